This is an optimization exercise on Yosys and OpenROAD, whose aim is a short achievable clock period and few clock cycles, not a production implementation. At most, simulation tests tie the RTL to the original design; equivalence was not proved. The runs stand in the order in which they began. Some may have run side by side, so a run need not build on the results above it, and the first need not be the original design. Not every run is shown, and edits may drop behaviour that the tests do not exercise. Function not checked in run 1: the RTL went through the layout flow alone. The clock port is modelled as an ideal driver; clocking choices that lean on that would not hold on a real chip. Power and IR drop assume default switching activity.

[flow/config.mk]
export PLATFORM = sky130hd
export DESIGN_NAME = dm_cache
export DESIGN_NICKNAME = dm_cache
export VERILOG_FILES = /design/flow/design.v
export SDC_FILE = /design/flow/constraint.sdc
export NUM_CORES = 4
export LEC_CHECK = 0
export CAP_MARGIN = 20
export CORE_MARGIN = 2
export CORE_UTILIZATION = 35
export SLEW_MARGIN = 20
[flow/constraint.sdc]
create_clock -name core_clock -period 4.8 [get_ports {clk}]
set_input_delay 0.9600 -clock core_clock [delete_from_list [all_inputs] [get_ports {clk}]]
set_output_delay 0.9600 -clock core_clock [all_outputs]
set_load 0.01 [all_outputs]
[flow/design.v]
package dm_cache_pkg;
    localparam int WORD_W          = 32;
    localparam int WORDS_PER_BLOCK = 4;
    localparam int BLOCK_W         = WORD_W * WORDS_PER_BLOCK;
    localparam int ADDR_W          = 30;    
    localparam int OFFSET_W        = $clog2(WORDS_PER_BLOCK);
    typedef logic [WORD_W-1:0] word_t;
    typedef word_t [WORDS_PER_BLOCK-1:0] block_t;
    typedef logic [ADDR_W-1:0] word_addr_t;
    typedef logic [ADDR_W-OFFSET_W-1:0] block_addr_t;    
    typedef logic [OFFSET_W-1:0] offset_t;
    typedef enum logic [1:0] {
        S_LOOKUP,        
        S_WRITEBACK,     
        S_REFILL         
    } ctrl_state_e;
endpackage
module cache_line #(
    parameter int TAG_W = 25
) (
    input  logic                   clk,
    input  logic                   rst_n,
    input  logic                   sel,           
    input  logic                   wr_word,       
    input  logic                   fill,          
    input  logic [TAG_W-1:0]       req_tag,
    input  dm_cache_pkg::offset_t  req_offset,
    input  dm_cache_pkg::word_t    wdata,
    input  dm_cache_pkg::block_t   fill_block,
    output logic                   hit,
    output logic                   dirty,
    output logic [TAG_W-1:0]       tag_q,
    output logic [dm_cache_pkg::BLOCK_W-1:0] data_q
);
    logic valid_q;
    always_ff @(posedge clk or negedge rst_n) begin
        if (!rst_n) begin
            valid_q <= 1'b0;
            dirty   <= 1'b0;
        end else if (fill) begin
            valid_q <= 1'b1;
            dirty   <= 1'b0;
        end else if (wr_word) begin
            dirty   <= 1'b1;           
        end
    end
    always_ff @(posedge clk) begin
        if (fill) begin
            tag_q  <= req_tag;
            data_q <= fill_block;
        end else if (wr_word) begin
            data_q[req_offset*dm_cache_pkg::WORD_W +: dm_cache_pkg::WORD_W] <= wdata;
        end
    end
    assign hit = sel && valid_q && (tag_q == req_tag);
endmodule
module cache_ctrl #(
    parameter  int NUM_LINES = 8,
    localparam int IDX_W     = $clog2(NUM_LINES),
    localparam int TAG_W     = dm_cache_pkg::ADDR_W - dm_cache_pkg::OFFSET_W - IDX_W
) (
    input  logic                       clk,
    input  logic                       rst_n,
    input  logic                       proc_read_i,
    input  logic                       proc_write_i,
    input  dm_cache_pkg::word_addr_t   proc_addr_i,
    output logic                       proc_stall_o,
    input  logic                       mem_ready_i,
    output logic                       mem_read_o,
    output logic                       mem_write_o,
    output dm_cache_pkg::block_addr_t  mem_addr_o,
    output dm_cache_pkg::block_t       mem_wdata_o,
    input  logic                       hit_i,
    input  logic                       dirty_i,
    input  logic [TAG_W-1:0]           victim_tag_i,
    input  dm_cache_pkg::block_t       victim_block_i,
    output logic [NUM_LINES-1:0]       sel_o,
    output logic [NUM_LINES-1:0]       wr_word_o,
    output logic [NUM_LINES-1:0]       fill_o
);
    logic [TAG_W-1:0]             req_tag;
    logic [IDX_W-1:0]             req_idx;
    dm_cache_pkg::offset_t        req_off;
    logic                         access;
    logic                         do_write;
    logic                         do_fill;
    dm_cache_pkg::ctrl_state_e    state_q;
    dm_cache_pkg::ctrl_state_e    state_d;
    assign {req_tag, req_idx, req_off} = proc_addr_i;
    assign access = proc_read_i || proc_write_i;
    for (genvar i = 0; i < NUM_LINES; i++) begin : g_line_ctrl
        assign sel_o[i]     = (req_idx == IDX_W'(i));
        assign wr_word_o[i] = (req_idx == IDX_W'(i)) && do_write;
        assign fill_o[i]    = (req_idx == IDX_W'(i)) && do_fill;
    end
    always_ff @(posedge clk or negedge rst_n) begin
        if (!rst_n) begin
            state_q <= dm_cache_pkg::S_LOOKUP;
        end else begin
            state_q <= state_d;
        end
    end
    always_comb begin
        state_d     = state_q;
        do_write    = 1'b0;
        do_fill     = 1'b0;
        mem_read_o  = 1'b0;
        mem_write_o = 1'b0;
        mem_addr_o  = {req_tag, req_idx};
        case (state_q)
            dm_cache_pkg::S_LOOKUP: begin
                if (access && hit_i) begin
                    do_write = proc_write_i;     
                end else if (access) begin
                    state_d = dirty_i ? dm_cache_pkg::S_WRITEBACK
                                      : dm_cache_pkg::S_REFILL;
                end
            end
            dm_cache_pkg::S_WRITEBACK: begin
                mem_write_o = 1'b1;
                mem_addr_o  = {victim_tag_i, req_idx};    
                if (mem_ready_i) begin
                    state_d = dm_cache_pkg::S_REFILL;
                end
            end
            dm_cache_pkg::S_REFILL: begin
                mem_read_o = 1'b1;
                if (mem_ready_i) begin
                    do_fill = 1'b1;                       
                    state_d = dm_cache_pkg::S_LOOKUP;
                end
            end
            default: begin
                state_d = dm_cache_pkg::S_LOOKUP;
            end
        endcase
    end
    assign mem_wdata_o = victim_block_i;
    assign proc_stall_o = (state_q != dm_cache_pkg::S_LOOKUP) || (access && !hit_i);
endmodule
module line_select #(
    parameter  int NUM_LINES = 8,
    localparam int IDX_W     = $clog2(NUM_LINES),
    localparam int TAG_W     = dm_cache_pkg::ADDR_W - dm_cache_pkg::OFFSET_W - IDX_W
) (
    input  dm_cache_pkg::word_addr_t                       proc_addr_i,
    input  logic [NUM_LINES-1:0]                           hit_v,
    input  logic [NUM_LINES-1:0]                           dirty_v,
    input  logic [NUM_LINES-1:0][TAG_W-1:0]                tag_v,
    input  logic [NUM_LINES-1:0][dm_cache_pkg::BLOCK_W-1:0] block_v,
    output logic                                           hit_o,
    output logic                                           dirty_o,
    output logic [TAG_W-1:0]                               victim_tag_o,
    output dm_cache_pkg::block_t                           victim_block_o,
    output dm_cache_pkg::word_t                            rdata_o
);
    logic [IDX_W-1:0]       idx;
    dm_cache_pkg::offset_t  off;
    logic [dm_cache_pkg::BLOCK_W-1:0] blk;      
    assign idx = proc_addr_i[dm_cache_pkg::OFFSET_W +: IDX_W];
    assign off = proc_addr_i[dm_cache_pkg::OFFSET_W-1:0];
    assign hit_o          = hit_v[idx];
    assign dirty_o        = dirty_v[idx];
    assign victim_tag_o   = tag_v[idx];
    assign blk            = block_v[idx];
    assign victim_block_o = blk;
    assign rdata_o        = blk[off*dm_cache_pkg::WORD_W +: dm_cache_pkg::WORD_W];    
endmodule
module dm_cache #(
    parameter int NUM_LINES = 8      
) (
    input  logic           clk,
    input  logic           rst_n,
    input  logic           proc_read_i,
    input  logic           proc_write_i,
    input  logic [29:0]    proc_addr_i,      
    input  logic [31:0]    proc_wdata_i,
    output logic           proc_stall_o,
    output logic [31:0]    proc_rdata_o,
    output logic           mem_read_o,
    output logic           mem_write_o,
    output logic [27:0]    mem_addr_o,       
    output logic [127:0]   mem_wdata_o,      
    input  logic [127:0]   mem_rdata_i,
    input  logic           mem_ready_i
);
    localparam int IDX_W = $clog2(NUM_LINES);
    localparam int TAG_W = dm_cache_pkg::ADDR_W - dm_cache_pkg::OFFSET_W - IDX_W;
    logic                   sel_hit;
    logic                   sel_dirty;
    logic [TAG_W-1:0]       sel_tag;
    dm_cache_pkg::block_t   sel_block;
    logic [NUM_LINES-1:0]                             line_sel;
    logic [NUM_LINES-1:0]                             line_wr_word;
    logic [NUM_LINES-1:0]                             line_fill;
    logic [NUM_LINES-1:0]                             line_hit;
    logic [NUM_LINES-1:0]                             line_dirty;
    logic [NUM_LINES-1:0][TAG_W-1:0]                  line_tag;
    logic [NUM_LINES-1:0][dm_cache_pkg::BLOCK_W-1:0]  line_data;
    cache_ctrl #(
        .NUM_LINES (NUM_LINES)
    ) i_cache_ctrl (
        .clk            (clk),
        .rst_n          (rst_n),
        .proc_read_i    (proc_read_i),
        .proc_write_i   (proc_write_i),
        .proc_addr_i    (proc_addr_i),
        .proc_stall_o   (proc_stall_o),
        .mem_ready_i    (mem_ready_i),
        .mem_read_o     (mem_read_o),
        .mem_write_o    (mem_write_o),
        .mem_addr_o     (mem_addr_o),
        .mem_wdata_o    (mem_wdata_o),
        .hit_i          (sel_hit),
        .dirty_i        (sel_dirty),
        .victim_tag_i   (sel_tag),
        .victim_block_i (sel_block),
        .sel_o          (line_sel),
        .wr_word_o      (line_wr_word),
        .fill_o         (line_fill)
    );
    for (genvar i = 0; i < NUM_LINES; i++) begin : g_line
        cache_line #(
            .TAG_W (TAG_W)
        ) i_cache_line (
            .clk        (clk),
            .rst_n      (rst_n),
            .sel        (line_sel[i]),
            .wr_word    (line_wr_word[i]),
            .fill       (line_fill[i]),
            .req_tag    (proc_addr_i[dm_cache_pkg::ADDR_W-1 -: TAG_W]),
            .req_offset (proc_addr_i[dm_cache_pkg::OFFSET_W-1:0]),
            .wdata      (proc_wdata_i),
            .fill_block (mem_rdata_i),
            .hit        (line_hit[i]),
            .dirty      (line_dirty[i]),
            .tag_q      (line_tag[i]),
            .data_q     (line_data[i])
        );
    end
    line_select #(
        .NUM_LINES (NUM_LINES)
    ) i_line_select (
        .proc_addr_i    (proc_addr_i),
        .hit_v          (line_hit),
        .dirty_v        (line_dirty),
        .tag_v          (line_tag),
        .block_v        (line_data),
        .hit_o          (sel_hit),
        .dirty_o        (sel_dirty),
        .victim_tag_o   (sel_tag),
        .victim_block_o (sel_block),
        .rdata_o        (proc_rdata_o)
    );
endmodule
[flow/run.sh]
#!/bin/bash
# synth_recipe.tcl (not shown) runs the flow's synth.tcl, then flattens the netlist and writes it again
# the make line also repeats each setting of config.mk as NAME=value (left out here)
make -C /OpenROAD-flow-scripts/flow DESIGN_CONFIG=/design/flow/config.mk WORK_HOME=/design/flow/orfs CLKGATE_MAP_FILE= SYNTH_SCRIPT=/design/flow/synth_recipe.tcl finish
==> results of run 1 <==
-- sequential cells by signal, indices dropped and copies added (netlist names) --
name / flops
g_line.i_cache_line.data_q: 1024
g_line.i_cache_line.tag_q: 200
g_line.i_cache_line.dirty: 8
g_line.i_cache_line.valid_q: 8
i_cache_ctrl.state_q: 2
-- worst max-delay path: cells and delay by family --
family	cells	cell delay, ps
AOI/OAI and AO/OA	2	440
xor gates and xnor gates	1	250
buffers and inverters	4	1690
and+or+nand+nor	3	330
-- power by group through the flow --
stage / clock network (mW) / logic, mW / registers, mW
floorplan: 0 / 2.50 / 13.0
global placement: 0 / 4.65 / 13.0
detailed placement: 0 / 4.73 / 13.0
CTS: 11.1 / 4.74 / 12.8
global route: 11.5 / 5.05 / 12.9
finish: 11.0 / 4.81 / 12.8
-- layout make-up --
type	instances	share of cell area [%]
diodes	45	0.139
inverters	17	0.178
clock inverters	83	1.06
well taps	2526	3.91
multi-input cells	4353	33.8
clock buffers	180	4.68
repair buffers	742	10.2
flip-flops and latches	1242	46.1
-- metrics by stage --
step | hold WS (ps) | utilization [%]
floorplan | 434 | -
global placement | 454 | 39.4
detailed placement | 452 | 39.4
CTS | 474 | 41.8
finish | 148 | 41.9
global route | 147 | 41.9
-- layer usage --
metal	share of wire, %	GRT usage, %
met3	12	6.49
met1	36	33.6
met5	0.069	0
met4	6.6	15.7
met2	45	38.8
-- cells in the final DEF (no fill, tap or decap), types with 6 or more instances in the layout --
cell	synthesis	routed
mux4_2	340	340
xor2_1	45	45
clkinv_2	0	15
nand3_1	9	8
nand2b_1	7	6
o21ai_4	0	6
dfrtp_1	18	18
mux2i_1	26	26
nor2_1	7	6
buf_4	123	223
nor4_1	15	14
diode_2	0	45
nand4_1	44	44
o31ai_1	6	6
clkbuf_8	0	6
xnor2_1	155	152
clkdlybuf4s50_1	0	377
edfxtp_1	1224	1224
nor3_1	11	8
bufinv_16	0	11
clkinv_1	1	35
nand2_1	1448	1448
o21ai_0	1054	1052
clkbuf_16	0	143
inv_6	0	12
clkbuf_1	404	31
a21oi_1	1027	1025
inv_8	0	8
and2_1	128	128
buf_12	0	135
-- cells by family after synthesis --
logic type / count (synthesis)
AO/OA/AOI/OAI: 2096
AND/OR/NAND/NOR: 1687
multiplexers: 366
XOR/XNOR: 200
adder cells (fa/ha/maj): 4
buffers and inverters: 765
flip-flops: 1242
-- how the worst max path moves through the flow --
stage	to	slack, ps	cells past startpoint
final	proc_stall_o	160	10
after global routing	proc_stall_o	20	9
after CTS	proc_stall_o	130	10
after detailed placement	proc_rdata_o[18]	150	8
after global placement	proc_stall_o	130	10
after floorplan	g_line[1].i_cache_line.data_q[0]	2	9
==> results_dict.tcl, run 1 <==
set metrics [dict create \
    status "no timing/DRC/antenna violations" \
    fin_area_mm2 0.0808 \
    ff2ff_path_depth 11 \
    max-slew-margin-rel_pct 15.7 \
    clock-root-buffer "clkbuf_16" \
    hold_viol_final 0 \
    synth_edf_count 1224 \
    synthMuxAreaShare_pct 11.6 \
    p_int_mw 20.7 \
    post_cts_resize_count 0 \
    endpoint_kind "output pin" \
    core.rowCount 161 \
    synth.cell_area_mm2 0.0680 \
    grt.overflow.total 0 \
    wl_um 263000 \
    core_area_mm2 0.193 \
    worstMarginPinSlew_ps 1260 \
    fin_cells 9188 \
    clkPwrFrac_pct 38.5 \
    drtIter0Drc 7800 \
    die_w_um 445 \
    dieArea_mm2 0.198 \
    path_class "in2out" \
    cpPeakStageDelay_ps 730 \
    ys_types 40 \
    grt_antenna_before_repair 75 \
    min_path_type "in2async" \
    wire_per_inst_um 28.6 \
    final-setup-viol-count 0 \
    regArea_mm2 0.0372 \
    worstPathArrival_ps 3680 \
    period_minus_slack_ps 4640 \
    synth_top_area_cell "edfxtp_1" \
    ys.flop_type "edfxtp_1" \
    ff2ff_setup_slack_ps 1640 \
    r2r_end "g_line[6].i_cache_line.data_q[95]" \
    placed_cell_area_mm2 0.0760 \
    synthAdderAreaFrac_pct 0.0736 \
    startpoint_type "input pin" \
    cts.sinks 1242 \
    seq_power_share_pct 44.7 \
    p_leak_nw 25.6 \
    area_growth_pct 18.7 \
    worst_clock_skew_ps 42.4 \
    grt_max_degree 193 \
    synth.most_common_cell "nand2_1" \
    numCtsBuffers 143 \
    fmax_mhz 216 \
    dieHeight_um 445 \
    finalSetupTns_ps 0 \
    vias_per_cell 5.89 \
    synth-async-reset-ratio_pct 1.45 \
    synth_compound_area_share_pct 15.5 \
    ys_seq_area_share_pct 54.7 \
    cp_cell_sequence "clkdlybuf4s50_1, buf_4, xor2_1, nor4_1, buf_4, nand4_1, nand4_1, o21a_1, o21ai_0, clkdlybuf4s50_1" \
    cts_max_path_buffers 3 \
    dp_cells 8880 \
    reg2reg_from "g_line[0].i_cache_line.tag_q[5]" \
    clkLatencyLatePin_ps 800 \
    place_ws_ps 150 \
    first_global_vias 50400 \
    synthCells 6360 \
    hold_buffers 0 \
    synth_top_area_share_pct 54.0 \
    combPwrFrac_pct 16.8 \
    startpoint "proc_addr_i[18]" \
    avgSynthCellArea_um2 10.7 \
    critPathSlowestCell "clkdlybuf4s50_1" \
    place.gp.congestion 0.953 \
    ant_nets 0 \
    grt_use_total_pct 25.9 \
    portBuffers 385 \
    multi_input_area_mm2 0.0273 \
    drive_gt1_share_pct 14.1 \
    grt_pass1_wl_um 372000 \
    io_pins 386 \
    clkTransAtPathRegs_ps 60 \
    slew_violations 0 \
    drv_cap 0 \
    synth_xor_area_share_pct 2.57 \
    fillers 17900 \
    synth-seq-cells 1242 \
    synth_simple_gate_area_share_pct 10.2 \
    synth_area_leaders "edfxtp_1, mux4_2, nand2_1, o21ai_0, a21oi_1" \
    yosysWarnings 2 \
    swShare_pct 27.9 \
    drc 0 \
    dp_hpwl_um 173000 \
    vdd_drop_max_mv 0.224 \
    cts_tree "built" \
    h-tree-depth 4 \
    synth_comb_area_leader "compound AO/OA/AOI/OAI gates" \
    crit_required_ps 3840 \
    postCtsSetupBuffers 0 \
    cp_max_fo 7 \
    start_util_pct 35.3 \
    p_total_mw 28.7 \
    firstDrtPassIters 7 \
    fin_crit_sh_pct 96.6 \
    grt_setup_unrepaired "no" \
    synthTopCellsByCount "nand2_1, edfxtp_1, o21ai_0" \
    layout.nets 6698 \
    power_density_mw_per_mm2 355 \
    fin_ws_ps 163 \
    num_vias 54200 \
    p_switching_mw 7.99 \
]
==> run 2: changes to the inputs <==
--- a/flow/design.v
+++ b/flow/design.v
@@ -27,5 +27,5 @@
     input  dm_cache_pkg::offset_t  req_offset,
     input  dm_cache_pkg::word_t    wdata,
-    input  dm_cache_pkg::block_t   fill_block,
+    input  logic [dm_cache_pkg::BLOCK_W-1:0] fill_block,    
     output logic                   hit,
     output logic                   dirty,
@@ -40,5 +40,5 @@
         end else if (fill) begin
             valid_q <= 1'b1;
-            dirty   <= 1'b0;
+            dirty   <= wr_word;
         end else if (wr_word) begin
             dirty   <= 1'b1;           
@@ -47,8 +47,15 @@
     always_ff @(posedge clk) begin
         if (fill) begin
-            tag_q  <= req_tag;
-            data_q <= fill_block;
-        end else if (wr_word) begin
-            data_q[req_offset*dm_cache_pkg::WORD_W +: dm_cache_pkg::WORD_W] <= wdata;
+            tag_q <= req_tag;
+        end
+    end
+    for (genvar w = 0; w < dm_cache_pkg::WORDS_PER_BLOCK; w++) begin : g_word
+        always_ff @(posedge clk) begin
+            if (wr_word && (req_offset == dm_cache_pkg::offset_t'(w))) begin
+                data_q[w*dm_cache_pkg::WORD_W +: dm_cache_pkg::WORD_W] <= wdata;
+            end else if (fill) begin
+                data_q[w*dm_cache_pkg::WORD_W +: dm_cache_pkg::WORD_W] <=
+                    fill_block[w*dm_cache_pkg::WORD_W +: dm_cache_pkg::WORD_W];
+            end
         end
     end
@@ -75,4 +82,5 @@
     input  logic [TAG_W-1:0]           victim_tag_i,
     input  dm_cache_pkg::block_t       victim_block_i,
+    output logic                       refill_o,
     output logic [NUM_LINES-1:0]       sel_o,
     output logic [NUM_LINES-1:0]       wr_word_o,
@@ -85,6 +93,7 @@
     logic                         do_write;
     logic                         do_fill;
-    dm_cache_pkg::ctrl_state_e    state_q;
-    dm_cache_pkg::ctrl_state_e    state_d;
+    logic                         lookup_q;
+    logic                         wback_q;
+    logic                         refill_q;
     assign {req_tag, req_idx, req_off} = proc_addr_i;
     assign access = proc_read_i || proc_write_i;
@@ -96,46 +105,38 @@
     always_ff @(posedge clk or negedge rst_n) begin
         if (!rst_n) begin
-            state_q <= dm_cache_pkg::S_LOOKUP;
+            lookup_q <= 1'b1;
+            wback_q  <= 1'b0;
+            refill_q <= 1'b0;
         end else begin
-            state_q <= state_d;
-        end
-    end
-    always_comb begin
-        state_d     = state_q;
-        do_write    = 1'b0;
-        do_fill     = 1'b0;
-        mem_read_o  = 1'b0;
-        mem_write_o = 1'b0;
-        mem_addr_o  = {req_tag, req_idx};
-        case (state_q)
-            dm_cache_pkg::S_LOOKUP: begin
-                if (access && hit_i) begin
-                    do_write = proc_write_i;     
-                end else if (access) begin
-                    state_d = dirty_i ? dm_cache_pkg::S_WRITEBACK
-                                      : dm_cache_pkg::S_REFILL;
+            if (lookup_q) begin
+                if (access && !hit_i) begin
+                    lookup_q <= 1'b0;
+                    wback_q  <= dirty_i;
+                    refill_q <= !dirty_i;
                 end
+            end else if (wback_q) begin
+                if (mem_ready_i) begin
+                    wback_q  <= 1'b0;
+                    refill_q <= 1'b1;
+                end
+            end else if (refill_q) begin
+                if (mem_ready_i) begin
+                    refill_q <= 1'b0;
+                    lookup_q <= 1'b1;
+                end
+            end else begin
+                lookup_q <= 1'b1;
             end
-            dm_cache_pkg::S_WRITEBACK: begin
-                mem_write_o = 1'b1;
-                mem_addr_o  = {victim_tag_i, req_idx};    
-                if (mem_ready_i) begin
-                    state_d = dm_cache_pkg::S_REFILL;
-                end
-            end
-            dm_cache_pkg::S_REFILL: begin
-                mem_read_o = 1'b1;
-                if (mem_ready_i) begin
-                    do_fill = 1'b1;                       
-                    state_d = dm_cache_pkg::S_LOOKUP;
-                end
-            end
-            default: begin
-                state_d = dm_cache_pkg::S_LOOKUP;
-            end
-        endcase
-    end
+        end
+    end
+    assign do_write = (lookup_q && hit_i && proc_write_i) ||
+                      (refill_q && mem_ready_i && proc_write_i);
+    assign do_fill  = refill_q && mem_ready_i;
+    assign mem_write_o = wback_q || (lookup_q && access && !hit_i && dirty_i);
+    assign mem_read_o  = refill_q || (lookup_q && access && !hit_i && !dirty_i);
+    assign mem_addr_o  = {(wback_q || (lookup_q && dirty_i)) ? victim_tag_i : req_tag, req_idx};
     assign mem_wdata_o = victim_block_i;
-    assign proc_stall_o = (state_q != dm_cache_pkg::S_LOOKUP) || (access && !hit_i);
+    assign proc_stall_o = !((lookup_q && hit_i) || (refill_q && mem_ready_i));
+    assign refill_o = refill_q;
 endmodule
 module line_select #(
@@ -145,4 +146,6 @@
 ) (
     input  dm_cache_pkg::word_addr_t                       proc_addr_i,
+    input  logic                                           refill_i,
+    input  logic [dm_cache_pkg::BLOCK_W-1:0]               fill_block_i,
     input  logic [NUM_LINES-1:0]                           hit_v,
     input  logic [NUM_LINES-1:0]                           dirty_v,
@@ -155,15 +158,46 @@
     output dm_cache_pkg::word_t                            rdata_o
 );
-    logic [IDX_W-1:0]       idx;
-    dm_cache_pkg::offset_t  off;
+    localparam int WORD_W = dm_cache_pkg::WORD_W;
+    localparam int WORDS  = dm_cache_pkg::WORDS_PER_BLOCK;
+    logic [IDX_W-1:0]                 idx;
+    dm_cache_pkg::offset_t            off;
+    logic [NUM_LINES-1:0]             idx_dec;
+    logic [WORDS-1:0]                 off_dec;
     logic [dm_cache_pkg::BLOCK_W-1:0] blk;      
+    logic [TAG_W-1:0]                 vtag;
+    logic                             dirty;
+    logic [WORD_W-1:0]                line_word;
+    logic [WORD_W-1:0]                fill_word;
     assign idx = proc_addr_i[dm_cache_pkg::OFFSET_W +: IDX_W];
     assign off = proc_addr_i[dm_cache_pkg::OFFSET_W-1:0];
-    assign hit_o          = hit_v[idx];
-    assign dirty_o        = dirty_v[idx];
-    assign victim_tag_o   = tag_v[idx];
-    assign blk            = block_v[idx];
+    for (genvar i = 0; i < NUM_LINES; i++) begin : g_idx_dec
+        assign idx_dec[i] = (idx == IDX_W'(i));
+    end
+    for (genvar w = 0; w < WORDS; w++) begin : g_off_dec
+        assign off_dec[w] = (off == dm_cache_pkg::offset_t'(w));
+    end
+    assign hit_o = |hit_v;
+    always_comb begin
+        blk   = '0;
+        vtag  = '0;
+        dirty = 1'b0;
+        for (int i = 0; i < NUM_LINES; i++) begin
+            blk   = blk   | (block_v[i] & {dm_cache_pkg::BLOCK_W{idx_dec[i]}});
+            vtag  = vtag  | (tag_v[i]   & {TAG_W{idx_dec[i]}});
+            dirty = dirty | (dirty_v[i] & idx_dec[i]);
+        end
+    end
+    assign dirty_o        = dirty;
+    assign victim_tag_o   = vtag;
     assign victim_block_o = blk;
-    assign rdata_o        = blk[off*dm_cache_pkg::WORD_W +: dm_cache_pkg::WORD_W];    
+    always_comb begin
+        line_word = '0;
+        fill_word = '0;
+        for (int w = 0; w < WORDS; w++) begin
+            line_word = line_word | (blk[w*WORD_W +: WORD_W]          & {WORD_W{off_dec[w]}});
+            fill_word = fill_word | (fill_block_i[w*WORD_W +: WORD_W] & {WORD_W{off_dec[w]}});
+        end
+    end
+    assign rdata_o = refill_i ? fill_word : line_word;
 endmodule
 module dm_cache #(
@@ -191,4 +225,5 @@
     logic [TAG_W-1:0]       sel_tag;
     dm_cache_pkg::block_t   sel_block;
+    logic                   refill;
     logic [NUM_LINES-1:0]                             line_sel;
     logic [NUM_LINES-1:0]                             line_wr_word;
@@ -216,4 +251,5 @@
         .victim_tag_i   (sel_tag),
         .victim_block_i (sel_block),
+        .refill_o       (refill),
         .sel_o          (line_sel),
         .wr_word_o      (line_wr_word),
@@ -243,4 +279,6 @@
     ) i_line_select (
         .proc_addr_i    (proc_addr_i),
+        .refill_i       (refill),
+        .fill_block_i   (mem_rdata_i),
         .hit_v          (line_hit),
         .dirty_v        (line_dirty),
==> flow/flow/run.sh (new file) <==
#!/bin/bash
# Standard ORFS layout, with extra setup repair (capped in iterations)
# after clock tree synthesis and after global routing.
set -euo pipefail
HERE=$PWD
bash standard.sh synth > log_1_synth.txt 2>&1
bash standard.sh floorplan place > log_2_floorplan_place.txt 2>&1
bash standard.sh POST_CTS_TCL=$HERE/flow/post_cts.tcl cts > log_4_cts.txt 2>&1
bash standard.sh POST_GLOBAL_ROUTE_TCL=$HERE/flow/post_grt.tcl grt > log_5_grt.txt 2>&1
bash standard.sh finish > log_6_finish.txt 2>&1
test -f out/final.def
==> flow/flow/post_cts.tcl (new file) <==
# push setup slack well past zero on the placed, clocked design
puts "post-CTS extra repair"
estimate_parasitics -placement
repair_timing -setup_margin 2.5 -repair_tns 100 -max_iterations 1500 -verbose
detailed_placement
check_placement -verbose
estimate_parasitics -placement
report_worst_slack -max
report_worst_slack -min
==> flow/flow/post_grt.tcl (new file) <==
# one more capped setup repair on global-route parasitics, then reroute
# the nets it changed and rewrite the guides
puts "post-GRT extra repair"
estimate_parasitics -global_routing
repair_timing -setup_margin 2.5 -repair_tns 100 -max_iterations 800 -verbose
global_route -start_incremental
detailed_placement
global_route -end_incremental
check_placement -verbose
estimate_parasitics -global_routing
report_worst_slack -max
report_worst_slack -min
write_guides $::env(RESULTS_DIR)/route.guide
==> flow/standard.sh (new file) <==
#!/bin/bash
# synth_recipe.tcl (not shown) runs the flow's synth.tcl, then flattens the netlist and writes it again
# the make line also repeats each setting of config.mk as NAME=value (left out here)
make -C /OpenROAD-flow-scripts/flow DESIGN_CONFIG=/design/flow/config.mk WORK_HOME=/design/flow/orfs CLKGATE_MAP_FILE= SYNTH_SCRIPT=/design/flow/synth_recipe.tcl "${@:-finish}"
removed: flow/run.sh
==> run 2 against run 1 <==
Via count down 14%; synthesized cell count shrank 36%; clock skew is 18 ps higher; combinational power is 6.2% higher; setup slack improved by 270 ps; register-to-register slack worse by 570 ps; global-route usage grew 2.2 points; critical path type unchanged.
==> results_dict.tcl, run 2 <==
set metrics [dict create \
    grt_antenna_before_repair 17 \
    worstMarginPinSlew_ps 1130 \
    wire_per_inst_um 34.6 \
    fin_ws_ps 437 \
    first_global_vias 45300 \
    p_switching_mw 7.50 \
    place_ws_ps -464 \
    cp_common_cell "buf_6" \
    cpPeakStageDelay_ps 530 \
    portBuffers 385 \
    dp_hpwl_um 164000 \
    min_path_type "reg2reg" \
    clkTransAtPathRegs_ps 60 \
    synthCells 4093 \
    combPwrFrac_pct 18.0 \
    p_total_mw 28.4 \
    drc 0 \
    wl_um 264000 \
    die_w_um 425 \
    place.gp.congestion 0.989 \
    hold_viol_final 0 \
    dieArea_mm2 0.180 \
    ant_nets 0 \
    largest_register_ffs 1024 \
    dieHeight_um 425 \
    grt.overflow.total 0 \
    synth.most_common_cell "edfxtp_1" \
    startpoint "proc_addr_i[2]" \
    ys_seq_area_share_pct 60.1 \
    core.rowCount 154 \
    cp_cell_sequence "buf_6, buf_8, buf_6, and3_4, buf_16, buf_16, buf_8, a22oi_2, nand4_1, mux4_2, mux2_4, buf_6" \
    max-slew-margin-rel_pct 24.6 \
    synth_xor_area_share_pct 2.83 \
    vias_per_cell 6.10 \
    p_leak_nw 29.3 \
    synth_edf_count 1224 \
    swShare_pct 26.4 \
    worstPathArrival_ps 3400 \
    synth_top_area_share_pct 59.4 \
    area_growth_pct 37.2 \
    crit_required_ps 3840 \
    num_vias 46500 \
    layout.nets 5370 \
    ys_types 46 \
    ys.flop_type "edfxtp_1" \
    largestRegisters "g_line.i_cache_line.data_q x1024, g_line.i_cache_line.tag_q x200" \
    synth-async-reset-ratio_pct 1.53 \
    cts.sinks 1243 \
    critPathSlowestCell "mux4_2" \
    vdd_drop_max_mv 0.314 \
    clkPwrFrac_pct 37.7 \
    core_area_mm2 0.176 \
    power_density_mw_per_mm2 335 \
    synth_top_area_cell "edfxtp_1" \
    final_cell_mix "edfxtp_1, mux2_2, buf_4, a22oi_1, clkdlybuf4s50_1" \
    p_int_mw 20.9 \
    avgSynthCellArea_um2 15.1 \
    drtIter0Drc 6125 \
    clkLatencyLatePin_ps 810 \
    synth_simple_gate_area_share_pct 3.83 \
    synth-seq-cells 1243 \
    cts_tree "built" \
    firstDrtPassIters 6 \
    drive_gt1_share_pct 50.0 \
    synthAdderAreaFrac_pct 0 \
    start_util_pct 35.2 \
    fin_cells 7629 \
    min_from "g_line[6].i_cache_line.valid_q" \
    grt_max_degree 46 \
    grt_use_total_pct 28.0 \
    io_pins 386 \
    status "no timing/DRC/antenna violations" \
    layout_commonest_cell "edfxtp_1" \
    synth_area_leaders "edfxtp_1, mux2_2, a22oi_1, xnor2_1, nand4_1" \
    drv_cap 0 \
    reg2reg_from "g_line[1].i_cache_line.tag_q[18]" \
    worst_clock_skew_ps 60.0 \
    final-setup-viol-count 0 \
    period_minus_slack_ps 4360 \
    fmax_mhz 229 \
    grt_pass1_wl_um 357000 \
    fin_crit_sh_pct 90.9 \
    path_class "in2out" \
    synth_comb_area_leader "multiplexers" \
    seq_power_share_pct 44.3 \
    endpoint_kind "output pin" \
    cp_max_fo 8 \
    synth_compound_area_share_pct 8.42 \
    yosysWarnings 3 \
    dp_cells 7082 \
    synthMuxAreaShare_pct 22.0 \
    slew_violations 0 \
    synthTopCellsByCount "edfxtp_1, mux2_2, a22oi_1" \
    synth.cell_area_mm2 0.0619 \
    regMostFlops "g_line.i_cache_line.data_q" \
    startpoint_type "input pin" \
]
## run 2: cell count changes after synthesis, moves of 48 or more
cell / before / now
mux2_2: 0 / 981
a21oi_1: 1027 / 14
buf_4: 123 / 4
mux2_1: 0 / 101
clkbuf_1: 404 / 236
buf_1: 72 / 24
nand4_1: 44 / 246
nand2_1: 1448 / 21
a22oi_1: 1 / 620
nor2_1: 7 / 58
and2_1: 128 / 2
mux4_2: 340 / 64
o21ai_0: 1054 / 11
## run 2: area by class of cell
| type | instances | area [µm²] |
|---|---|---|
| Antenna cell | 12 | 30.0 |
| Clock buffer | 175 | 3700 |
| Clock inverter | 70 | 790 |
| Fill cell | 15100 | 90900 |
| Inverter | 6 | 22.5 |
| Multi-Input combinational cell | 2449 | 25600 |
| Sequential cell | 1243 | 37200 |
| Tap cell | 2340 | 2930 |
| Timing Repair Buffer | 1334 | 14700 |
## run 2: through the flow
step / instance area, µm² / hold slack [ps] / utilization [%] / TNS (ps)
3_3_place_gp: 74400 / 485 / 42.3 / -112600
6_report: 85000 / 518 / 48.3 / 0
2_1_floorplan: 61900 / 456 / - / 0
3_5_place_dp: 74400 / 490 / 42.3 / -55690
## run 2: cells by family after synthesis
logic type,count (synthesis)
and+or+nand+nor,412
AOI/OAI and AO/OA,687
DFF,1243
buffers and inverters,404
xor gates and xnor gates,200
muxes,1147
## run 2: critical path, delay by kind of cell
family / cells / cell delay, ps
AO/OA/AOI/OAI: 1 / 160
AND/OR/NAND/NOR: 2 / 490
multiplexers: 2 / 820
buffers and inverters: 7 / 930
## run 2: path summary, 6_finish.rpt
kind / cells past startpoint / slack, ps / to
worst min-delay path: 1 / 520 / g_line[6].i_cache_line.valid_q
max in group asynchronous: 2 / 3880 / i_cache_ctrl.lookup_q
min in group asynchronous: 2 / 560 / g_line[5].i_cache_line.valid_q
worst min register to register: 1 / 520 / g_line[6].i_cache_line.valid_q
worst max-delay path: 12 / 440 / proc_rdata_o[24]
worst max register to register: 14 / 1070 / g_line[0].i_cache_line.data_q[41]
## run 2: power groups by stage
stage                     logic [mW]  clock network [mW]  registers [mW]
final                           5.11                10.7            12.6
after floorplan                 1.85                   0            12.7
after detailed placement        4.35                   0            12.8
after global placement          4.32                   0            12.8
## run 2: layer usage
| metal | wire length [µm] | GRT usage, % | part of all wire (%) |
|---|---|---|---|
| met5 | 46 | 0 | 0.017 |
| met4 | 14200 | 13.2 | 5.4 |
| met3 | 22500 | 5.22 | 8.5 |
| met2 | 128000 | 46.7 | 48 |
| met1 | 99300 | 35.2 | 38 |
Testbench counts for the RTL of run 2, summed over its fixed seeds: cycles 65,305.
==> run 3: changes to the inputs <==
--- a/flow/design.v
+++ b/flow/design.v
@@ -10,9 +10,4 @@
     typedef logic [ADDR_W-OFFSET_W-1:0] block_addr_t;    
     typedef logic [OFFSET_W-1:0] offset_t;
-    typedef enum logic [1:0] {
-        S_LOOKUP,        
-        S_WRITEBACK,     
-        S_REFILL         
-    } ctrl_state_e;
 endpackage
 module cache_line #(
@@ -21,5 +16,4 @@
     input  logic                   clk,
     input  logic                   rst_n,
-    input  logic                   sel,           
     input  logic                   wr_word,       
     input  logic                   fill,          
@@ -28,5 +22,5 @@
     input  dm_cache_pkg::word_t    wdata,
     input  logic [dm_cache_pkg::BLOCK_W-1:0] fill_block,    
-    output logic                   hit,
+    output logic                   match,         
     output logic                   dirty,
     output logic [TAG_W-1:0]       tag_q,
@@ -60,5 +54,5 @@
         end
     end
-    assign hit = sel && valid_q && (tag_q == req_tag);
+    assign match = valid_q && (tag_q == req_tag);
 endmodule
 module cache_ctrl #(
@@ -73,18 +67,21 @@
     input  dm_cache_pkg::word_addr_t   proc_addr_i,
     output logic                       proc_stall_o,
+    output dm_cache_pkg::word_t        proc_rdata_o,
     input  logic                       mem_ready_i,
+    input  logic [dm_cache_pkg::BLOCK_W-1:0] mem_rdata_i,
     output logic                       mem_read_o,
     output logic                       mem_write_o,
     output dm_cache_pkg::block_addr_t  mem_addr_o,
-    output dm_cache_pkg::block_t       mem_wdata_o,
+    output logic [dm_cache_pkg::BLOCK_W-1:0] mem_wdata_o,
     input  logic                       hit_i,
     input  logic                       dirty_i,
     input  logic [TAG_W-1:0]           victim_tag_i,
     input  dm_cache_pkg::block_t       victim_block_i,
-    output logic                       refill_o,
-    output logic [NUM_LINES-1:0]       sel_o,
+    input  dm_cache_pkg::word_t        line_word_i,
     output logic [NUM_LINES-1:0]       wr_word_o,
     output logic [NUM_LINES-1:0]       fill_o
 );
+    localparam int WORD_W = dm_cache_pkg::WORD_W;
+    localparam int WORDS  = dm_cache_pkg::WORDS_PER_BLOCK;
     logic [TAG_W-1:0]             req_tag;
     logic [IDX_W-1:0]             req_idx;
@@ -96,11 +93,23 @@
     logic                         wback_q;
     logic                         refill_q;
+    logic                         done_q;
+    logic                         stall_q;      
+    logic                         wrefill_q;    
+    dm_cache_pkg::word_t              rdata_q;
+    dm_cache_pkg::block_addr_t        maddr_q;
+    logic [dm_cache_pkg::BLOCK_W-1:0] wdata_q;
+    logic [WORD_W-1:0]                fill_word;
+    logic                             hit_now;
+    logic                             fill_now;
     assign {req_tag, req_idx, req_off} = proc_addr_i;
     assign access = proc_read_i || proc_write_i;
     for (genvar i = 0; i < NUM_LINES; i++) begin : g_line_ctrl
-        assign sel_o[i]     = (req_idx == IDX_W'(i));
         assign wr_word_o[i] = (req_idx == IDX_W'(i)) && do_write;
         assign fill_o[i]    = (req_idx == IDX_W'(i)) && do_fill;
     end
+    assign do_fill  = refill_q && mem_ready_i;
+    assign do_write = (done_q || do_fill) && proc_write_i;
+    assign hit_now  = lookup_q && access && hit_i;
+    assign fill_now = refill_q && mem_ready_i;
     always_ff @(posedge clk or negedge rst_n) begin
         if (!rst_n) begin
@@ -108,10 +117,16 @@
             wback_q  <= 1'b0;
             refill_q <= 1'b0;
+            done_q   <= 1'b0;
+            stall_q  <= 1'b1;
+            wrefill_q <= 1'b0;
         end else begin
+            stall_q <= !(hit_now || (fill_now && !proc_write_i));
             if (lookup_q) begin
-                if (access && !hit_i) begin
+                if (access) begin
                     lookup_q <= 1'b0;
-                    wback_q  <= dirty_i;
-                    refill_q <= !dirty_i;
+                    done_q   <= hit_i;
+                    wback_q  <= !hit_i && dirty_i;
+                    refill_q <= !hit_i && !dirty_i;
+                    wrefill_q <= !hit_i && !dirty_i && proc_write_i;
                 end
             end else if (wback_q) begin
@@ -119,10 +134,16 @@
                     wback_q  <= 1'b0;
                     refill_q <= 1'b1;
+                    wrefill_q <= proc_write_i;
                 end
             end else if (refill_q) begin
                 if (mem_ready_i) begin
-                    refill_q <= 1'b0;
-                    lookup_q <= 1'b1;
+                    refill_q  <= 1'b0;
+                    wrefill_q <= 1'b0;
+                    done_q    <= !proc_write_i;
+                    lookup_q  <= proc_write_i;
                 end
+            end else if (done_q) begin
+                done_q   <= 1'b0;
+                lookup_q <= 1'b1;
             end else begin
                 lookup_q <= 1'b1;
@@ -130,13 +151,69 @@
         end
     end
-    assign do_write = (lookup_q && hit_i && proc_write_i) ||
-                      (refill_q && mem_ready_i && proc_write_i);
-    assign do_fill  = refill_q && mem_ready_i;
-    assign mem_write_o = wback_q || (lookup_q && access && !hit_i && dirty_i);
-    assign mem_read_o  = refill_q || (lookup_q && access && !hit_i && !dirty_i);
-    assign mem_addr_o  = {(wback_q || (lookup_q && dirty_i)) ? victim_tag_i : req_tag, req_idx};
-    assign mem_wdata_o = victim_block_i;
-    assign proc_stall_o = !((lookup_q && hit_i) || (refill_q && mem_ready_i));
-    assign refill_o = refill_q;
+    always_comb begin
+        fill_word = '0;
+        for (int w = 0; w < WORDS; w++) begin
+            fill_word = fill_word | (mem_rdata_i[w*WORD_W +: WORD_W] &
+                                     {WORD_W{req_off == dm_cache_pkg::offset_t'(w)}});
+        end
+    end
+    always_ff @(posedge clk) begin
+        if (lookup_q) begin
+            wdata_q <= victim_block_i;
+            maddr_q <= {(dirty_i ? victim_tag_i : req_tag), req_idx};
+        end else if (wback_q && mem_ready_i) begin
+            maddr_q <= {req_tag, req_idx};
+        end
+    end
+    always_ff @(posedge clk) begin
+        rdata_q <= lookup_q ? line_word_i : fill_word;
+    end
+    assign mem_write_o  = wback_q;
+    assign mem_read_o   = refill_q;
+    assign mem_addr_o   = maddr_q;
+    assign mem_wdata_o  = wdata_q;
+    assign proc_rdata_o = rdata_q;
+    assign proc_stall_o = stall_q && !(wrefill_q && mem_ready_i);
+endmodule
+module idx_decode #(
+    parameter  int NUM_LINES = 8,
+    localparam int IDX_W     = $clog2(NUM_LINES)
+) (
+    input  logic [IDX_W-1:0]     idx,
+    output logic [NUM_LINES-1:0] dec
+);
+    for (genvar i = 0; i < NUM_LINES; i++) begin : g_dec
+        assign dec[i] = (idx == IDX_W'(i));
+    end
+endmodule
+module word_decode #(
+    parameter  int NUM_LINES = 8,
+    localparam int IDX_W     = $clog2(NUM_LINES),
+    localparam int WORDS     = dm_cache_pkg::WORDS_PER_BLOCK
+) (
+    input  logic [IDX_W-1:0]            idx,
+    input  dm_cache_pkg::offset_t       off,
+    output logic [NUM_LINES*WORDS-1:0]  sel
+);
+    for (genvar i = 0; i < NUM_LINES; i++) begin : g_line
+        for (genvar w = 0; w < WORDS; w++) begin : g_word
+            assign sel[i*WORDS+w] = (idx == IDX_W'(i)) && (off == dm_cache_pkg::offset_t'(w));
+        end
+    end
+endmodule
+module sel_or #(
+    parameter int N = 8,
+    parameter int W = 32
+) (
+    input  logic [N-1:0]        sel,
+    input  logic [N-1:0][W-1:0] data,
+    output logic [W-1:0]        y
+);
+    always_comb begin
+        y = '0;
+        for (int k = 0; k < N; k++) begin
+            y = y | (data[k] & {W{sel[k]}});
+        end
+    end
 endmodule
 module line_select #(
@@ -146,7 +223,5 @@
 ) (
     input  dm_cache_pkg::word_addr_t                       proc_addr_i,
-    input  logic                                           refill_i,
-    input  logic [dm_cache_pkg::BLOCK_W-1:0]               fill_block_i,
-    input  logic [NUM_LINES-1:0]                           hit_v,
+    input  logic [NUM_LINES-1:0]                           match_v,    
     input  logic [NUM_LINES-1:0]                           dirty_v,
     input  logic [NUM_LINES-1:0][TAG_W-1:0]                tag_v,
@@ -160,44 +235,27 @@
     localparam int WORD_W = dm_cache_pkg::WORD_W;
     localparam int WORDS  = dm_cache_pkg::WORDS_PER_BLOCK;
-    logic [IDX_W-1:0]                 idx;
-    dm_cache_pkg::offset_t            off;
-    logic [NUM_LINES-1:0]             idx_dec;
-    logic [WORDS-1:0]                 off_dec;
-    logic [dm_cache_pkg::BLOCK_W-1:0] blk;      
-    logic [TAG_W-1:0]                 vtag;
-    logic                             dirty;
-    logic [WORD_W-1:0]                line_word;
-    logic [WORD_W-1:0]                fill_word;
+    logic [IDX_W-1:0]                       idx;
+    dm_cache_pkg::offset_t                  off;
+    logic [NUM_LINES-1:0]                   dec_stat;     
+    logic [NUM_LINES-1:0]                   dec_blk;      
+    logic [NUM_LINES*WORDS-1:0]             word_sel;
+    logic [NUM_LINES*WORDS-1:0][WORD_W-1:0] words;
+    logic [dm_cache_pkg::BLOCK_W-1:0]       blk;
     assign idx = proc_addr_i[dm_cache_pkg::OFFSET_W +: IDX_W];
     assign off = proc_addr_i[dm_cache_pkg::OFFSET_W-1:0];
-    for (genvar i = 0; i < NUM_LINES; i++) begin : g_idx_dec
-        assign idx_dec[i] = (idx == IDX_W'(i));
-    end
-    for (genvar w = 0; w < WORDS; w++) begin : g_off_dec
-        assign off_dec[w] = (off == dm_cache_pkg::offset_t'(w));
-    end
-    assign hit_o = |hit_v;
-    always_comb begin
-        blk   = '0;
-        vtag  = '0;
-        dirty = 1'b0;
-        for (int i = 0; i < NUM_LINES; i++) begin
-            blk   = blk   | (block_v[i] & {dm_cache_pkg::BLOCK_W{idx_dec[i]}});
-            vtag  = vtag  | (tag_v[i]   & {TAG_W{idx_dec[i]}});
-            dirty = dirty | (dirty_v[i] & idx_dec[i]);
-        end
-    end
-    assign dirty_o        = dirty;
-    assign victim_tag_o   = vtag;
+    idx_decode #(.NUM_LINES(NUM_LINES)) i_dec_stat (.idx(idx), .dec(dec_stat));
+    idx_decode #(.NUM_LINES(NUM_LINES)) i_dec_blk  (.idx(idx), .dec(dec_blk));
+    sel_or #(.N(NUM_LINES), .W(1)) i_hit   (.sel(dec_stat), .data(match_v), .y(hit_o));
+    sel_or #(.N(NUM_LINES), .W(1)) i_dirty (.sel(dec_stat), .data(dirty_v), .y(dirty_o));
+    sel_or #(.N(NUM_LINES), .W(TAG_W)) i_vtag (.sel(dec_blk), .data(tag_v), .y(victim_tag_o));
+    sel_or #(.N(NUM_LINES), .W(dm_cache_pkg::BLOCK_W)) i_vblk (.sel(dec_blk), .data(block_v), .y(blk));
     assign victim_block_o = blk;
-    always_comb begin
-        line_word = '0;
-        fill_word = '0;
-        for (int w = 0; w < WORDS; w++) begin
-            line_word = line_word | (blk[w*WORD_W +: WORD_W]          & {WORD_W{off_dec[w]}});
-            fill_word = fill_word | (fill_block_i[w*WORD_W +: WORD_W] & {WORD_W{off_dec[w]}});
+    for (genvar i = 0; i < NUM_LINES; i++) begin : g_line_words
+        for (genvar w = 0; w < WORDS; w++) begin : g_word
+            assign words[i*WORDS+w] = block_v[i][w*WORD_W +: WORD_W];
         end
     end
-    assign rdata_o = refill_i ? fill_word : line_word;
+    word_decode #(.NUM_LINES(NUM_LINES)) i_word_dec (.idx(idx), .off(off), .sel(word_sel));
+    sel_or #(.N(NUM_LINES*WORDS), .W(WORD_W)) i_line_word (.sel(word_sel), .data(words), .y(rdata_o));
 endmodule
 module dm_cache #(
@@ -225,9 +283,8 @@
     logic [TAG_W-1:0]       sel_tag;
     dm_cache_pkg::block_t   sel_block;
-    logic                   refill;
-    logic [NUM_LINES-1:0]                             line_sel;
+    dm_cache_pkg::word_t    sel_word;
     logic [NUM_LINES-1:0]                             line_wr_word;
     logic [NUM_LINES-1:0]                             line_fill;
-    logic [NUM_LINES-1:0]                             line_hit;
+    logic [NUM_LINES-1:0]                             line_match;
     logic [NUM_LINES-1:0]                             line_dirty;
     logic [NUM_LINES-1:0][TAG_W-1:0]                  line_tag;
@@ -242,5 +299,7 @@
         .proc_addr_i    (proc_addr_i),
         .proc_stall_o   (proc_stall_o),
+        .proc_rdata_o   (proc_rdata_o),
         .mem_ready_i    (mem_ready_i),
+        .mem_rdata_i    (mem_rdata_i),
         .mem_read_o     (mem_read_o),
         .mem_write_o    (mem_write_o),
@@ -251,6 +310,5 @@
         .victim_tag_i   (sel_tag),
         .victim_block_i (sel_block),
-        .refill_o       (refill),
-        .sel_o          (line_sel),
+        .line_word_i    (sel_word),
         .wr_word_o      (line_wr_word),
         .fill_o         (line_fill)
@@ -262,5 +320,4 @@
             .clk        (clk),
             .rst_n      (rst_n),
-            .sel        (line_sel[i]),
             .wr_word    (line_wr_word[i]),
             .fill       (line_fill[i]),
@@ -269,5 +326,5 @@
             .wdata      (proc_wdata_i),
             .fill_block (mem_rdata_i),
-            .hit        (line_hit[i]),
+            .match      (line_match[i]),
             .dirty      (line_dirty[i]),
             .tag_q      (line_tag[i]),
@@ -279,7 +336,5 @@
     ) i_line_select (
         .proc_addr_i    (proc_addr_i),
-        .refill_i       (refill),
-        .fill_block_i   (mem_rdata_i),
-        .hit_v          (line_hit),
+        .match_v        (line_match),
         .dirty_v        (line_dirty),
         .tag_v          (line_tag),
@@ -289,5 +344,5 @@
         .victim_tag_o   (sel_tag),
         .victim_block_o (sel_block),
-        .rdata_o        (proc_rdata_o)
+        .rdata_o        (sel_word)
     );
 endmodule
==> flow/flow/run.sh (replaced) <==
#!/bin/bash
# Standard ORFS layout, with three changes: the port buffers are plain
# buffers (not the platform's delay cells), sizing may leave a cell's
# footprint, and an extra setup repair (capped in iterations) runs after
# clock tree synthesis and after global routing.
set -euo pipefail
HERE=$PWD
KNOBS=(MATCH_CELL_FOOTPRINT=0 "BUFFER_PORTS_ARGS=-buffer_cell sky130_fd_sc_hd__buf_4")
bash standard.sh synth > log_1_synth.txt 2>&1
bash standard.sh "${KNOBS[@]}" floorplan place > log_2_floorplan_place.txt 2>&1
bash standard.sh "${KNOBS[@]}" POST_CTS_TCL=$HERE/flow/post_cts.tcl cts > log_4_cts.txt 2>&1
bash standard.sh "${KNOBS[@]}" POST_GLOBAL_ROUTE_TCL=$HERE/flow/post_grt.tcl grt > log_5_grt.txt 2>&1
bash standard.sh "${KNOBS[@]}" finish > log_6_finish.txt 2>&1
test -f out/final.def
--- a/flow/config.mk
+++ b/flow/config.mk
@@ -6,6 +6,8 @@
 export NUM_CORES = 4
 export LEC_CHECK = 0
-export CAP_MARGIN = 20
+export CAP_MARGIN = 70
 export CORE_MARGIN = 2
-export CORE_UTILIZATION = 35
-export SLEW_MARGIN = 20
+export CORE_UTILIZATION = 45
+export SLEW_MARGIN = 70
+export SYNTH_HIERARCHICAL = 1
+export SYNTH_MINIMUM_KEEP_SIZE = 0
==> run 3 against run 2 <==
Still clean; clock power grew 19%; clock skew shrank 22 ps; sequential power grew 25%; area after synthesis grew 16%; worst hold slack lost 500 ps; global-route usage grew 13 points; combinational power grew 19%; cell area grew 6.9%; power grew 21%; sequential cell count grew 191; non-clock buffer count shrank 420; sequential share of layout area grew 3.1 points; critical endpoint is now proc_stall_o.
==> results_dict.tcl, run 3 <==
set metrics [dict create \
    r2r_end "g_line[3].i_cache_line.data_q[14]" \
    dp_hpwl_um 214000 \
    start_util_pct 45.4 \
    p_switching_mw 9.75 \
    synthTopCellsByCount "edfxtp_1, a22oi_1, mux2_2" \
    fillers 12400 \
    final_cell_mix "edfxtp_1, a22oi_1, mux2_2, buf_4, nand4_1" \
    vdd_drop_max_mv 0.412 \
    regArea_mm2 0.0427 \
    dieArea_mm2 0.163 \
    p_leak_nw 30.8 \
    p_int_mw 24.7 \
    ant_nets 0 \
    grt_use_total_pct 40.8 \
    largest_register_ffs 1024 \
    place.gp.congestion 0.950 \
    synth_edf_count 1380 \
    status "no timing/DRC/antenna violations" \
    holdWs_ps 16.4 \
    cts.sinks 1434 \
    startpoint_type "flop" \
    reg2reg_from "i_cache_ctrl.refill_q" \
    first_global_vias 55500 \
    drc 0 \
    synth-async-reset-ratio_pct 1.53 \
    period_minus_slack_ps 2610 \
    finalSetupTns_ps 0 \
    largestRegisters "g_line.i_cache_line.data_q x1024, g_line.i_cache_line.tag_q x200, i_cache_ctrl.wdata_q x128" \
    clkTransAtPathRegs_ps 70 \
    regMostFlops "g_line.i_cache_line.data_q" \
    fin_cells 7854 \
    clkLatencyLatePin_ps 850 \
    worst_clock_skew_ps 38.2 \
    min_path_type "in2async" \
    crit_required_ps 3840 \
    hold_viol_final 0 \
    max-slew-margin-rel_pct 60.0 \
    synth.most_common_cell "edfxtp_1" \
    multi_input_area_mm2 0.0289 \
    ff2ff_setup_slack_ps 2190 \
    fin_area_mm2 0.0909 \
    synth.cell_area_mm2 0.0721 \
    placed_cell_area_mm2 0.0804 \
    wl_um 357000 \
    ff2ff_path_depth 8 \
    worstMarginPinSlew_ps 600 \
    grt_pass1_wl_um 460000 \
    firstDrtPassIters 13 \
    drv_cap 0 \
    combPwrFrac_pct 17.6 \
    cp_max_fo 1 \
    fin_ws_ps 2190 \
    worstPathArrival_ps 1650 \
    dieHeight_um 404 \
    synth_area_leaders "edfxtp_1, mux2_2, a22oi_1, nand4_1, buf_6" \
    swShare_pct 28.3 \
    yosysWarnings 12 \
    num_vias 60000 \
    avgSynthCellArea_um2 14.7 \
    wire_per_inst_um 45.4 \
    p_total_mw 34.5 \
    drtIter0Drc 11900 \
    ys_types 48 \
    layout_commonest_cell "edfxtp_1" \
    ys.flop_type "edfxtp_1" \
    synth-seq-cells 1434 \
    final-setup-viol-count 0 \
    place_ws_ps 1020 \
    core.rowCount 146 \
    power_density_mw_per_mm2 379 \
    grt_antenna_before_repair 35 \
    grt_max_degree 49 \
    io_pins 386 \
    seq_power_share_pct 45.6 \
    endpoint_kind "output pin" \
    final_util_pct 57.2 \
    slew_violations 0 \
    cts_tree "built" \
    grt.overflow.total 0 \
    portBuffers 385 \
    synthCells 4897 \
    core_area_mm2 0.159 \
    drive_gt1_share_pct 43.0 \
    vias_per_cell 7.63 \
    path_class "reg2out" \
    clkPwrFrac_pct 36.8 \
    synth_top_area_share_pct 57.5 \
    area_growth_pct 26.0 \
    fmax_mhz 383 \
    layout.nets 5812 \
    ys_seq_area_share_pct 59.1 \
    synth_top_area_cell "edfxtp_1" \
    fin_crit_sh_pct 54.4 \
    dp_cells 7329 \
    die_w_um 404 \
]
## run 3: changes by cell type after synthesis, moves of 64 or more
cell / before / now
a22oi_1: 620 / 1132
buf_6: 2 / 118
clkbuf_1: 236 / 59
edfxtp_1: 1224 / 1380
mux2_1: 101 / 16
mux4_2: 64 / 0
xnor2_1: 200 / 72
xor2_1: 0 / 128
## run 3: worst max-delay path by stage
stage | startpoint | endpoint | slack (ps) | cells past startpoint
3_3_place_gp | proc_addr_i[3] | g_line[5].i_cache_line.data_q[10] | 920 | 6
6_report | i_cache_ctrl.stall_q | proc_stall_o | 2190 | 2
3_5_place_dp | proc_addr_i[4] | i_cache_ctrl.rdata_q[13] | 1020 | 11
2_1_floorplan | mem_ready_i | g_line[2].i_cache_line.data_q[100] | 160 | 5
## run 3: logic make-up after synthesis
family          after synthesis  synth area share (%)
flops                      1434                  59.1
mux                        1084                  16.9
xor+xnor                    200                  2.43
buf+inv                     367                  3.70
compound gates             1218                  12.8
simple gates                594                  5.05
## run 3: final cells by class
type	instances	area share, %
multi-input cells	3096	31.8
clock inverters	76	0.996
diodes	30	0.0826
flip-flops and latches	1434	46.9
repair buffers	914	12.5
clock buffers	221	4.83
inverters	11	0.0523
well taps	2072	2.85
## run 3: metal layers
layer,GRT usage (%),routed length (µm),vias to the layer above
li1,-,-,21900
met1,51.1,121000,29700
met2,57.3,144000,6378
met3,17.4,59000,1923
met4,27.1,32800,34
met5,0.208,267,-
## run 3: power by group through the flow
stage | clock network [mW] | registers [mW] | logic [mW]
final | 12.7 | 15.7 | 6.06
after detailed placement | 0 | 15.9 | 5.33
after global placement | 0 | 16.0 | 4.92
after floorplan | 0 | 16.1 | 1.86
## run 3: critical path, cell delays in order (launching register included)
cell      delay, ps
dfstp_2         520
a21boi_4        200
buf_6           120
Testbench counts for the RTL of run 3, summed over its fixed seeds: cycles 96,145.
==> run 4: changes to the inputs <==
--- a/flow/design.v
+++ b/flow/design.v
@@ -16,8 +16,8 @@
     input  logic                   clk,
     input  logic                   rst_n,
-    input  logic                   wr_word,       
+    input  logic                   wr_line,       
     input  logic                   fill,          
+    input  logic [dm_cache_pkg::WORDS_PER_BLOCK-1:0] wsel,    
     input  logic [TAG_W-1:0]       req_tag,
-    input  dm_cache_pkg::offset_t  req_offset,
     input  dm_cache_pkg::word_t    wdata,
     input  logic [dm_cache_pkg::BLOCK_W-1:0] fill_block,    
@@ -27,4 +27,5 @@
     output logic [dm_cache_pkg::BLOCK_W-1:0] data_q
 );
+    localparam int WORD_W = dm_cache_pkg::WORD_W;
     logic valid_q;
     always_ff @(posedge clk or negedge rst_n) begin
@@ -34,6 +35,6 @@
         end else if (fill) begin
             valid_q <= 1'b1;
-            dirty   <= wr_word;
-        end else if (wr_word) begin
+            dirty   <= |wsel;
+        end else if (wr_line) begin
             dirty   <= 1'b1;           
         end
@@ -46,9 +47,6 @@
     for (genvar w = 0; w < dm_cache_pkg::WORDS_PER_BLOCK; w++) begin : g_word
         always_ff @(posedge clk) begin
-            if (wr_word && (req_offset == dm_cache_pkg::offset_t'(w))) begin
-                data_q[w*dm_cache_pkg::WORD_W +: dm_cache_pkg::WORD_W] <= wdata;
-            end else if (fill) begin
-                data_q[w*dm_cache_pkg::WORD_W +: dm_cache_pkg::WORD_W] <=
-                    fill_block[w*dm_cache_pkg::WORD_W +: dm_cache_pkg::WORD_W];
+            if (fill || (wr_line && wsel[w])) begin
+                data_q[w*WORD_W +: WORD_W] <= wsel[w] ? wdata : fill_block[w*WORD_W +: WORD_W];
             end
         end
@@ -56,4 +54,12 @@
     assign match = valid_q && (tag_q == req_tag);
 endmodule
+module late_and_or (
+    input  logic a,
+    input  logic late,
+    input  logic b,
+    output logic y
+);
+    assign y = (a && late) || b;
+endmodule
 module cache_ctrl #(
     parameter  int NUM_LINES = 8,
@@ -79,6 +85,7 @@
     input  dm_cache_pkg::block_t       victim_block_i,
     input  dm_cache_pkg::word_t        line_word_i,
-    output logic [NUM_LINES-1:0]       wr_word_o,
-    output logic [NUM_LINES-1:0]       fill_o
+    output logic [NUM_LINES-1:0]       wr_line_o,     
+    output logic [NUM_LINES-1:0]       fill_o,        
+    output logic [dm_cache_pkg::WORDS_PER_BLOCK-1:0] wsel_o    
 );
     localparam int WORD_W = dm_cache_pkg::WORD_W;
@@ -87,13 +94,14 @@
     logic [IDX_W-1:0]             req_idx;
     dm_cache_pkg::offset_t        req_off;
+    logic [NUM_LINES-1:0]         req_dec;
     logic                         access;
-    logic                         do_write;
-    logic                         do_fill;
-    logic                         lookup_q;
+    logic                         lookup;
+    logic                         busy_q;
     logic                         wback_q;
     logic                         refill_q;
     logic                         done_q;
-    logic                         stall_q;      
+    logic                         go_q;         
     logic                         wrefill_q;    
+    logic [NUM_LINES-1:0]         fline_q;      
     dm_cache_pkg::word_t              rdata_q;
     dm_cache_pkg::block_addr_t        maddr_q;
@@ -102,51 +110,67 @@
     logic                             hit_now;
     logic                             fill_now;
+    logic                             victim_next;    
     assign {req_tag, req_idx, req_off} = proc_addr_i;
+    assign lookup = !busy_q;
     assign access = proc_read_i || proc_write_i;
+    for (genvar i = 0; i < NUM_LINES; i++) begin : g_dec
+        assign req_dec[i] = (req_idx == IDX_W'(i));
+    end
     for (genvar i = 0; i < NUM_LINES; i++) begin : g_line_ctrl
-        assign wr_word_o[i] = (req_idx == IDX_W'(i)) && do_write;
-        assign fill_o[i]    = (req_idx == IDX_W'(i)) && do_fill;
+        assign wr_line_o[i] = done_q && proc_write_i && req_dec[i];
+        assign fill_o[i]    = fline_q[i] && mem_ready_i;
+    end
+    for (genvar w = 0; w < WORDS; w++) begin : g_wsel
+        assign wsel_o[w] = proc_write_i && (req_off == dm_cache_pkg::offset_t'(w));
+    end
+    assign hit_now   = lookup && access && hit_i;
+    assign fill_now  = refill_q && mem_ready_i;
+    assign victim_next = lookup ? dirty_i : (wback_q && !mem_ready_i);
+    logic                 look;           
+    logic                 miss_clean;     
+    logic                 miss_dirty;     
+    logic                 rd_fill;        
+    logic                 wb_done;        
+    logic                 done_d;
+    logic                 go_d;
+    logic                 wback_d;
+    logic                 refill_d;
+    logic                 wrefill_d;
+    logic [NUM_LINES-1:0] fline_d;
+    logic                 miss;
+    assign look       = lookup && access;
+    assign miss_clean = look && !dirty_i;
+    assign miss_dirty = look && dirty_i;
+    assign rd_fill    = fill_now && !proc_write_i;
+    assign wb_done    = wback_q && mem_ready_i;
+    assign miss       = !hit_i;
+    late_and_or i_done_d   (.a(look),       .late(hit_i), .b(rd_fill), .y(done_d));
+    late_and_or i_go_d     (.a(look),       .late(hit_i), .b(rd_fill), .y(go_d));
+    late_and_or i_wback_d  (.a(miss_dirty), .late(miss),  .b(wback_q && !mem_ready_i), .y(wback_d));
+    late_and_or i_refill_d (.a(miss_clean), .late(miss),
+                            .b(wb_done || (refill_q && !mem_ready_i)), .y(refill_d));
+    late_and_or i_wrefill_d (.a(miss_clean && proc_write_i), .late(miss),
+                             .b((wb_done && proc_write_i) || (wrefill_q && !mem_ready_i)), .y(wrefill_d));
+    for (genvar i = 0; i < NUM_LINES; i++) begin : g_fline_d
+        late_and_or i_fline_d (.a(miss_clean && req_dec[i]), .late(miss),
+                               .b((wb_done && req_dec[i]) || (fline_q[i] && !fill_now)), .y(fline_d[i]));
     end
-    assign do_fill  = refill_q && mem_ready_i;
-    assign do_write = (done_q || do_fill) && proc_write_i;
-    assign hit_now  = lookup_q && access && hit_i;
-    assign fill_now = refill_q && mem_ready_i;
     always_ff @(posedge clk or negedge rst_n) begin
         if (!rst_n) begin
-            lookup_q <= 1'b1;
-            wback_q  <= 1'b0;
-            refill_q <= 1'b0;
-            done_q   <= 1'b0;
-            stall_q  <= 1'b1;
+            busy_q    <= 1'b0;
+            wback_q   <= 1'b0;
+            refill_q  <= 1'b0;
+            done_q    <= 1'b0;
+            go_q      <= 1'b0;
             wrefill_q <= 1'b0;
+            fline_q   <= '0;
         end else begin
-            stall_q <= !(hit_now || (fill_now && !proc_write_i));
-            if (lookup_q) begin
-                if (access) begin
-                    lookup_q <= 1'b0;
-                    done_q   <= hit_i;
-                    wback_q  <= !hit_i && dirty_i;
-                    refill_q <= !hit_i && !dirty_i;
-                    wrefill_q <= !hit_i && !dirty_i && proc_write_i;
-                end
-            end else if (wback_q) begin
-                if (mem_ready_i) begin
-                    wback_q  <= 1'b0;
-                    refill_q <= 1'b1;
-                    wrefill_q <= proc_write_i;
-                end
-            end else if (refill_q) begin
-                if (mem_ready_i) begin
-                    refill_q  <= 1'b0;
-                    wrefill_q <= 1'b0;
-                    done_q    <= !proc_write_i;
-                    lookup_q  <= proc_write_i;
-                end
-            end else if (done_q) begin
-                done_q   <= 1'b0;
-                lookup_q <= 1'b1;
-            end else begin
-                lookup_q <= 1'b1;
-            end
+            go_q      <= go_d;
+            done_q    <= done_d;
+            wback_q   <= wback_d;
+            refill_q  <= refill_d;
+            wrefill_q <= wrefill_d;
+            fline_q   <= fline_d;
+            busy_q    <= look || (busy_q && !done_q && !(fill_now && proc_write_i));
         end
     end
@@ -159,13 +183,7 @@
     end
     always_ff @(posedge clk) begin
-        if (lookup_q) begin
-            wdata_q <= victim_block_i;
-            maddr_q <= {(dirty_i ? victim_tag_i : req_tag), req_idx};
-        end else if (wback_q && mem_ready_i) begin
-            maddr_q <= {req_tag, req_idx};
-        end
-    end
-    always_ff @(posedge clk) begin
-        rdata_q <= lookup_q ? line_word_i : fill_word;
+        wdata_q <= victim_block_i;
+        maddr_q <= {(victim_next ? victim_tag_i : req_tag), req_idx};
+        rdata_q <= lookup ? line_word_i : fill_word;
     end
     assign mem_write_o  = wback_q;
@@ -174,5 +192,5 @@
     assign mem_wdata_o  = wdata_q;
     assign proc_rdata_o = rdata_q;
-    assign proc_stall_o = stall_q && !(wrefill_q && mem_ready_i);
+    assign proc_stall_o = !(go_q || (wrefill_q && mem_ready_i));
 endmodule
 module idx_decode #(
@@ -284,5 +302,6 @@
     dm_cache_pkg::block_t   sel_block;
     dm_cache_pkg::word_t    sel_word;
-    logic [NUM_LINES-1:0]                             line_wr_word;
+    logic [dm_cache_pkg::WORDS_PER_BLOCK-1:0]         line_wsel;
+    logic [NUM_LINES-1:0]                             line_wr;
     logic [NUM_LINES-1:0]                             line_fill;
     logic [NUM_LINES-1:0]                             line_match;
@@ -311,6 +330,7 @@
         .victim_block_i (sel_block),
         .line_word_i    (sel_word),
-        .wr_word_o      (line_wr_word),
-        .fill_o         (line_fill)
+        .wr_line_o      (line_wr),
+        .fill_o         (line_fill),
+        .wsel_o         (line_wsel)
     );
     for (genvar i = 0; i < NUM_LINES; i++) begin : g_line
@@ -320,8 +340,8 @@
             .clk        (clk),
             .rst_n      (rst_n),
-            .wr_word    (line_wr_word[i]),
+            .wr_line    (line_wr[i]),
             .fill       (line_fill[i]),
+            .wsel       (line_wsel),
             .req_tag    (proc_addr_i[dm_cache_pkg::ADDR_W-1 -: TAG_W]),
-            .req_offset (proc_addr_i[dm_cache_pkg::OFFSET_W-1:0]),
             .wdata      (proc_wdata_i),
             .fill_block (mem_rdata_i),
--- a/flow/flow/post_cts.tcl
+++ b/flow/flow/post_cts.tcl
@@ -1,4 +1,5 @@
 # push setup slack well past zero on the placed, clocked design
 puts "post-CTS extra repair"
+source [file join [file dirname [info script]] upsize_out.tcl]
 estimate_parasitics -placement
 repair_timing -setup_margin 2.5 -repair_tns 100 -max_iterations 1500 -verbose
==> flow/flow/upsize_out.tcl (new file) <==
# Give the registers that drive output ports (through their port buffer)
# the strongest drive of their cell type. Sizing only: the cell type stays.
proc my_upsize_strongest {inst} {
  set m [get_property $inst ref_name]
  if {![regexp {^(.*)_([0-9]+)$} $m -> base drive]} { return }
  foreach d {4 2} {
    if {$d <= $drive} { return }
    set cands [get_lib_cells -quiet */${base}_$d]
    if {[llength $cands] > 0} {
      replace_cell $inst [lindex $cands 0]
      puts "upsized [get_full_name $inst] $m -> ${base}_$d"
      return
    }
  }
}
foreach port [get_ports *] {
  if {[get_property $port direction] ne "output"} { continue }
  set net [get_nets -quiet [get_full_name $port]]
  if {[llength $net] == 0} { continue }
  foreach pin [get_pins -quiet -of_objects $net] {
    if {[get_property $pin direction] ne "output"} { continue }
    set buf [get_cells -of_objects $pin]
    foreach in [get_pins -of_objects $buf -filter "direction==input"] {
      set n2 [get_nets -of_objects $in]
      foreach p2 [get_pins -quiet -of_objects $n2] {
        if {[get_property $p2 direction] ne "output"} { continue }
        set drv [get_cells -of_objects $p2]
        if {[string match "*__df*" [get_property $drv ref_name]]} { my_upsize_strongest $drv }
      }
    }
  }
}
--- a/flow/config.mk
+++ b/flow/config.mk
@@ -9,4 +9,6 @@
 export CORE_MARGIN = 2
 export CORE_UTILIZATION = 45
+export CTS_CLUSTER_DIAMETER = 120
+export CTS_CLUSTER_SIZE = 24
 export SLEW_MARGIN = 70
 export SYNTH_HIERARCHICAL = 1
==> run 4 against run 3 <==
Combinational power up about 40%; die area down 1.6%; highest routed layer unchanged; fmax up 5.8%; largest power group unchanged; via count down 8.7%; sequential share of layout area up 2.3 points; area after synthesis down 1.6%; synthesized cell count up 1.7%; sequential cell count up 8; final cell count down 3.1%.
==> results_dict.tcl, run 4 <==
set metrics [dict create \
    drc 0 \
    ys.flop_type "edfxtp_1" \
    dieArea_mm2 0.161 \
    core_area_mm2 0.156 \
    reg2reg_from "i_cache_ctrl.busy_q" \
    synth_top_area_cell "edfxtp_1" \
    fillers 12900 \
    finalSetupTns_ps 0 \
    area_growth_pct 20.2 \
    grt.busiest_layer "met2" \
    hold_viol_final 0 \
    portBuffers 385 \
    avgSynthCellArea_um2 14.3 \
    clkLatencyLatePin_ps 750 \
    endpoint "proc_stall_o" \
    status "no timing/DRC/antenna violations" \
    p_total_mw 33.5 \
    grt_use_total_pct 36.1 \
    fin_crit_sh_pct 51.4 \
    dieHeight_um 401 \
    drtIter0Drc 10500 \
    synth_edf_count 1224 \
    worstPathArrival_ps 1510 \
    cts_tree "built" \
    grtUsageMet2_pct 52.3 \
    synthTopCellsByCount "edfxtp_1, a22oi_1, mux2_2" \
    worst_clock_skew_ps 51.0 \
    firstDrtPassIters 7 \
    clkTransAtPathRegs_ps 120 \
    p_int_mw 22.5 \
    grt_antenna_before_repair 38 \
    dp_cells 7338 \
    path_class "in2out" \
    drv_cap 0 \
    ys_seq_area_share_pct 58.2 \
    ff2ff_path_depth 5 \
    clkPwrFrac_pct 21.5 \
    combPwrFrac_pct 25.4 \
    synth_area_leaders "edfxtp_1, mux2_2, a22oi_1, dfxtp_1, nand4_1" \
    drive_gt1_share_pct 45.3 \
    largest_register_ffs 1024 \
    fmax_mhz 405 \
    min_path_type "in2async" \
    cts.sinks 1442 \
    synth.cell_area_mm2 0.0710 \
    dp_hpwl_um 195000 \
    p_switching_mw 11.0 \
    swShare_pct 32.8 \
    wire_per_inst_um 40.4 \
    seq_power_share_pct 53.2 \
    die_w_um 401 \
    final_cell_mix "edfxtp_1, mux2_2, a22oi_1, buf_4, nand4_1" \
    startpoint "mem_ready_i" \
    regMostFlops "g_line.i_cache_line.data_q" \
    slew_violations 0 \
    layout_commonest_cell "edfxtp_1" \
    ys_types 47 \
    layout.nets 5667 \
    largestRegisters "g_line.i_cache_line.data_q x1024, g_line.i_cache_line.tag_q x200, i_cache_ctrl.wdata_q x128" \
    synth_top_area_share_pct 51.8 \
    synthCells 4979 \
    cp_max_fo 14 \
    final_util_pct 54.6 \
    grt_pass1_wl_um 413000 \
    fin_cells 7609 \
    startpoint_type "input pin" \
    yosysWarnings 12 \
    worstMarginPinSlew_ps 549 \
    synth-seq-cells 1442 \
    crit_required_ps 3840 \
    max-slew-margin-rel_pct 63.4 \
    power_density_mw_per_mm2 393 \
    vdd_drop_max_mv 0.342 \
    endpoint_kind "output pin" \
    final-setup-viol-count 0 \
    synth-async-reset-ratio_pct 2.08 \
    synth.most_common_cell "edfxtp_1" \
    r2r_end "i_cache_ctrl.rdata_q[5]" \
    ant_nets 0 \
    period_minus_slack_ps 2470 \
    grtUsageMet1_pct 48.5 \
    grt.overflow.total 0 \
    core.rowCount 145 \
    use_met3_pct 10.7 \
    wl_um 308000 \
    place.gp.congestion 0.946 \
    p_leak_nw 27.7 \
    vias_per_cell 7.20 \
    num_vias 54800 \
    io_pins 386 \
    first_global_vias 51700 \
    ff2ff_setup_slack_ps 2550 \
    grt_max_degree 55 \
    start_util_pct 45.4 \
]
==> run 4: layout make-up <==
class	count	area (µm²)	share of cell area [%]
flip-flops and latches	1442	42000	49.2
multi-input cells	3142	28900	33.8
repair buffers	810	9760	11.4
well taps	2058	2570	3.02
clock buffers	123	2000	2.35
clock inverters	5	62.6	0.0733
diodes	23	57.6	0.0675
inverters	6	28.8	0.0337
==> run 4: worst min-delay path by stage <==
stage / start / end / depth (start not counted) / slack (ps)
floorplan: g_line[0].i_cache_line.valid_q / g_line[0].i_cache_line.valid_q / 1 / 440
global placement: g_line[5].i_cache_line.valid_q / g_line[5].i_cache_line.valid_q / 1 / 450
detailed placement: g_line[5].i_cache_line.valid_q / g_line[5].i_cache_line.valid_q / 1 / 450
finish: rst_n / i_cache_ctrl.fline_q[4] / 1 / 90
==> run 4: kinds of logic (layout without fill, tap and decap cells) <==
| group | Yosys count | in the layout | synth area share [%] |
|---|---|---|---|
| flip-flops | 1442 | 1442 | 58.2 |
| AO/OA/AOI/OAI | 1262 | 1262 | 13.2 |
| multiplexers | 1082 | 1082 | 17.1 |
| AND/OR/NAND/NOR | 598 | 598 | 5.09 |
| buffers and inverters | 395 | 944 | 3.92 |
| XOR/XNOR | 200 | 200 | 2.47 |
| other | 0 | 23 | 0 |
==> run 4: worst max-delay path, stage by stage <==
cell	delay (ps)
buf_4	170
a21oi_2	210
buf_4	160
==> run 4: metrics by stage <==
stage / setup WS, ps / area, µm² / hold WS, ps
2_1_floorplan: 1450 / 71000 / 436
3_3_place_gp: 837 / 75600 / 450
6_report: 2330 / 85300 / 88.7
3_5_place_dp: 974 / 78900 / 449
==> run 4: power by group through the flow <==
| stage | Sequential [mW] | Combinational (mW) | Clock (mW) |
|---|---|---|---|
| 6_report | 17.8 | 8.51 | 7.20 |
| 3_5_place_dp | 17.8 | 7.78 | 0 |
| 3_3_place_gp | 17.8 | 6.71 | 0 |
| 2_1_floorplan | 17.3 | 3.05 | 0 |
==> run 4: metal layers <==
layer  vias to the layer above  routed length (µm)
met1                     27400              112000
li1                      21400                   -
met2                      4828              130000
met5                         -                 213
met3                      1162               44100
met4                        26               20700
Testbench counts for the RTL of run 4, summed over its fixed seeds: cycles 96,145.
==> run 5: changes to the inputs <==
--- a/flow/design.v
+++ b/flow/design.v
@@ -62,4 +62,62 @@
     assign y = (a && late) || b;
 endmodule
+module aoi22 (
+    input  logic a1,
+    input  logic a2,
+    input  logic b1,
+    input  logic b2,
+    output logic y
+);
+    assign y = !((a1 && a2) || (b1 && b2));
+endmodule
+module nand3 (
+    input  logic a,
+    input  logic b,
+    input  logic c,
+    output logic y
+);
+    assign y = !(a && b && c);
+endmodule
+module rdata_bit (
+    input  logic       clk,
+    input  logic       look,         
+    input  logic       line_word,    
+    input  logic [3:0] off_dec,      
+    input  logic [3:0] fill_bits,    
+    output logic       rdata
+);
+    logic       word_n_q;            
+    logic [3:0] osel_q;
+    logic       lo_n;
+    logic       hi_n;
+    always_ff @(posedge clk) begin
+        word_n_q <= !(look && line_word);
+        osel_q   <= off_dec & {4{!look}};
+    end
+    aoi22 i_lo (.a1(osel_q[0]), .a2(fill_bits[0]), .b1(osel_q[1]), .b2(fill_bits[1]), .y(lo_n));
+    aoi22 i_hi (.a1(osel_q[2]), .a2(fill_bits[2]), .b1(osel_q[3]), .b2(fill_bits[3]), .y(hi_n));
+    nand3 i_or (.a(lo_n), .b(hi_n), .c(word_n_q), .y(rdata));
+endmodule
+module stall_gen (
+    input  logic clk,
+    input  logic rst_n,
+    input  logic go_d,           
+    input  logic refill_d,       
+    input  logic mem_ready_i,
+    output logic stall_o
+);
+    logic go_q;
+    logic refill_q;
+    always_ff @(posedge clk or negedge rst_n) begin
+        if (!rst_n) begin
+            go_q     <= 1'b0;
+            refill_q <= 1'b0;
+        end else begin
+            go_q     <= go_d;
+            refill_q <= refill_d;
+        end
+    end
+    assign stall_o = !(go_q || (refill_q && mem_ready_i));
+endmodule
 module cache_ctrl #(
     parameter  int NUM_LINES = 8,
@@ -101,11 +159,8 @@
     logic                         refill_q;
     logic                         done_q;
-    logic                         go_q;         
-    logic                         wrefill_q;    
     logic [NUM_LINES-1:0]         fline_q;      
-    dm_cache_pkg::word_t              rdata_q;
+    logic [WORDS-1:0]                 off_dec;
     dm_cache_pkg::block_addr_t        maddr_q;
     logic [dm_cache_pkg::BLOCK_W-1:0] wdata_q;
-    logic [WORD_W-1:0]                fill_word;
     logic                             hit_now;
     logic                             fill_now;
@@ -122,5 +177,6 @@
     end
     for (genvar w = 0; w < WORDS; w++) begin : g_wsel
-        assign wsel_o[w] = proc_write_i && (req_off == dm_cache_pkg::offset_t'(w));
+        assign off_dec[w] = (req_off == dm_cache_pkg::offset_t'(w));
+        assign wsel_o[w]  = proc_write_i && off_dec[w];
     end
     assign hit_now   = lookup && access && hit_i;
@@ -130,5 +186,4 @@
     logic                 miss_clean;     
     logic                 miss_dirty;     
-    logic                 rd_fill;        
     logic                 wb_done;        
     logic                 done_d;
@@ -136,5 +191,4 @@
     logic                 wback_d;
     logic                 refill_d;
-    logic                 wrefill_d;
     logic [NUM_LINES-1:0] fline_d;
     logic                 miss;
@@ -142,14 +196,11 @@
     assign miss_clean = look && !dirty_i;
     assign miss_dirty = look && dirty_i;
-    assign rd_fill    = fill_now && !proc_write_i;
     assign wb_done    = wback_q && mem_ready_i;
     assign miss       = !hit_i;
-    late_and_or i_done_d   (.a(look),       .late(hit_i), .b(rd_fill), .y(done_d));
-    late_and_or i_go_d     (.a(look),       .late(hit_i), .b(rd_fill), .y(go_d));
+    late_and_or i_done_d   (.a(look),       .late(hit_i), .b(1'b0), .y(done_d));
+    late_and_or i_go_d     (.a(look),       .late(hit_i), .b(1'b0), .y(go_d));
     late_and_or i_wback_d  (.a(miss_dirty), .late(miss),  .b(wback_q && !mem_ready_i), .y(wback_d));
     late_and_or i_refill_d (.a(miss_clean), .late(miss),
                             .b(wb_done || (refill_q && !mem_ready_i)), .y(refill_d));
-    late_and_or i_wrefill_d (.a(miss_clean && proc_write_i), .late(miss),
-                             .b((wb_done && proc_write_i) || (wrefill_q && !mem_ready_i)), .y(wrefill_d));
     for (genvar i = 0; i < NUM_LINES; i++) begin : g_fline_d
         late_and_or i_fline_d (.a(miss_clean && req_dec[i]), .late(miss),
@@ -162,22 +213,11 @@
             refill_q  <= 1'b0;
             done_q    <= 1'b0;
-            go_q      <= 1'b0;
-            wrefill_q <= 1'b0;
             fline_q   <= '0;
         end else begin
-            go_q      <= go_d;
             done_q    <= done_d;
             wback_q   <= wback_d;
             refill_q  <= refill_d;
-            wrefill_q <= wrefill_d;
             fline_q   <= fline_d;
-            busy_q    <= look || (busy_q && !done_q && !(fill_now && proc_write_i));
-        end
-    end
-    always_comb begin
-        fill_word = '0;
-        for (int w = 0; w < WORDS; w++) begin
-            fill_word = fill_word | (mem_rdata_i[w*WORD_W +: WORD_W] &
-                                     {WORD_W{req_off == dm_cache_pkg::offset_t'(w)}});
+            busy_q    <= look || (busy_q && !done_q && !fill_now);
         end
     end
@@ -185,5 +225,4 @@
         wdata_q <= victim_block_i;
         maddr_q <= {(victim_next ? victim_tag_i : req_tag), req_idx};
-        rdata_q <= lookup ? line_word_i : fill_word;
     end
     assign mem_write_o  = wback_q;
@@ -191,6 +230,26 @@
     assign mem_addr_o   = maddr_q;
     assign mem_wdata_o  = wdata_q;
-    assign proc_rdata_o = rdata_q;
-    assign proc_stall_o = !(go_q || (wrefill_q && mem_ready_i));
+    for (genvar j = 0; j < WORD_W; j++) begin : g_rdata
+        logic [WORDS-1:0] fill_bits;
+        for (genvar w = 0; w < WORDS; w++) begin : g_word
+            assign fill_bits[w] = mem_rdata_i[w*WORD_W + j];
+        end
+        rdata_bit i_rdata_bit (
+            .clk       (clk),
+            .look      (look),
+            .line_word (line_word_i[j]),
+            .off_dec   (off_dec),
+            .fill_bits (fill_bits),
+            .rdata     (proc_rdata_o[j])
+        );
+    end
+    stall_gen i_stall (
+        .clk         (clk),
+        .rst_n       (rst_n),
+        .go_d        (go_d),
+        .refill_d    (refill_d),
+        .mem_ready_i (mem_ready_i),
+        .stall_o     (proc_stall_o)
+    );
 endmodule
 module idx_decode #(
==> run 5 against run 4 <==
Sequential share of layout area increased by 1.8 points; global-route usage fell by 1.4 points; first-iteration DRC count is 14% lower; synthesized cell count up 3.9%; critical path depth rose by 1; sequential cell count grew 128; highest routed layer unchanged.
==> results_dict.tcl, run 5 <==
set metrics [dict create \
    status "no timing/DRC/antenna violations" \
    fin_crit_sh_pct 52.2 \
    vdd_drop_max_mv 0.337 \
    cts_tree "built" \
    period_minus_slack_ps 2510 \
    drc 0 \
    slew_violations 0 \
    r2r_end "i_cache_ctrl.fline_q[2]" \
    finalSetupTns_ps 0 \
    synth.cell_area_mm2 0.0742 \
    largestRegisters "g_line.i_cache_line.data_q x1024, g_line.i_cache_line.tag_q x200" \
    ys.flop_type "edfxtp_1" \
    dieArea_mm2 0.168 \
    clkPwrFrac_pct 23.0 \
    start_util_pct 45.1 \
    io_pins 386 \
    ff2ff_setup_slack_ps 2430 \
    synthCells 5173 \
    num_vias 55200 \
    dp_cells 7648 \
    fmax_mhz 399 \
    die_w_um 410 \
    final-setup-viol-count 0 \
    dp_hpwl_um 188000 \
    drv_cap 0 \
    synth_top_area_cell "edfxtp_1" \
    firstDrtPassIters 6 \
    avgSynthCellArea_um2 14.3 \
    holdWs_ps 92.8 \
    dieHeight_um 410 \
    seq_power_share_pct 54.4 \
    final_cell_mix "edfxtp_1, a22oi_1, mux2_2, buf_4, nand4_1" \
    synth_top_area_share_pct 49.5 \
    p_int_mw 23.2 \
    p_leak_nw 28.5 \
    first_global_vias 52700 \
    synth-async-reset-ratio_pct 1.91 \
    synth_edf_count 1224 \
    clkLatencyLatePin_ps 770 \
    crit_required_ps 3840 \
    area_growth_pct 17.4 \
    cp_max_fo 2 \
    worstPathArrival_ps 1550 \
    combPwrFrac_pct 22.6 \
    yosysWarnings 14 \
    ant_nets 0 \
    drtIter0Drc 9096 \
    layout.nets 5824 \
    worstMarginPinSlew_ps 561 \
    regMostFlops "g_line.i_cache_line.data_q" \
    drive_gt1_share_pct 40.8 \
    min_path_type "in2async" \
    core.rowCount 149 \
    synthTopCellsByCount "edfxtp_1, a22oi_1, mux2_2" \
    fin_area_mm2 0.0871 \
    hold_viol_final 0 \
    startpoint_type "input pin" \
    synth-seq-cells 1570 \
    endpoint_kind "output pin" \
    synth.most_common_cell "edfxtp_1" \
    synth_area_leaders "edfxtp_1, mux2_2, a22oi_1, dfxtp_1, nand4_1" \
    swShare_pct 31.5 \
    path_class "in2out" \
    core_area_mm2 0.164 \
    clkTransAtPathRegs_ps 120 \
    portBuffers 385 \
    layout_commonest_cell "edfxtp_1" \
    worst_clock_skew_ps 49.0 \
    fin_cells 7892 \
    ys_seq_area_share_pct 59.1 \
    max-slew-margin-rel_pct 62.6 \
    grt_max_degree 62 \
    cts.sinks 1570 \
    wl_um 303000 \
    grt_use_total_pct 34.6 \
    ys_types 43 \
    power_density_mw_per_mm2 389 \
    p_total_mw 33.9 \
    vias_per_cell 6.99 \
    ff2ff_path_depth 9 \
    grt_pass1_wl_um 414000 \
    grt_antenna_before_repair 18 \
    reg2reg_from "g_line[7].i_cache_line.tag_q[3]" \
    placed_cell_area_mm2 0.0818 \
    largest_register_ffs 1024 \
    wire_per_inst_um 38.4 \
    p_switching_mw 10.7 \
    place.gp.congestion 0.891 \
    grt.overflow.total 0 \
]
-- run 5: cell count changes after synthesis, sizes merged, moves of 33 or more --
cell,change
a22oi,+64
dfxtp,+128
mux2i,-33
nand2b,-33
nor2,-33
nor2b,+128
o22ai,-33
-- run 5: power groups by stage --
stage / combinational (mW) / clock, mW / sequential (mW)
6_report: 7.67 / 7.79 / 18.5
3_5_place_dp: 7.17 / 0 / 18.6
3_3_place_gp: 6.74 / 0 / 18.6
2_1_floorplan: 3.05 / 0 / 18.2
-- run 5: worst max-delay path by stage --
stage / from / to / slack, ps / cells past startpoint
after floorplan: proc_write_i / i_cache_ctrl.wback_q / 990 / 4
final: mem_rdata_i[65] / proc_rdata_o[1] / 2290 / 4
after detailed placement: proc_addr_i[4] / i_cache_ctrl.g_rdata[6].i_rdata_bit.word_n_q / 1280 / 10
after global placement: proc_addr_i[4] / i_cache_ctrl.g_rdata[18].i_rdata_bit.word_n_q / 890 / 8
-- run 5: kinds of logic (layout without fill, tap and decap cells) --
kind of cell	Yosys count	count (layout)	synth area share (%)
AO/OA/AOI/OAI	1259	1259	13.1
multiplexers	1050	1050	16.0
XOR/XNOR	200	200	2.36
flip-flops	1570	1570	59.1
other	1	12	0.00505
AND/OR/NAND/NOR	722	722	5.86
buffers and inverters	371	890	3.54
-- run 5: layout make-up --
cell class | count | area, µm²
Antenna cell | 10 | 25.0
Clock buffer | 134 | 2190
Clock inverter | 8 | 92.6
Fill cell | 13700 | 77300
Inverter | 4 | 43.8
Multi-Input combinational cell | 3233 | 28800
Sequential cell | 1570 | 44500
Tap cell | 2189 | 2740
Timing Repair Buffer | 743 | 8800
Timing Repair inverter | 1 | 7.51
-- run 5: worst max-delay path, cell delays in order --
cell     delay (ps)
buf_12          100
a22oi_2         190
nand3_2         140
buf_6           150
-- run 5: stage by stage --
step	setup WS [ps]	util (%)
2_1_floorplan	985	-
3_3_place_gp	886	48.3
3_5_place_dp	1280	49.8
6_report	2290	53.0
-- run 5: metal layers --
layer  vias up  routed length [µm]  GRT usage [%]
met5         -                 217          0.201
met3      1090               40600           9.90
li1      21900                   -              -
met4        16               19000           17.3
met1     27700              114000           47.1
met2      4529              129000           50.6
-- run 5: per-module statistics from Yosys, one instance, submodules excluded, a selection --
module,cells,cell area (µm²),flip-flops and latches
nand3,1,5.00,0
aoi22,1,12.5,0
stall_gen,3,58.8,2
rdata_bit,10,129,5
late_and_or,1,7.51,0
Testbench counts for the RTL of run 5, summed over its fixed seeds: cycles 89,305.
==> run 6: changes to the inputs <==
--- a/flow/design.v
+++ b/flow/design.v
@@ -11,4 +11,16 @@
     typedef logic [OFFSET_W-1:0] offset_t;
 endpackage
+module gate_xnor2 (input logic a, input logic b, output logic y);
+    assign y = !(a ^ b);
+endmodule
+module gate_nand4 (input logic a, input logic b, input logic c, input logic d, output logic y);
+    assign y = !(a && b && c && d);
+endmodule
+module gate_nor2 (input logic a, input logic b, output logic y);
+    assign y = !(a || b);
+endmodule
+module gate_and4 (input logic a, input logic b, input logic c, input logic d, output logic y);
+    assign y = a && b && c && d;
+endmodule
 module cache_line #(
     parameter int TAG_W = 25
@@ -52,5 +64,45 @@
         end
     end
-    assign match = valid_q && (tag_q == req_tag);
+    logic [TAG_W:0]       eq;           
+    localparam int NG = (TAG_W + 1 + 3) / 4;
+    logic [4*NG-1:0]      eq_pad;
+    logic [NG-1:0]        grp_miss;     
+    localparam int NP = (NG + 1) / 2;
+    logic [2*NP-1:0]      grp_pad;
+    logic [NP-1:0]        pair_ok;      
+    logic [3:0]           pair_pad;     
+    for (genvar k = 0; k < TAG_W; k++) begin : g_eq
+        gate_xnor2 i_eq (.a(tag_q[k]), .b(req_tag[k]), .y(eq[k]));
+    end
+    assign eq[TAG_W] = valid_q;
+    for (genvar k = 0; k < 4*NG; k++) begin : g_eq_pad
+        if (k <= TAG_W) begin : g_bit
+            assign eq_pad[k] = eq[k];
+        end else begin : g_one
+            assign eq_pad[k] = 1'b1;
+        end
+    end
+    for (genvar j = 0; j < NG; j++) begin : g_grp
+        gate_nand4 i_grp (.a(eq_pad[4*j]), .b(eq_pad[4*j+1]), .c(eq_pad[4*j+2]), .d(eq_pad[4*j+3]),
+                          .y(grp_miss[j]));
+    end
+    for (genvar k = 0; k < 2*NP; k++) begin : g_grp_pad
+        if (k < NG) begin : g_grp
+            assign grp_pad[k] = grp_miss[k];
+        end else begin : g_zero
+            assign grp_pad[k] = 1'b0;
+        end
+    end
+    for (genvar j = 0; j < NP; j++) begin : g_pair
+        gate_nor2 i_pair (.a(grp_pad[2*j]), .b(grp_pad[2*j+1]), .y(pair_ok[j]));
+    end
+    for (genvar k = 0; k < 4; k++) begin : g_pair_pad
+        if (k < NP) begin : g_pair
+            assign pair_pad[k] = pair_ok[k];
+        end else begin : g_one
+            assign pair_pad[k] = 1'b1;
+        end
+    end
+    gate_and4 i_match (.a(pair_pad[0]), .b(pair_pad[1]), .c(pair_pad[2]), .d(pair_pad[3]), .y(match));
 endmodule
 module late_and_or (
@@ -62,20 +114,9 @@
     assign y = (a && late) || b;
 endmodule
-module aoi22 (
-    input  logic a1,
-    input  logic a2,
-    input  logic b1,
-    input  logic b2,
-    output logic y
-);
-    assign y = !((a1 && a2) || (b1 && b2));
+module gate_nand2 (input logic a, input logic b, output logic y);
+    assign y = !(a && b);
 endmodule
-module nand3 (
-    input  logic a,
-    input  logic b,
-    input  logic c,
-    output logic y
-);
-    assign y = !(a && b && c);
+module gate_a21oi (input logic a1, input logic a2, input logic b1, output logic y);
+    assign y = !((a1 && a2) || b1);
 endmodule
 module rdata_bit (
@@ -87,15 +128,16 @@
     output logic       rdata
 );
-    logic       word_n_q;            
+    logic       word_q;              
     logic [3:0] osel_q;
-    logic       lo_n;
-    logic       hi_n;
+    logic [3:0] term_n;              
     always_ff @(posedge clk) begin
-        word_n_q <= !(look && line_word);
-        osel_q   <= off_dec & {4{!look}};
+        word_q <= look && line_word;
+        osel_q <= off_dec & {4{!look}};
     end
-    aoi22 i_lo (.a1(osel_q[0]), .a2(fill_bits[0]), .b1(osel_q[1]), .b2(fill_bits[1]), .y(lo_n));
-    aoi22 i_hi (.a1(osel_q[2]), .a2(fill_bits[2]), .b1(osel_q[3]), .b2(fill_bits[3]), .y(hi_n));
-    nand3 i_or (.a(lo_n), .b(hi_n), .c(word_n_q), .y(rdata));
+    gate_a21oi i_t0 (.a1(osel_q[0]), .a2(fill_bits[0]), .b1(word_q), .y(term_n[0]));
+    gate_nand2 i_t1 (.a(osel_q[1]), .b(fill_bits[1]), .y(term_n[1]));
+    gate_nand2 i_t2 (.a(osel_q[2]), .b(fill_bits[2]), .y(term_n[2]));
+    gate_nand2 i_t3 (.a(osel_q[3]), .b(fill_bits[3]), .y(term_n[3]));
+    gate_nand4 i_or (.a(term_n[0]), .b(term_n[1]), .c(term_n[2]), .d(term_n[3]), .y(rdata));
 endmodule
 module stall_gen (
==> run 6 against run 5 <==
Highest routed layer unchanged; utilization fell by 1.3 points; cell area fell by 1.1%; count of clock-buffer cells in the layout fell by 1; fmax fell by 8.2%; non-clock buffer count fell by 40; largest power group unchanged; via count fell by 0.84%.
==> results_dict.tcl, run 6 <==
set metrics [dict create \
    place.gp.congestion 0.931 \
    ys_types 41 \
    yosysWarnings 14 \
    p_int_mw 23.2 \
    synthCells 5277 \
    reg2reg_from "i_cache_ctrl.done_q" \
    swShare_pct 31.2 \
    clkPwrFrac_pct 23.1 \
    grt_pass1_wl_um 404000 \
    synth_edf_count 1224 \
    min_path_type "in2async" \
    place_ws_ps 1210 \
    final-setup-viol-count 0 \
    die_w_um 413 \
    finalSetupTns_ps 0 \
    num_vias 54700 \
    worstPathArrival_ps 1770 \
    holdWs_ps 81.2 \
    synth_compound_area_share_pct 12.2 \
    synth_area_leaders "edfxtp_1, mux2_2, a22oi_1, dfxtp_1, buf_6" \
    ant_nets 0 \
    final_util_pct 51.7 \
    endpoint_kind "output pin" \
    synth_comb_area_leader "multiplexers" \
    synth_simple_gate_area_share_pct 6.55 \
    layout.nets 5895 \
    core.rowCount 150 \
    layout_commonest_cell "edfxtp_1" \
    vdd_drop_max_mv 0.298 \
    core_area_mm2 0.167 \
    cts.sinks 1570 \
    synthAdderAreaFrac_pct 0 \
    crit_required_ps 3840 \
    first_global_vias 52400 \
    max-slew-margin-rel_pct 63.6 \
    clkLatencyLatePin_ps 760 \
    p_leak_nw 28.0 \
    fin_crit_sh_pct 56.9 \
    synth-seq-cells 1570 \
    fmax_mhz 366 \
    clkTransAtPathRegs_ps 110 \
    firstDrtPassIters 7 \
    synth_top_area_cell "edfxtp_1" \
    period_minus_slack_ps 2730 \
    dp_hpwl_um 193000 \
    avgSynthCellArea_um2 14.3 \
    status "no timing/DRC/antenna violations" \
    synth.cell_area_mm2 0.0754 \
    combPwrFrac_pct 22.0 \
    largestRegisters "g_line.i_cache_line.data_q x1024, g_line.i_cache_line.tag_q x200" \
    path_class "in2out" \
    ys_seq_area_share_pct 58.2 \
    slew_violations 0 \
    grt_antenna_before_repair 27 \
    ys.flop_type "edfxtp_1" \
    dieArea_mm2 0.171 \
    drc 0 \
    grt.overflow.total 0 \
    drive_gt1_share_pct 38.6 \
    drtIter0Drc 8767 \
    p_switching_mw 10.5 \
    r2r_end "g_line[3].i_cache_line.data_q[10]" \
    drv_cap 0 \
    portBuffers 385 \
    hold_viol_final 0 \
    fin_ws_ps 2070 \
    synthTopCellsByCount "edfxtp_1, a22oi_1, mux2_2" \
    wire_per_inst_um 36.8 \
    io_pins 386 \
    power_density_mw_per_mm2 391 \
    grt_use_total_pct 33.3 \
    grt_max_degree 67 \
    synthMuxAreaShare_pct 16.1 \
    regMostFlops "g_line.i_cache_line.data_q" \
    final_cell_mix "edfxtp_1, a22oi_1, mux2_2, buf_4, nand4_1" \
    ff2ff_setup_slack_ps 2620 \
    p_total_mw 33.7 \
    synth-async-reset-ratio_pct 1.91 \
    cp_max_fo 9 \
    area_growth_pct 14.3 \
    cts_tree "built" \
    seq_power_share_pct 54.9 \
    largest_register_ffs 1024 \
    worstMarginPinSlew_ps 545 \
    synth_top_area_share_pct 48.8 \
    ff2ff_path_depth 4 \
    vias_per_cell 6.86 \
    worst_clock_skew_ps 72.9 \
    synth_xor_area_share_pct 2.32 \
    start_util_pct 45.2 \
    synth.most_common_cell "edfxtp_1" \
    wl_um 293000 \
    dieHeight_um 413 \
    startpoint_type "input pin" \
]
run 6: cell count changes after synthesis, sizes merged:
cell	delta
xnor2	+128
xor2	-128
nand4	+72
a22oi	-64
nand2	+64
nand3	-48
nor4	-40
a21oi	+32
and2	+32
nor2	+32
conb	+16
and4	+8
run 6: worst max-delay path: stages:
cell and delay (ps):
buf_6 130, a21oi_4 300, nand4_1 180, buf_4 180
run 6: Yosys stat by module, one instance, submodules excluded, excerpt:
| module | copies in the design | cell area, µm² |
|---|---|---|
| stall_gen | 1 | 58.8 |
| rdata_bit | 32 | 131 |
| late_and_or | 12 | 7.51 |
| gate_nor2 | 32 | 3.75 |
| gate_xnor2 | 200 | 8.76 |
| gate_nand2 | 96 | 3.75 |
| gate_and4 | 8 | 8.76 |
| gate_nand4 | 88 | 6.26 |
run 6: metrics by stage:
step	cell area [µm²]	std cells
detailed placement	81900	7784
floorplan	75400	5286
global placement	79600	7642
finish	86100	7978
run 6: cells by family (layout without fill, tap and decap cells):
| family | count (synthesis) | after routing |
|---|---|---|
| other cells | 17 | 37 |
| compound gates | 1227 | 1227 |
| mux | 1050 | 1050 |
| buf+inv | 371 | 848 |
| flops | 1570 | 1570 |
| xor+xnor | 200 | 200 |
| simple gates | 842 | 842 |
run 6: worst max-delay path by stage:
stage / slack (ps) / startpoint / to
floorplan: 1160 / proc_write_i / i_cache_ctrl.wback_q
global placement: 930 / proc_addr_i[4] / i_cache_ctrl.g_rdata[24].i_rdata_bit.word_q
detailed placement: 1210 / proc_addr_i[4] / i_cache_ctrl.g_rdata[28].i_rdata_bit.word_q
finish: 2070 / mem_rdata_i[30] / proc_rdata_o[30]
run 6: power by group through the flow:
| stage | registers, mW | logic, mW | clock network [mW] |
|---|---|---|---|
| floorplan | 18.2 | 3.18 | 0 |
| finish | 18.5 | 7.41 | 7.79 |
| detailed placement | 18.6 | 7.05 | 0 |
| global placement | 18.6 | 6.64 | 0 |
run 6: cell type report:
type | instances | area [µm²]
fillers | 14100 | 80500
flip-flops and latches | 1570 | 44500
multi-input cells | 3345 | 29000
repair buffers | 703 | 7550
well taps | 2204 | 2760
clock buffers | 133 | 2160
clock inverters | 8 | 119
inverters | 4 | 27.5
diodes | 11 | 27.5
run 6: per-layer routing:
metal	GRT usage [%]	vias up	wire, µm
li1	-	22000	-
met1	44.8	27300	111000
met2	50.1	4356	128000
met3	7.78	975	36200
met4	17.0	8	18400
met5	0	-	51
Testbench counts for the RTL of run 6, summed over its fixed seeds: cycles 89,305.
==> run 7: changes to the inputs <==
==> flow/design.v: back to that of run 5 <==
--- a/flow/config.mk
+++ b/flow/config.mk
@@ -8,7 +8,8 @@
 export CAP_MARGIN = 70
 export CORE_MARGIN = 2
-export CORE_UTILIZATION = 45
+export CORE_UTILIZATION = 50
 export CTS_CLUSTER_DIAMETER = 120
 export CTS_CLUSTER_SIZE = 24
+export PLACE_DENSITY = 0.7
 export SLEW_MARGIN = 70
 export SYNTH_HIERARCHICAL = 1
==> run 7 against run 6 <==
Still clean on timing, DRC and antenna; fmax is 8.5% higher; global-route usage is 3.7 points higher; setup slack better by 210 ps; sequential share of layout area is 0.29 points lower; combinational power is 3.2% higher; die area is 11% lower; clock skew is 20 ps lower; utilization is 7.0 points higher; sequential cell count stayed put; clock power is 2% lower.
==> results_dict.tcl, run 7 <==
set metrics [dict create \
    synth_area_leaders "edfxtp_1, mux2_2, a22oi_1, dfxtp_1, nand4_1" \
    cts.sinks 1570 \
    grt_pass1_wl_um 401000 \
    path_class "in2out" \
    dieArea_mm2 0.151 \
    cp_cell_sequence "buf_4, a22oi_2, nand3_1, buf_4" \
    place.gp.congestion 0.965 \
    die_w_um 389 \
    p_int_mw 23.2 \
    synthCells 5173 \
    worstMarginPinSlew_ps 505 \
    p_total_mw 33.7 \
    area_growth_pct 16.7 \
    p_switching_mw 10.6 \
    final-setup-viol-count 0 \
    largest_register_ffs 1024 \
    seq_power_share_pct 54.8 \
    grt_use_total_pct 36.9 \
    worst_clock_skew_ps 53.2 \
    crit_required_ps 3840 \
    synth-seq-cells 1570 \
    slew_violations 0 \
    portBuffers 385 \
    holdWs_ps 84.2 \
    reg2reg_from "g_line[2].i_cache_line.tag_q[22]" \
    cp_common_cell "buf_4" \
    firstDrtPassIters 11 \
    startpoint "mem_rdata_i[107]" \
    largestRegisters "g_line.i_cache_line.data_q x1024, g_line.i_cache_line.tag_q x200" \
    dp_hpwl_um 186000 \
    fin_crit_sh_pct 52.4 \
    regMostFlops "g_line.i_cache_line.data_q" \
    ys_types 43 \
    fillers 11500 \
    synth_top_area_cell "edfxtp_1" \
    cts_tree "built" \
    synth.cell_area_mm2 0.0742 \
    swShare_pct 31.3 \
    status "no timing/DRC/antenna violations" \
    first_global_vias 53600 \
    ys.flop_type "edfxtp_1" \
    power_density_mw_per_mm2 390 \
    grt_antenna_before_repair 19 \
    drc 0 \
    wire_per_inst_um 37.9 \
    grt.overflow.total 0 \
    num_vias 55800 \
    max-slew-margin-rel_pct 66.3 \
    critPathSlowestCell "buf_4" \
    core_area_mm2 0.147 \
    final_cell_mix "edfxtp_1, a22oi_1, mux2_2, buf_4, nand4_1" \
    drive_gt1_share_pct 40.9 \
    synth_top_area_share_pct 49.5 \
    clkPwrFrac_pct 22.5 \
    ant_nets 0 \
    cpPeakStageDelay_ps 160 \
    startpoint_type "input pin" \
    cp_max_fo 9 \
    layout_commonest_cell "edfxtp_1" \
    endpoint_kind "output pin" \
    core.rowCount 141 \
    drtIter0Drc 10700 \
    min_path_type "in2async" \
    worstPathArrival_ps 1550 \
    start_util_pct 50.3 \
    final_util_pct 58.7 \
    io_pins 386 \
    drv_cap 0 \
    synth_edf_count 1224 \
    fmax_mhz 398 \
    fin_cells 7658 \
    synth.most_common_cell "edfxtp_1" \
    clkLatencyLatePin_ps 770 \
    yosysWarnings 14 \
    ys_seq_area_share_pct 59.1 \
    combPwrFrac_pct 22.7 \
    dieHeight_um 389 \
    vdd_drop_max_mv 0.305 \
    period_minus_slack_ps 2510 \
    p_leak_nw 28.5 \
    dp_cells 7405 \
    finalSetupTns_ps 0 \
    grt_max_degree 62 \
    hold_viol_final 0 \
    synthTopCellsByCount "edfxtp_1, a22oi_1, mux2_2" \
    layout.nets 5845 \
    vias_per_cell 7.29 \
    wl_um 290000 \
    avgSynthCellArea_um2 14.3 \
    synth-async-reset-ratio_pct 1.91 \
    clkTransAtPathRegs_ps 100 \
]
-- run 7: changes by cell type after synthesis, moves of 40 or more --
cell,change
buf_2,+128
buf_6,-128
xnor2_1,-128
xor2_1,+128
nand4_1,-72
a22oi_2,+64
mux2_2,+64
mux2_4,-64
nand2_1,-64
nand3_1,+48
nor4_1,+40
-- run 7: routing by layer --
metal	share of wire [%]	track usage, %
met5	0.071	0.766
met2	43	53.9
met4	7.3	21.1
met3	15	12.9
met1	35	47.6
-- run 7: kinds of logic after synthesis --
| family | after synthesis | synth area share, % |
|---|---|---|
| buffers and inverters | 371 | 3.54 |
| flip-flops | 1570 | 59.1 |
| AND/OR/NAND/NOR | 722 | 5.86 |
| other | 1 | 0.00505 |
| AO/OA/AOI/OAI | 1259 | 13.1 |
| multiplexers | 1050 | 16.0 |
| XOR/XNOR | 200 | 2.36 |
-- run 7: area by class of cell --
cell class,instances,area (µm²),share of cell area (%)
diodes,16,40.0,0.0462
clock buffers,132,2130,2.46
clock inverters,7,76.3,0.0882
inverters,4,33.8,0.0390
multi-input cells,3233,28700,33.1
flip-flops and latches,1570,44500,51.4
well taps,1930,2410,2.79
repair buffers,766,8740,10.1
-- run 7: power by group through the flow --
stage | combinational [mW] | sequential, mW | clock [mW]
finish | 7.65 | 18.5 | 7.60
detailed placement | 7.03 | 18.6 | 0
global placement | 6.52 | 18.6 | 0
floorplan | 3.05 | 18.2 | 0
-- run 7: worst max-delay path, delay by kind of cell --
family | cells | cell delay, ps
buffers and inverters | 2 | 320
AO/OA/AOI/OAI | 1 | 160
AND/OR/NAND/NOR | 1 | 110
-- run 7: per-stage QoR --
stage / setup WS, ps / instance area [µm²]
finish: 2290 / 86600
detailed placement: 1300 / 81400
global placement: 1100 / 79000
floorplan: 985 / 74200
-- run 7: path summary, 6_finish.rpt --
kind                                                   to  slack, ps  depth (start not counted)
max in group asynchronous           i_cache_ctrl.refill_q       4410                          1
hold / removal             g_line[7].i_cache_line.valid_q         80                          1
setup reg to reg            i_cache_ctrl.i_stall.refill_q       2530                          8
hold reg to reg            g_line[2].i_cache_line.valid_q        470                          1
min in group core_clock           i_cache_ctrl.maddr_q[0]        440                          1
setup / recovery                         proc_rdata_o[11]       2290                          4
-- run 7: per-module statistics from Yosys, one instance, submodules excluded, excerpt --
module,times used,flops+latches
late_and_or,12,0
aoi22,64,0
stall_gen,1,2
rdata_bit,32,5
nand3,32,0
Testbench counts for the RTL of run 7, summed over its fixed seeds: cycles 89,305.

-- afterwards: timing with drivers on the ports --
The results above use ideal ports. As a check the final layouts listed here were re-extracted and re-timed, cells and wires unchanged.
Step 1, drivers: a clkbuf_16 drives clk and a buf_2 each remaining input, both assumed.
Step 2 moves the port delays by t, midway between the first and last clock arrival at a register: inputs arrive t later, outputs are due t later. That takes back most of the time a late clock gives input paths.
Three values: no drivers, after step 1, after step 2; two values: the first two.
run | t, ns | setup WS [ns] | latest minus earliest clock arrival (ns) | worst register clock-pin slew, ns
run 1 | 0.869 | 0.163 / 0.133 / 0.133 | 0.053 / 0.054 | 0.07 / 0.07
run 2 | 0.865 | 0.437 / 0.398 / 0.162 | 0.061 / 0.060 | 0.07 / 0.07
run 3 | 0.918 | 2.188 / 2.088 / 1.170 | 0.041 / 0.042 | 0.07 / 0.07
run 4 | 0.808 | 2.331 / 2.224 / 1.415 | 0.053 / 0.053 | 0.12 / 0.12
run 5 | 0.831 | 2.295 / 2.191 / 1.604 | 0.054 / 0.055 | 0.12 / 0.12
run 6 | 0.820 | 2.070 / 1.963 / 1.517 | 0.075 / 0.075 | 0.11 / 0.11
run 7 | 0.830 | 2.285 / 2.201 / 1.568 | 0.061 / 0.061 | 0.11 / 0.11
After both steps setup and hold are still met in every run listed. The setup slack of run 3, which loses most, moves by -0.100 ns with the drivers and by -1.018 ns with both steps.
